Background: an optimization exercise with open tools, aiming at small area. Do not read the settings as production practice.
Where RTL was checked, it was by simulation tests only, not by an equivalence proof against the original.
The runs stand in the order in which they began. Some may have run side by side, so a run need not build on the results above it, and the first need not be the original design.
Not every run is shown, and edits may drop behaviour that the tests do not exercise.
No functional check of the RTL was part of runs 6, 7, 11, 12 and 14.
Power and IR drop assume default switching activity. No driver is modelled on the clock port, so clocking that relies on it looks cheaper here than on a real chip.

===== design/flow/run.sh =====
#!/bin/bash
# synth_recipe.tcl (not shown) runs the flow's synth.tcl, then flattens the netlist and writes it again
# the make line also repeats each setting of config.mk as NAME=value (left out here)
make -C /OpenROAD-flow-scripts/flow DESIGN_CONFIG=/design/flow/config.mk WORK_HOME=/design/flow/orfs CLKGATE_MAP_FILE= SYNTH_SCRIPT=/design/flow/synth_recipe.tcl finish

===== design/flow/config.mk =====
export PLATFORM = sky130hd
export DESIGN_NAME = sha1_core
export DESIGN_NICKNAME = sha1_core
export VERILOG_FILES = /design/flow/design.v
export SDC_FILE = /design/flow/constraint.sdc
export NUM_CORES = 4
export LEC_CHECK = 0
export CAP_MARGIN = 20
export CORE_MARGIN = 2
export CORE_UTILIZATION = 40
export SLEW_MARGIN = 20

===== design/flow/constraint.sdc =====
create_clock -name core_clock -period 10.0 [get_ports {clk}]
set_input_delay 2.0000 -clock core_clock [delete_from_list [all_inputs] [get_ports {clk}]]
set_output_delay 2.0000 -clock core_clock [all_outputs]
set_load 0.01 [all_outputs]

===== design/flow/design.v =====
`default_nettype none
package sha1_pkg;
	localparam int word_bits    = 32;
	localparam int block_words  = 16;
	localparam int digest_words = 5;
	typedef logic [word_bits-1:0]              word_t;
	typedef logic [block_words*word_bits-1:0]  block_t;
	typedef logic [digest_words*word_bits-1:0] digest_t;
	typedef logic [1:0] group_t;
	localparam digest_t init_hash = {
		32'h67452301,
		32'hEFCDAB89,
		32'h98BADCFE,
		32'h10325476,
		32'hC3D2E1F0
	};
	localparam logic [4*word_bits-1:0] k_const = {
		32'hCA62C1D6,
		32'h8F1BBCDC,
		32'h6ED9EBA1,
		32'h5A827999
	};
	localparam int round_count = 80;
	localparam int group_len   = 20;
endpackage
`default_nettype wire
`default_nettype none
package sha1_ctrl_pkg;
	typedef logic [6:0] round_t;
	typedef enum logic [1:0]
	{
		st_idle,
		st_load,
		st_run
	} sched_state_t;
endpackage
`default_nettype wire
`default_nettype none
`timescale 1ns/10ps
module sha1_schedule (
	input  logic                  clk,
	input  logic                  reset,
	input  logic                  start,
	input  sha1_pkg::block_t      block,
	output logic                  busy,
	output logic                  load,
	output logic                  round_en,
	output sha1_ctrl_pkg::round_t round,
	output sha1_pkg::word_t       w,
	output logic                  finish
);
	sha1_ctrl_pkg::sched_state_t state;
	sha1_ctrl_pkg::sched_state_t state_next;
	logic         accept;
	logic         last_round;
	logic         expand;
	sha1_pkg::word_t        sched_q [sha1_pkg::block_words];
	sha1_pkg::word_t        mix;
	sha1_pkg::word_t        w_exp;
	assign accept     = start && !busy;
	assign last_round = (round == sha1_ctrl_pkg::round_t'(sha1_pkg::round_count - 1));
	always_comb
	begin
		state_next = state;
		case (state)
			sha1_ctrl_pkg::st_idle:
				if (accept)
					state_next = sha1_ctrl_pkg::st_load;
			sha1_ctrl_pkg::st_load:
				state_next = sha1_ctrl_pkg::st_run;
			sha1_ctrl_pkg::st_run:
				if (last_round)
					state_next = sha1_ctrl_pkg::st_idle;
			default:
				state_next = sha1_ctrl_pkg::st_idle;
		endcase
	end
	always_ff @(posedge clk)
	begin
		if (reset)
			state <= sha1_ctrl_pkg::st_idle;
		else
			state <= state_next;
	end
	assign load     = (state == sha1_ctrl_pkg::st_load);
	assign round_en = (state == sha1_ctrl_pkg::st_run);
	always_ff @(posedge clk)
	begin
		if (reset)
			round <= '0;
		else if (load)
			round <= '0;
		else if (round_en && !last_round)
			round <= round + sha1_ctrl_pkg::round_t'(1);
	end
	always_ff @(posedge clk)
	begin
		if (reset)
		begin
			finish <= 1'b0;
			busy   <= 1'b0;
		end
		else
		begin
			finish <= round_en && last_round;
			if (accept)
				busy <= 1'b1;
			else if (finish)
				busy <= 1'b0;
		end
	end
	assign expand = (round >= sha1_ctrl_pkg::round_t'(sha1_pkg::block_words));
	assign mix    = sched_q[sha1_pkg::block_words - 3] ^ sched_q[sha1_pkg::block_words - 8]
		^ sched_q[sha1_pkg::block_words - 14] ^ sched_q[0];
	assign w_exp  = {mix[sha1_pkg::word_bits-2:0], mix[sha1_pkg::word_bits-1]};
	assign w      = expand ? w_exp : sched_q[0];
	always_ff @(posedge clk)
	begin
		if (accept)
		begin
			for (int i = 0; i < sha1_pkg::block_words; i++)
				sched_q[i] <= block[(sha1_pkg::block_words - 1 - i) * sha1_pkg::word_bits +: sha1_pkg::word_bits];
		end
		else if (round_en)
		begin
			for (int i = 0; i < sha1_pkg::block_words - 1; i++)
				sched_q[i] <= sched_q[i + 1];
			sched_q[sha1_pkg::block_words - 1] <= w;
		end
	end
endmodule
`default_nettype wire
`default_nettype none
`timescale 1ns/10ps
module sha1_round (
	input  logic                  clk,
	input  logic                  reset,
	input  logic                  load,
	input  logic                  round_en,
	input  sha1_ctrl_pkg::round_t round,
	input  sha1_pkg::word_t       w,
	output sha1_pkg::digest_t     work
);
	sha1_pkg::group_t rnd_group;
	sha1_pkg::word_t  a;
	sha1_pkg::word_t  b;
	sha1_pkg::word_t  c;
	sha1_pkg::word_t  d;
	sha1_pkg::word_t  e;
	sha1_pkg::word_t  f;
	sha1_pkg::word_t  k;
	sha1_pkg::word_t  a_rot5;
	sha1_pkg::word_t  b_rot30;
	sha1_pkg::word_t  a_next;
	assign {a, b, c, d, e} = work;
	assign rnd_group = sha1_pkg::group_t'(round / sha1_pkg::group_len);
	assign k         = sha1_pkg::k_const[rnd_group*sha1_pkg::word_bits +: sha1_pkg::word_bits];
	always_comb
	begin
		case (rnd_group)
			2'd0:
				f = (b & c) | (~b & d);
			2'd2:
				f = (b & c) | (b & d) | (c & d);
			default:
				f = b ^ c ^ d;
		endcase
	end
	assign a_rot5  = {a[sha1_pkg::word_bits-6:0], a[sha1_pkg::word_bits-1:sha1_pkg::word_bits-5]};
	assign b_rot30 = {b[1:0], b[sha1_pkg::word_bits-1:2]};
	assign a_next  = a_rot5 + f + e + k + w;
	always_ff @(posedge clk)
	begin
		if (reset)
			work <= '0;
		else if (load)
			work <= sha1_pkg::init_hash;
		else if (round_en)
			work <= {a_next, a, b_rot30, c, d};
	end
endmodule
`default_nettype wire
`default_nettype none
`timescale 1ns/10ps
module sha1_digest (
	input  logic              clk,
	input  logic              reset,
	input  logic              finish,
	input  sha1_pkg::digest_t work,
	output sha1_pkg::digest_t hash,
	output logic              done
);
	sha1_pkg::digest_t sum;
	always_comb
	begin
		for (int i = 0; i < sha1_pkg::digest_words; i++)
			sum[i*sha1_pkg::word_bits +: sha1_pkg::word_bits] = sha1_pkg::init_hash[i*sha1_pkg::word_bits +: sha1_pkg::word_bits]
				+ work[i*sha1_pkg::word_bits +: sha1_pkg::word_bits];
	end
	always_ff @(posedge clk)
	begin
		if (reset)
		begin
			hash <= '0;
			done <= 1'b0;
		end
		else
		begin
			done <= finish;
			if (finish)
				hash <= sum;
		end
	end
endmodule
`default_nettype wire
`default_nettype none
`timescale 1ns/10ps
module sha1_core (
	input  logic              clk,
	input  logic              reset,
	input  logic              start,
	input  sha1_pkg::block_t  block,
	output logic              busy,
	output logic              done,
	output sha1_pkg::digest_t hash
);
	logic    load;
	logic    round_en;
	logic    finish;
	sha1_ctrl_pkg::round_t  round;
	sha1_pkg::word_t   w;
	sha1_pkg::digest_t work;
	sha1_schedule schedule_i (
		.clk      (clk),
		.reset    (reset),
		.start    (start),
		.block    (block),
		.busy     (busy),
		.load     (load),
		.round_en (round_en),
		.round    (round),
		.w        (w),
		.finish   (finish)
	);
	sha1_round round_i (
		.clk      (clk),
		.reset    (reset),
		.load     (load),
		.round_en (round_en),
		.round    (round),
		.w        (w),
		.work     (work)
	);
	sha1_digest digest_i (
		.clk      (clk),
		.reset    (reset),
		.finish   (finish),
		.work     (work),
		.hash     (hash),
		.done     (done)
	);
endmodule
`default_nettype wire

==> results of run 1 <==
[cell usage after synthesis (all sizes together), types with 100 or more instances]
master | count | area (um^2)
xnor2 | 184 | 1610
fa | 120 | 2400
a21oi | 170 | 862
o21ai | 106 | 538
edfxtp | 512 | 15400
clkbuf | 244 | 920
nor2 | 417 | 1570
nand2 | 1561 | 5860
mux2i | 157 | 1570
dfxtp | 332 | 6650
inv | 213 | 800
nor3 | 100 | 516
[power breakdown]
part / switching, mW / internal, mW / leakage, nW / total (mW)
combinational: 1.54 / 1.05 / 12.5 / 2.58
sequential: 0.349 / 4.11 / 7.67 / 4.46
clock: 1.51 / 2.01 / 1.50 / 3.52
[cell type report]
cell class,instances,area share (%)
Timing Repair Buffer,719,13.3
Sequential cell,844,40.8
Inverter,213,1.48
Clock inverter,44,0.850
Antenna cell,29,0.134
Clock buffer,128,4.87
Multi-Input combinational cell,3302,35.4
Tap cell,1403,3.25
[state kept, by name, indices dropped and copies added (netlist names)]
signal,cells
schedule_i.sched_q,512
schedule_i.finish,1
schedule_i.busy,1
schedule_i.round,7
digest_i.hash,160
digest_i.done,1
schedule_i.state,2
round_i.work,160
[metrics by stage]
step | total power, mW | cell area (um^2) | cells
2_1_floorplan | 6.17 | 42900 | 4637
6_report | 10.6 | 54000 | 6682
3_3_place_gp | 7.06 | 50800 | 6480
3_5_place_dp | 7.07 | 50800 | 6480
4_1_cts | 10.6 | 53900 | 6652
5_1_grt | 11.0 | 54000 | 6671
[path summary, 6_finish.rpt]
kind                             from  slack (ps)  depth (start not counted)           endpoint
setup / recovery  schedule_i.round[4]        2420                         27  round_i.work[158]
setup reg to reg  schedule_i.round[4]        2420                         27  round_i.work[158]
hold reg to reg     digest_i.hash[22]         470                          2  digest_i.hash[22]
hold / removal      digest_i.hash[22]         470                          2  digest_i.hash[22]
[tightest hold or removal path, cell delays in order (launching register included)]
cell	delay, ps
dfxtp_1	310
nand2_1	60
a21oi_1	50
[per-layer routing]
metal	wire (um)	global-route usage (%)	share of wire, %	vias to the layer above
met3	12300	6.92	7.6	284
met2	78300	48.6	49	1303
li1	-	-	-	16500
met1	64000	35.2	40	16500
met4	6260	10.6	3.9	56
met5	377	0	0.23	-
[logic make-up (layout without fill, tap and decap cells)]
| kind of cell | Yosys count | in the layout | share of synthesized area (%) |
|---|---|---|---|
| buffers and inverters | 491 | 1104 | 4.33 |
| other | 0 | 29 | 0 |
| and+or+nand+nor | 2213 | 2213 | 20.5 |
| AOI/OAI and AO/OA | 514 | 514 | 7.93 |
| DFF | 844 | 844 | 51.3 |
| xor gates and xnor gates | 236 | 236 | 4.82 |
| adders and majority gates | 178 | 178 | 7.28 |
| muxes | 161 | 161 | 3.77 |
==> impl_metrics.yaml, run 1 <==
timing:
  post-route-min-period_ps: 7580
  finalHoldViolCount: 0
  maxSlewHeadroom_pct: 23.7
  setup-tns-final_ps: 0
  fin_ws_ps: 2420
  timing.hold.ws_ps: 468
  max_slew.worst_pin.slew_ps: 1140
  finalSetupViolations: 0
  rsz0062_at_grt: "no"
  maxClockFrequency_mhz: 132
  final.setup_skew_ps: 36.2
  slew_violations: 0
  period_share_pct: 75.8
clock_network:
  cts.hold.buffers_added: 0
  cts_setup_buffers: 0
  clock-root-buffer: "clkbuf_16"
  cts_resized: 0
  clk-insertion-delay-late_ps: 690
  cts_buffer_depth: 3
  cts_max_level: 3
  cts_buffers: 96
  cts.reportedPaths.clkPinSlew_ps: 70
  cts_sinks: 844
  cts_tree: "built"
logic_synthesis:
  seq_area_frac_synth_pct: 51.3
  ys_types: 82
  yosys_warnings: 4
  syn_avg_cell_area_um2: 9.25
  syn_nets: 5329
  synthArstFlopShare_pct: 0
  synth_edf_count: 512
  synth_seq_cells: 844
  synthCells: 4637
  ys.flop_type: "edfxtp_1"
  syn-cell-area_um2: 42900
worst_setup_path:
  worst_ep_required_time_ps: 10590
  cpMostUsedCell: "inv_1"
  worstSetupPathType: "reg -> reg"
  crit_path_end_kind: "register"
  cp.arrival_ps: 8170
  startpoint_type: "register"
  cp_top_family: "adder cells"
  critPathBufInv: 8
  slowest_delay_ps: 640
  slowest_stage: "or4_4"
  critPathMaxFanout: 34
pwr:
  irDropWorstVdd_v: 0.000139
  leakagePower_nw: 21.6
  power_density_nw_per_um2: 195
floorplanning:
  rows: 120
  die_w_um: 332
  core_um2: 107000
  initial_core_util_pct: 40.2
  die_h_um: 332
  die_area_um2: 110000
  pin_count: 677
final_layout:
  area_delta_synth_final_pct: 25.9
  nets: 5868
  final_common_cell: "nand2_1"
  seq_area_um2: 22000
  multiInputGateArea_um2: 19100
  fill_cells: 9971
  postLayoutCoreUtil_pct: 50.6
  layout-drive-gt1-share_pct: 4.34
  mostFrequentLayoutCells: "nand2_1, clkdlybuf4s50_1, edfxtp_1"
min_path:
  min_path_type: "reg -> reg"
placement:
  portBuffers: 676
  hpwlAfterDp_um: 123000
  place.gp.congestion: 0.947
  pre_cts_ws_ps: 2430
outcome:
  status: "complete, no violations"
route:
  vias: 34600
  wl_um: 161000
  via_per_inst: 5.18
  drcViolationCount: 0
  drt_iter0_markers: 3523
  ant_nets: 0
  dr.pass1.iters: 5
  avgRoutedWirePerCell_um: 24.1
global_route:
  grt_overflow: 0
  grt_usage_pct: 28.6
  grt_max_degree: 213
  antenna_found_initial: 63
  grt_pass1_vias: 33000
  grt_pass1_wl_um: 230000
run:
  cap_violations: 0
==> run 2: changes to the inputs <==
==> design/flow/design.v (replaced) <==
`default_nettype none
`timescale 1ns/10ps
module sha1_core (
	input  logic           clk,
	input  logic           reset,
	input  logic           start,
	input  logic [511:0]   block,
	output logic           busy,
	output logic           done,
	output logic [159:0]   hash
);
	localparam logic [31:0] iv0 = 32'h67452301;
	localparam logic [31:0] iv1 = 32'hEFCDAB89;
	localparam logic [31:0] iv2 = 32'h98BADCFE;
	localparam logic [31:0] iv3 = 32'h10325476;
	localparam logic [31:0] iv4 = 32'hC3D2E1F0;
	localparam logic [31:0] k0  = 32'h5A827999;
	localparam logic [31:0] k1  = 32'h6ED9EBA1;
	localparam logic [31:0] k2  = 32'h8F1BBCDC;
	localparam logic [31:0] k3  = 32'hCA62C1D6;
	localparam logic [7:0] last_cnt = 8'd179;
	logic         accept;
	logic [7:0]   cnt;
	logic [6:0]   r;
	logic         j;
	logic         last;
	assign accept = start & ~busy;
	assign r      = cnt[7:1];
	assign j      = cnt[0];
	assign last   = (cnt == last_cnt);
	always_ff @(posedge clk)
	begin
		if (accept)
			cnt <= 8'd0;
		else
			cnt <= cnt + 8'd1;
	end
	always_ff @(posedge clk)
	begin
		if (reset)
		begin
			busy <= 1'b0;
			done <= 1'b0;
		end
		else
		begin
			done <= busy & last;
			if (accept)
				busy <= 1'b1;
			else if (last)
				busy <= 1'b0;
		end
	end
	logic        pre;
	logic        post;
	logic        e_rot;
	logic        e_unrot;
	logic        expand;
	logic [1:0]  grp;
	logic [31:0] kw;
	logic [15:0] kd;
	assign pre    = (r < 7'd5);
	assign post   = (r >= 7'd85);
	assign expand = (r >= 7'd21);
	assign e_unrot = (r >= 7'd88);
	assign e_rot   = ~pre & ~e_unrot;
	always_comb
	begin
		if (r < 7'd25)
			grp = 2'd0;
		else if (r < 7'd45)
			grp = 2'd1;
		else if (r < 7'd65)
			grp = 2'd2;
		else
			grp = 2'd3;
	end
	always_comb
	begin
		case (r)
			7'd0:    kw = {iv4[29:0], iv4[31:30]};
			7'd1:    kw = {iv3[29:0], iv3[31:30]};
			7'd2:    kw = {iv2[29:0], iv2[31:30]};
			7'd3:    kw = iv1;
			7'd4:    kw = iv0;
			7'd85:   kw = iv4;
			7'd86:   kw = iv3;
			7'd87:   kw = iv2;
			7'd88:   kw = iv1;
			7'd89:   kw = iv0;
			default:
				case (grp)
					2'd0:    kw = k0;
					2'd1:    kw = k1;
					2'd2:    kw = k2;
					default: kw = k3;
				endcase
		endcase
	end
	assign kd = j ? kw[31:16] : kw[15:0];
	logic [161:0] ws;
	logic [15:0]  dg [0:9];
	logic [1:0]   d10;
	always_comb
	begin
		for (int i = 0; i < 10; i++)
			dg[i] = ws[159 - 16*i -: 16];
	end
	assign d10 = ws[161:160];
	logic [15:0] op_a;
	logic [15:0] op_b;
	logic [15:0] op_c;
	logic [15:0] op_d;
	logic [15:0] op_e;
	logic [15:0] op_f;
	logic [15:0] op_w;
	logic [15:0] t_d;
	assign op_a = (pre | post) ? 16'd0 : {dg[1][10:0], j ? dg[2][15:11] : dg[0][15:11]};
	assign op_b = dg[3];
	assign op_c = {j ? dg[6][1:0] : dg[4][1:0], dg[5][15:2]};
	assign op_d = {j ? dg[8][1:0] : dg[6][1:0], dg[7][15:2]};
	always_comb
	begin
		if (e_rot)
			op_e = {j ? d10 : dg[8][1:0], dg[9][15:2]};
		else if (e_unrot)
			op_e = dg[9];
		else
			op_e = 16'd0;
	end
	always_comb
	begin
		if (pre | post)
			op_f = 16'd0;
		else
			case (grp)
				2'd0:    op_f = (op_b & op_c) | (~op_b & op_d);
				2'd2:    op_f = (op_b & op_c) | (op_b & op_d) | (op_c & op_d);
				default: op_f = op_b ^ op_c ^ op_d;
			endcase
	end
	logic [511:0] ss;
	logic [15:0]  sd [0:31];
	logic [15:0]  xb;
	logic         xtop;
	logic         xsave;
	logic [15:0]  wd;
	always_comb
	begin
		for (int i = 0; i < 32; i++)
			sd[i] = ss[16*i +: 16];
	end
	assign xb   = sd[5] ^ sd[15] ^ sd[27] ^ sd[31];
	assign xtop = j ? xsave : (sd[4][15] ^ sd[14][15] ^ sd[26][15] ^ sd[30][15]);
	assign wd   = expand ? {xb[14:0], xtop} : sd[31];
	assign op_w = (pre | post) ? 16'd0 : wd;
	always_ff @(posedge clk)
		xsave <= xb[15];
	logic [511:0] ss_load;
	always_comb
	begin
		for (int k = 0; k < 16; k++)
		begin
			ss_load[16*((53 - 2*k) % 32) +: 16] = block[(15 - k)*32 +: 16];
			ss_load[16*((52 - 2*k) % 32) +: 16] = block[(15 - k)*32 + 16 +: 16];
		end
	end
	always_ff @(posedge clk)
	begin
		if (accept)
			ss <= ss_load;
		else
			ss <= {ss[495:0], wd};
	end
	logic [3:0]  cy;
	logic [3:0]  cin;
	logic [15:0] s1, c1, s2, c2, s3, c3;
	logic [16:0] rc;
	assign cin = j ? cy : 4'd0;
	assign s1 = op_a ^ op_f ^ op_e;
	assign c1 = (op_a & op_f) | (op_a & op_e) | (op_f & op_e);
	logic [15:0] c1s;
	assign c1s = {c1[14:0], cin[0]};
	assign s2 = s1 ^ c1s ^ op_w;
	assign c2 = (s1 & c1s) | (s1 & op_w) | (c1s & op_w);
	logic [15:0] c2s;
	assign c2s = {c2[14:0], cin[1]};
	assign s3 = s2 ^ c2s ^ kd;
	assign c3 = (s2 & c2s) | (s2 & kd) | (c2s & kd);
	logic [15:0] c3s;
	assign c3s = {c3[14:0], cin[2]};
	always_comb
	begin
		rc[0] = cin[3];
		for (int i = 0; i < 16; i++)
		begin
			t_d[i]    = s3[i] ^ c3s[i] ^ rc[i];
			rc[i + 1] = (s3[i] & c3s[i]) | (s3[i] & rc[i]) | (c3s[i] & rc[i]);
		end
	end
	always_ff @(posedge clk)
	begin
		cy <= {rc[16], c3[15], c2[15], c1[15]};
		ws <= {ws[1:0], t_d, ws[159:16]};
	end
	assign hash = ws[159:0];
endmodule
`default_nettype wire
==> run 2 against run 1 <==
Effect of this change: via count decreased by 53%; maximum frequency decreased by 22%; combinational power decreased by 22%; clock skew decreased by 17 ps; worst setup slack got worse by 2200 ps; critical endpoint is now ws[159]; first-iteration DRC count decreased by 77%; still clean; highest routed layer unchanged; total power decreased by 19%; sequential share of layout area decreased by 0.88 points; die area decreased by 42%; count of clock-buffer cells in the layout decreased by 25; flip-flop and latch count decreased by 155.
==> impl_metrics.yaml, run 2 <==
outcome:
  status: "complete, no violations"
worst_setup_path:
  worst_ep_required_time_ps: 10490
  slowest_delay_ps: 520
  worstSetupPathType: "reg -> reg"
  slowest_stage: "fa_1"
  startpoint_type: "register"
  cp.arrival_ps: 10260
  critPathMaxFanout: 2
  cpMostUsedCell: "fa_2"
  crit_path_end_kind: "register"
global_route:
  grt_max_degree: 183
  grt_usage_pct: 26.3
  grt_pass1_vias: 17200
  grt_pass1_wl_um: 119000
  antenna_found_initial: 38
  grt_overflow: 0
timing:
  final.setup_skew_ps: 19.0
  maxClockFrequency_mhz: 102
  slew_violations: 0
  maxSlewHeadroom_pct: 16.2
  post-route-min-period_ps: 9770
  period_share_pct: 97.7
  rsz0062_at_grt: "no"
  finalHoldViolCount: 0
  setup-tns-final_ps: 0
  finalSetupViolations: 0
  max_slew.worst_pin.slew_ps: 1260
logic_synthesis:
  syn_nets: 2426
  synth_top_area_share_pct: 56.2
  seq_area_frac_synth_pct: 56.2
  synth_seq_cells: 689
  syn_avg_cell_area_um2: 13.5
  synth_edf_count: 0
  synth_area_leaders: "dfxtp_1, mux2_2, fa_1"
  synthCells: 1824
  syn-cell-area_um2: 24500
  yosysMostFrequentCell: "dfxtp_1"
  ys.flop_type: "dfxtp_1"
  yosys_warnings: 3
  synthArstFlopShare_pct: 0
  synthTopCellsByCount: "dfxtp_1, mux2_2, fa_1, inv_1, buf_2"
  ys_types: 71
  synth_largest_area_cell: "dfxtp_1"
pwr:
  total_power_mw: 8.61
  irDropWorstVdd_v: 0.000150
  leakagePower_nw: 13.4
  power_density_nw_per_um2: 249
final_layout:
  layout-drive-gt1-share_pct: 27.0
  nets: 3111
  reg_top3: "ss: 512 flops, ws: 162 flops, cnt: 8 flops"
  final_area_um2: 34600
  largest_reg_flops: 512
  area_delta_synth_final_pct: 41.0
  largest_register: "ss"
  mostFrequentLayoutCells: "dfxtp_1, clkdlybuf4s50_1, mux2_2"
  final_common_cell: "dfxtp_1"
  instances_no_fill: 3360
clock_network:
  cts_buffer_depth: 3
  clk-insertion-delay-late_ps: 610
  clock-root-buffer: "clkbuf_16"
  cts.reportedPaths.clkPinSlew_ps: 70
  cts_sinks: 689
  cts_max_level: 3
  cts_tree: "built"
  cts_buffers: 72
placement:
  place.gp.congestion: 0.904
  placed_cell_area_um2: 32100
  portBuffers: 676
  placed_cells: 3217
  hpwlAfterDp_um: 68900
min_path:
  min_path_type: "reg -> reg"
floorplanning:
  pin_count: 677
  rows: 90
  die_h_um: 252
  core_um2: 60500
  die_w_um: 252
  die_area_um2: 63300
  initial_core_util_pct: 40.6
run:
  cap_violations: 0
route:
  wl_um: 84700
  ant_nets: 0
  dr.pass1.iters: 5
  via_per_inst: 4.83
  vias: 16200
  avgRoutedWirePerCell_um: 25.2
  drcViolationCount: 0
  drt_iter0_markers: 822
run 2: cell types whose count changed in the layout (fill, tap and decap cells not counted), sizes merged, moves of 50 or more:
cell    before  now
o21ai      106   26
nor3       100    5
nand2     1561   38
a21oi      170   31
a211oi      75   17
nor2       417   53
ha          57    7
mux2         4  506
inv        217   67
mux2i      157   34
xnor2      184   38
edfxtp     512    0
dfxtp      332  689
run 2: final cells by class:
cell class,count,area [um^2]
flip-flops and latches,689,13800
clock buffers,103,2080
repair buffers,708,7040
diodes,12,30.0
clock inverters,28,354
multi-input cells,975,10100
fillers,4974,25900
well taps,782,978
inverters,63,236
run 2: path summary, 6_finish.rpt:
kind | from | endpoint | slack, ps | cells past startpoint
setup reg to reg | cnt[2] | ws[159] | 230 | 30
hold reg to reg | ws[117] | ws[101] | 350 | 0
hold / removal | ws[117] | ws[101] | 350 | 0
setup / recovery | cnt[2] | ws[159] | 230 | 30
run 2: what timing repair did:
item,4_1_cts,5_1_grt
setup endpoints to repair,1,1
resized for setup,1,5
pin swaps,1,5
hold buffers,0,0
setup buffers,0,0
run 2: stage by stage:
stage | hold slack [ps] | utilization [%] | setup WS (ps)
after floorplan | 382 | - | 0.590
after global placement | 335 | 53.1 | 53.9
after detailed placement | 334 | 53.1 | 4.13
after CTS | 348 | 57.1 | 52.1
after global routing | 350 | 57.2 | 21.2
final | 348 | 57.2 | 231
run 2: kinds of logic after synthesis:
family                   share of synthesized area, %
flip-flops                                       56.2
AO/OA/AOI/OAI                                    4.05
AND/OR/NAND/NOR                                  3.19
buffers and inverters                            3.00
adder cells (fa/ha/maj)                          6.88
XOR/XNOR                                         2.03
multiplexers                                     24.6
run 2: worst max-delay path: cells and delay by family (launching register included):
family | cells | cell delay [ps]
buffers and inverters | 5 | 300
DFF | 1 | 310
AOI/OAI and AO/OA | 4 | 740
adders and majority gates | 20 | 7990
and+or+nand+nor | 1 | 310
run 2: power breakdown:
part	internal, mW	switching, mW	leakage, nW
sequential	3.39	0.476	5.80
combinational	1.19	0.812	6.43
clock	1.62	1.13	1.20
run 2: per-layer routing:
layer  wire, um  vias up  GRT usage, %
met3       6050      126          8.34
met2      44300      541          48.2
met4       1480       44          6.48
met5        273        -             0
li1           -     7626             -
met1      32500     7875          29.4
==> run 3: changes to the inputs <==
==> design/flow/flow/run.sh (new file) <==
#!/bin/bash
# Standard layout, with plain buf_1 cells as the port buffers.
set -euo pipefail
export BUFFER_PORTS_ARGS="-buffer_cell sky130_fd_sc_hd__buf_1"
bash standard.sh > standard_flow.log 2>&1
==> design/flow/standard.sh (new file) <==
#!/bin/bash
# synth_recipe.tcl (not shown) runs the flow's synth.tcl, then flattens the netlist and writes it again
# the make line also repeats each setting of config.mk as NAME=value (left out here)
make -C /OpenROAD-flow-scripts/flow DESIGN_CONFIG=/design/flow/config.mk WORK_HOME=/design/flow/orfs CLKGATE_MAP_FILE= SYNTH_SCRIPT=/design/flow/synth_recipe.tcl "${@:-finish}"
--- a/design/flow/config.mk
+++ b/design/flow/config.mk
@@ -8,4 +8,5 @@
 export CAP_MARGIN = 20
 export CORE_MARGIN = 2
-export CORE_UTILIZATION = 40
+export CORE_UTILIZATION = 60
+export CTS_BUF_LIST = sky130_fd_sc_hd__clkbuf_4
 export SLEW_MARGIN = 20
removed: design/flow/run.sh
==> run 3 against run 2 <==
Effect of this change: sequential power is essentially flat; critical path depth is the same; clock skew grew 25 ps.
==> impl_metrics.yaml, run 3 <==
floorplanning:
  die_w_um: 206
  initial_core_util_pct: 60.5
  die_h_um: 206
  core_um2: 40600
  rows: 74
  pin_count: 677
  die_area_um2: 42500
final_layout:
  layout-drive-gt1-share_pct: 30.5
  final_area_um2: 29700
  instances_no_fill: 3260
  mostFrequentLayoutCells: "dfxtp_1, buf_1, mux2_2"
  nets: 3201
  largest_register: "ss"
  largest_reg_flops: 512
  reg_top3: "ss: 512 flops, ws: 162 flops, cnt: 8 flops"
  final_common_cell: "dfxtp_1"
  postLayoutCoreUtil_pct: 73.2
  area_delta_synth_final_pct: 21.0
logic_synthesis:
  synth_edf_count: 0
  syn_nets: 2426
  synth_seq_cells: 689
  syn_avg_cell_area_um2: 13.5
  ys.flop_type: "dfxtp_1"
  yosys_warnings: 3
  synthCells: 1824
  seq_area_frac_synth_pct: 56.2
  synth_top_area_share_pct: 56.2
  synth_area_leaders: "dfxtp_1, mux2_2, fa_1"
  yosysMostFrequentCell: "dfxtp_1"
  synth_largest_area_cell: "dfxtp_1"
  synthTopCellsByCount: "dfxtp_1, mux2_2, fa_1, inv_1, buf_2"
  syn-cell-area_um2: 24500
  ys_types: 71
  synthArstFlopShare_pct: 0
clock_network:
  cts_buffers: 166
  cts_tree: "built"
  cts_setup_buffers: 0
  cts_buffer_depth: 3
  clk-insertion-delay-late_ps: 1010
  cts.reportedPaths.clkPinSlew_ps: 70
  cts_sinks: 689
  cts.hold.buffers_added: 0
  cts_max_level: 4
  clock-root-buffer: "clkbuf_4"
worst_setup_path:
  cp.arrival_ps: 10510
  cpMostUsedCell: "fa_2"
  worstSetupPathType: "reg -> reg"
  critPathBufInv: 5
  worst_ep_required_time_ps: 10860
  startpoint_type: "register"
  critPathMaxFanout: 3
  crit_path_end_kind: "register"
  slowest_delay_ps: 500
  cp_top_family: "adder cells"
  r2r_start: "cnt[2]"
  slowest_stage: "fa_1"
  crit_path_start: "cnt[2]"
outcome:
  status: "complete, no violations"
global_route:
  grtUsageMet1_pct: 38.1
  use_met3_pct: 11.3
  grt_pass1_wl_um: 103000
  grt_pass1_vias: 17500
  antenna_found_initial: 23
  grt_overflow: 0
  grt_most_used_layer: "met2"
  grt_usage_pct: 33.9
  use_met2_pct: 57.1
  grt_max_degree: 177
timing:
  maxClockFrequency_mhz: 104
  timing.hold.ws_ps: 322
  period_share_pct: 96.5
  slew_violations: 0
  post-route-min-period_ps: 9650
  setup-tns-final_ps: 0
  finalSetupViolations: 0
  finalHoldViolCount: 0
  max_slew.worst_pin.slew_ps: 1100
  rsz0062_at_grt: "no"
  final.setup_skew_ps: 43.9
  maxSlewHeadroom_pct: 26.9
  fin_ws_ps: 351
route:
  avgRoutedWirePerCell_um: 22.5
  dr.pass1.iters: 4
  drcViolationCount: 0
  ant_nets: 0
  via_per_inst: 5.18
  vias: 16900
  drt_iter0_markers: 966
  wl_um: 73300
min_path:
  min_path_type: "reg -> reg"
  hp-start: "ws[88]"
placement:
  placed_cell_area_um2: 27500
  pre_cts_ws_ps: 45.5
  placed_cells: 2963
  place.gp.congestion: 0.916
  hpwlAfterDp_um: 57400
  portBuffers: 676
pwr:
  irDropWorstVdd_v: 0.000141
  power_density_nw_per_um2: 259
  total_power_mw: 7.68
  leakagePower_nw: 11.6
run:
  cap_violations: 0
[run 3: cell type report]
cell class              count  area (um^2)
multi-input cells         975        10100
diodes                     16         40.0
clock buffers             233         1750
well taps                 532          666
flip-flops and latches    689        13800
clock inverters            48          363
inverters                  63          236
fillers                  2910        10900
repair buffers            704         2770
[run 3: worst register-to-register path: cells and delay by family, from the launching register on]
kind,cells,cell delay [ps]
AOI/OAI and AO/OA,4,750
adders and majority gates,20,7850
DFF,1,300
and+or+nand+nor,1,330
buffers and inverters,5,270
[run 3: worst paths after layout]
path / depth (start not counted) / end / slack [ps]
worst max-delay path: 30 / ws[159] / 350
worst min-delay path: 0 / ws[72] / 320
worst max register to register: 30 / ws[159] / 350
worst min register to register: 0 / ws[72] / 320
[run 3: timing repair]
item / CTS / global route
gates resized for setup: 0 / 5
setup endpoints to repair: 0 / 1
hold endpoints to repair: 0 / 0
[run 3: logic make-up (layout without fill, tap and decap cells)]
kind of cell	count (synthesis)	in the layout	share of synthesized area (%)
fa+ha+maj	87	87	6.88
other cells	0	16	0
mux	540	540	24.6
flops	689	689	56.2
simple gates	155	155	3.19
xor+xnor	57	57	2.03
compound gates	136	136	4.05
buf+inv	160	1048	3.00
[run 3: report_power, final]
group / total (mW) / switching, mW / internal, mW / leakage [nW]
clock: 2.32 / 1.09 / 1.23 / 1.24
sequential: 3.86 / 0.473 / 3.39 / 5.80
combinational: 1.50 / 0.790 / 0.712 / 4.57
[run 3: metal layers]
layer	up-vias	wire length, um
li1	7880	-
met1	8170	28000
met2	687	36800
met3	146	5580
met4	14	2810
met5	-	99
==> run 4: changes to the inputs <==
==> design/flow/run.sh (new file) <==
#!/bin/bash
# synth_recipe.tcl (not shown) runs the flow's synth.tcl, then flattens the netlist and writes it again
# the make line also repeats each setting of config.mk as NAME=value (left out here)
make -C /OpenROAD-flow-scripts/flow DESIGN_CONFIG=/design/flow/config.mk WORK_HOME=/design/flow/orfs CLKGATE_MAP_FILE= SYNTH_SCRIPT=/design/flow/synth_recipe.tcl finish
removed: design/flow/flow/run.sh
removed: design/flow/standard.sh
==> run 4 against run 3 <==
Effect of this change: synthesized cell count unchanged; critical endpoint unchanged; highest routed layer unchanged; critical path type unchanged; still clean; sequential share of layout area fell by 5.7 points; first-iteration DRC count grew 26%; clock power is essentially flat.
==> impl_metrics.yaml, run 4 <==
outcome:
  status: "complete, no violations"
logic_synthesis:
  yosys_warnings: 3
  synth_area_leaders: "dfxtp_1, mux2_2, fa_1"
  syn-cell-area_um2: 24500
  synth_edf_count: 0
  synth_seq_cells: 689
  synthTopCellsByCount: "dfxtp_1, mux2_2, fa_1, inv_1, buf_2"
  syn_avg_cell_area_um2: 13.5
  seq_area_frac_synth_pct: 56.2
  ys.flop_type: "dfxtp_1"
  synthArstFlopShare_pct: 0
  syn_nets: 2426
  yosysMostFrequentCell: "dfxtp_1"
  ys_types: 71
  synth_largest_area_cell: "dfxtp_1"
  synthCells: 1824
  synth_top_area_share_pct: 56.2
worst_setup_path:
  cp.arrival_ps: 10580
  r2r_slack_ps: 290
  crit_path_end_kind: "register"
  slowest_delay_ps: 520
  worstSetupPathType: "reg -> reg"
  startpoint_type: "register"
  cpMostUsedCell: "fa_2"
  r2r_start: "cnt[2]"
  worst-r2r-cell-count: 30
  slowest_stage: "fa_1"
  crit_path_start: "cnt[2]"
  rr_endpoint: "ws[159]"
  critPathMaxFanout: 3
  worst_ep_required_time_ps: 10870
clock_network:
  cts_setup_buffers: 0
  cts_max_level: 4
  clock-root-buffer: "clkbuf_4"
  cts.reportedPaths.clkPinSlew_ps: 60
  cts_sinks: 689
  cts_buffers: 170
  cts_tree: "built"
  cts_buffer_depth: 3
  clk-insertion-delay-late_ps: 1000
global_route:
  grt_pass1_wl_um: 113000
  grt_pass1_vias: 18600
  grt_usage_pct: 37.3
  antenna_found_initial: 32
  grt_max_degree: 210
  grt_overflow: 0
run:
  cap_violations: 0
final_layout:
  mostFrequentLayoutCells: "dfxtp_1, clkdlybuf4s50_1, mux2_2"
  multiInputGateArea_um2: 10100
  layout-drive-gt1-share_pct: 30.4
  nets: 3204
  largest_register: "ss"
  area_delta_synth_final_pct: 38.0
  fill_cells: 2067
  largest_reg_flops: 512
  reg_top3: "ss: 512 flops, ws: 162 flops, cnt: 8 flops"
  seq_area_um2: 13800
  final_common_cell: "dfxtp_1"
  instances_no_fill: 3264
floorplanning:
  rows: 74
  die_w_um: 206
  core_um2: 40600
  pin_count: 677
  die_area_um2: 42500
  die_h_um: 206
  initial_core_util_pct: 60.5
pwr:
  irDropWorstVdd_v: 0.000165
  leakagePower_nw: 13.4
  power_density_nw_per_um2: 243
placement:
  hpwlAfterDp_um: 60000
  placed_cells: 2962
  place.gp.congestion: 0.934
  portBuffers: 676
route:
  wl_um: 81000
  drcViolationCount: 0
  vias: 17500
  dr.pass1.iters: 5
  avgRoutedWirePerCell_um: 24.8
  drt_iter0_markers: 1214
  ant_nets: 0
  via_per_inst: 5.37
timing:
  finalSetupViolations: 0
  post-route-min-period_ps: 9710
  finalHoldViolCount: 0
  maxClockFrequency_mhz: 103
  final.setup_skew_ps: 51.5
  max_slew.worst_pin.slew_ps: 1190
  rsz0062_at_grt: "no"
  slew_violations: 0
  setup-tns-final_ps: 0
  period_share_pct: 97.1
  maxSlewHeadroom_pct: 20.5
min_path:
  min_path_type: "reg -> reg"
  hold_path_depth: 0
  min_to: "ws[12]"
  hp-start: "ws[28]"
-- run 4: cell counts after synthesis --
No cell type changed its count.
-- run 4: cell families after synthesis --
group	after synthesis	share of synthesized area, %
AO/OA/AOI/OAI	136	4.05
XOR/XNOR	57	2.03
adder cells (fa/ha/maj)	87	6.88
buffers and inverters	160	3.00
flip-flops	689	56.2
multiplexers	540	24.6
AND/OR/NAND/NOR	155	3.19
-- run 4: worst max-delay path by stage --
stage,end,slack [ps]
3_3_place_gp,ws[159],100
2_1_floorplan,ws[159],0.6
6_report,ws[159],290
3_5_place_dp,ws[159],3
4_1_cts,ws[159],3
5_1_grt,ws[159],30
-- run 4: per-stage QoR --
step / total power [mW] / setup slack, ps / area [um^2] / utilization [%] / hold WS [ps]
2_1_floorplan: 4.65 / 0.590 / 24600 / - / 382
3_3_place_gp: 5.84 / 105 / 31700 / 78.3 / 334
3_5_place_dp: 5.89 / 2.77 / 31700 / 78.3 / 334
4_1_cts: 8.21 / 2.68 / 33800 / 83.3 / 330
5_1_grt: 8.55 / 27.7 / 33800 / 83.4 / 338
6_report: 8.23 / 286 / 33900 / 83.5 / 330
-- run 4: critical path, delay by kind of cell (launching register included) --
family	cells	cell delay (ps)
AOI/OAI and AO/OA	4	710
buffers and inverters	5	300
adders and majority gates	20	7970
DFF	1	310
and+or+nand+nor	1	330
-- run 4: layer usage --
layer  GRT usage [%]  wire length, um  up-vias
li1                -                -     7909
met1            39.3            28600     8370
met2            63.1            40300      951
met3            13.8             7390      276
met4            23.8             4590       22
met5               0              145        -
-- run 4: where the power goes --
part / leakage [nW] / switching, mW / internal, mW
clock network: 1.21 / 1.13 / 1.17
registers: 5.80 / 0.513 / 3.39
logic: 6.40 / 0.839 / 1.19
total: 13.4 / 2.48 / 5.75
-- run 4: area by class of cell --
type                    count  share of cell area, %
clock buffers             238                   5.28
multi-input cells         975                   29.7
repair buffers            703                   20.7
clock inverters            40                  0.732
inverters                  63                  0.698
well taps                 532                   1.97
diodes                     24                  0.177
flip-flops and latches    689                   40.7
-- run 4: timing repair --
action,4_1_cts,5_1_grt
cloned,0,0
hold buffers,0,0
gates resized for setup,0,3
pin swaps,1,3
endpoints found under the setup margin,1,1
==> run 5: changes to the inputs <==
--- a/design/flow/design.v
+++ b/design/flow/design.v
@@ -142,7 +142,10 @@
 	logic [511:0] ss;
 	logic [15:0]  sd [0:31];
+	logic         pol;
 	logic [15:0]  xb;
 	logic         xtop;
 	logic         xsave;
+	logic [15:0]  wx;
+	logic [15:0]  ring_in;
 	logic [15:0]  wd;
 	always_comb
@@ -151,8 +154,11 @@
 			sd[i] = ss[16*i +: 16];
 	end
+	assign pol = ~j;
 	assign xb   = sd[5] ^ sd[15] ^ sd[27] ^ sd[31];
 	assign xtop = j ? xsave : (sd[4][15] ^ sd[14][15] ^ sd[26][15] ^ sd[30][15]);
-	assign wd   = expand ? {xb[14:0], xtop} : sd[31];
-	assign op_w = (pre | post) ? 16'd0 : wd;
+	assign wx   = {xb[14:0], xtop};
+	assign ring_in = expand ? (wx ^ {16{pol}}) : sd[31];
+	assign wd      = ring_in ^ {16{pol}};
+	assign op_w    = (pre | post) ? 16'd0 : wd;
 	always_ff @(posedge clk)
 		xsave <= xb[15];
@@ -169,7 +175,7 @@
 	begin
 		if (accept)
-			ss <= ss_load;
-		else
-			ss <= {ss[495:0], wd};
+			ss <= ~ss_load;
+		else
+			ss <= ~{ss[495:0], ring_in};
 	end
 	logic [3:0]  cy;
==> design/flow/flow/run.sh (new file) <==
#!/bin/bash
# Standard layout, with plain buf_1 cells as the port buffers and a clock
# tree of larger sink clusters without dummy loads.
set -euo pipefail
export BUFFER_PORTS_ARGS="-buffer_cell sky130_fd_sc_hd__buf_1"
export CTS_ARGS="$(cat flow/cts_args.txt)"
bash standard.sh > standard_flow.log 2>&1
==> design/flow/flow/cts_args.txt (new file) <==
-sink_clustering_enable -repair_clock_nets -dont_use_dummy_load -sink_clustering_size 30 -sink_clustering_max_diameter 200 -buf_list sky130_fd_sc_hd__clkbuf_16
==> design/flow/standard.sh (new file) <==
#!/bin/bash
# synth_recipe.tcl (not shown) runs the flow's synth.tcl, then flattens the netlist and writes it again
# the make line also repeats each setting of config.mk as NAME=value (left out here)
make -C /OpenROAD-flow-scripts/flow DESIGN_CONFIG=/design/flow/config.mk WORK_HOME=/design/flow/orfs CLKGATE_MAP_FILE= SYNTH_SCRIPT=/design/flow/synth_recipe.tcl "${@:-finish}"
--- a/design/flow/config.mk
+++ b/design/flow/config.mk
@@ -9,4 +9,3 @@
 export CORE_MARGIN = 2
 export CORE_UTILIZATION = 60
-export CTS_BUF_LIST = sky130_fd_sc_hd__clkbuf_4
 export SLEW_MARGIN = 20
removed: design/flow/run.sh
==> run 5 against run 4 <==
Effect of this change: still clean; sequential share of layout area is 8.4 points higher; count of clock-buffer cells in the layout is 212 lower; final cell count is 6.2% lower; flip-flop and latch count stayed put; largest power group unchanged.
==> impl_metrics.yaml, run 5 <==
final_layout:
  mostFrequentLayoutCells: "dfxtp_1, buf_1, mux2i_1"
  fill_cells: 2962
  final_common_cell: "dfxtp_1"
  layout-drive-gt1-share_pct: 4.71
  largest_register: "ss"
  area_delta_synth_final_pct: 16.2
  reg_top3: "ss: 512 flops, ws: 162 flops, cnt: 8 flops"
  nets: 3132
  final_area_um2: 28100
  largest_reg_flops: 512
worst_setup_path:
  startpoint_type: "register"
  cpMostUsedCell: "fa_2"
  cp_top_family: "adder cells"
  slowest_stage: "fa_1"
  slowest_delay_ps: 500
  critPathBufInv: 2
  worst_ep_required_time_ps: 10490
  cp.arrival_ps: 10230
  crit_path_end_kind: "register"
  path_depth: 27
  critPathMaxFanout: 5
  worstSetupPathType: "reg -> reg"
  worst-r2r-cell-count: 27
floorplanning:
  die_w_um: 205
  die_h_um: 205
  pin_count: 677
  die_area_um2: 41900
  initial_core_util_pct: 60.8
  rows: 73
  core_um2: 39700
timing:
  post-route-min-period_ps: 9740
  maxClockFrequency_mhz: 103
  max_slew.worst_pin.slew_ps: 1080
  rsz0062_at_grt: "no"
  period_share_pct: 97.4
  setup-tns-final_ps: 0
  final.setup_skew_ps: 12.9
  finalSetupViolations: 0
  finalHoldViolCount: 0
  maxSlewHeadroom_pct: 27.9
  slew_violations: 0
  timing.hold.ws_ps: 352
logic_synthesis:
  seq_area_frac_synth_pct: 57.1
  synthCells: 1878
  synth_seq_cells: 689
  ys_types: 64
  synth_largest_area_cell: "dfxtp_1"
  syn_avg_cell_area_um2: 12.9
  synth_top_area_share_pct: 57.1
  synth_edf_count: 0
  yosysMostFrequentCell: "dfxtp_1"
  synthArstFlopShare_pct: 0
  syn_nets: 2480
  ys.flop_type: "dfxtp_1"
  synth_area_leaders: "dfxtp_1, mux2i_1, fa_1"
  yosys_warnings: 3
  synthTopCellsByCount: "dfxtp_1, mux2i_1, fa_1, nor2_1, inv_1"
  syn-cell-area_um2: 24100
clock_network:
  cts.reportedPaths.clkPinSlew_ps: 120
  cts_max_level: 1
  cts_tree: "built"
  clock-root-buffer: "clkbuf_16"
  cts_buffers: 26
  cts.hold.buffers_added: 0
  cts_sinks: 689
  cts_buffer_depth: 3
  clk-insertion-delay-late_ps: 600
route:
  drcViolationCount: 0
  drt_iter0_markers: 1063
  ant_nets: 0
  via_per_inst: 5.37
  avgRoutedWirePerCell_um: 23.9
  vias: 16500
  wl_um: 73300
  dr.pass1.iters: 5
global_route:
  grt_pass1_wl_um: 104000
  antenna_found_initial: 18
  grt_max_degree: 144
  grt_usage_pct: 33.9
  grt_pass1_vias: 16600
  grt_overflow: 0
outcome:
  status: "complete, no violations"
placement:
  portBuffers: 676
  place.gp.congestion: 0.934
  hpwlAfterDp_um: 59500
  placed_cell_area_um2: 27300
min_path:
  min_path_type: "reg -> reg"
  hold_path_depth: 0
pwr:
  power_density_nw_per_um2: 238
  irDropWorstVdd_v: 0.000168
  leakagePower_nw: 11.6
run:
  cap_violations: 0
## run 5: final timing paths
check	slack, ps	from	to
worst min-delay path	350	ws[23]	ws[7]
worst min register to register	350	ws[23]	ws[7]
worst max register to register	260	cnt[2]	ws[159]
worst max-delay path	260	cnt[2]	ws[159]
## run 5: stage by stage
| step | setup slack [ps] | power (mW) | cells | util (%) |
|---|---|---|---|---|
| floorplan | 33.1 | 4.67 | 1878 | - |
| global placement | 131 | 5.43 | 3023 | 68.7 |
| detailed placement | 44.6 | 5.44 | 3023 | 68.7 |
| CTS | 31.1 | 6.68 | 3049 | 70.4 |
| global route | 1.26 | 6.97 | 3059 | 70.6 |
| finish | 264 | 6.68 | 3062 | 70.7 |
## run 5: worst reg2reg max path: cells and delay by family, from the launching register on
| family | cells | cell delay [ps] |
|---|---|---|
| AOI/OAI and AO/OA | 5 | 970 |
| adders and majority gates | 20 | 8140 |
| buffers and inverters | 2 | 130 |
| DFF | 1 | 390 |
## run 5: final cells by class
cell class | instances | area [um^2] | share of cell area (%)
Timing Repair Buffer | 719 | 2920 | 10.4
Clock buffer | 26 | 651 | 2.32
Sequential cell | 689 | 13800 | 49.2
Inverter | 61 | 229 | 0.816
Tap cell | 525 | 657 | 2.34
Multi-Input combinational cell | 1033 | 9780 | 34.9
Antenna cell | 9 | 22.5 | 0.0802
## run 5: per-layer routing
metal	global-route usage (%)	share of wire [%]	vias up
met4	11.9	3.8	20
met2	59.0	49	589
li1	-	-	7747
met5	0	0.18	-
met1	41.4	40	7973
met3	7.29	6.2	128
## run 5: cell families after synthesis
family | after synthesis | synth area share [%]
buf+inv | 156 | 2.77
mux | 524 | 21.8
xor+xnor | 87 | 3.16
flops | 689 | 57.1
compound gates | 184 | 5.19
simple gates | 151 | 2.96
fa+ha+maj | 87 | 6.99
## run 5: repair_timing
| action | 4_1_cts | 5_1_grt |
|---|---|---|
| resized for setup | 0 | 10 |
| setup endpoints to repair | 0 | 2 |
| setup buffers | 0 | 3 |
## run 5: power breakdown
part	internal (mW)	switching, mW
logic	0.655	0.870
clock network	0.470	0.801
registers	3.39	0.488
==> run 6: changes to the inputs <==
--- a/design/flow/design.v
+++ b/design/flow/design.v
@@ -116,5 +116,5 @@
 	logic [15:0] op_w;
 	logic [15:0] t_d;
-	assign op_a = (pre | post) ? 16'd0 : {dg[1][10:0], j ? dg[2][15:11] : dg[0][15:11]};
+	assign op_a = {dg[1][10:0], j ? dg[2][15:11] : dg[0][15:11]};
 	assign op_b = dg[3];
 	assign op_c = {j ? dg[6][1:0] : dg[4][1:0], dg[5][15:2]};
@@ -131,12 +131,9 @@
 	always_comb
 	begin
-		if (pre | post)
-			op_f = 16'd0;
-		else
-			case (grp)
-				2'd0:    op_f = (op_b & op_c) | (~op_b & op_d);
-				2'd2:    op_f = (op_b & op_c) | (op_b & op_d) | (op_c & op_d);
-				default: op_f = op_b ^ op_c ^ op_d;
-			endcase
+		case (grp)
+			2'd0:    op_f = (op_b & op_c) | (~op_b & op_d);
+			2'd2:    op_f = (op_b & op_c) | (op_b & op_d) | (op_c & op_d);
+			default: op_f = op_b ^ op_c ^ op_d;
+		endcase
 	end
 	logic [511:0] ss;
@@ -160,5 +157,5 @@
 	assign ring_in = expand ? (wx ^ {16{pol}}) : sd[31];
 	assign wd      = ring_in ^ {16{pol}};
-	assign op_w    = (pre | post) ? 16'd0 : wd;
+	assign op_w    = wd;
 	always_ff @(posedge clk)
 		xsave <= xb[15];
@@ -184,10 +181,15 @@
 	logic [16:0] rc;
 	assign cin = j ? cy : 4'd0;
-	assign s1 = op_a ^ op_f ^ op_e;
-	assign c1 = (op_a & op_f) | (op_a & op_e) | (op_f & op_e);
+	logic        pseudo;
+	logic [15:0] s1g, c1g;
+	assign pseudo = pre | post;
+	assign s1  = op_a ^ op_f ^ op_w;
+	assign c1  = (op_a & op_f) | (op_a & op_w) | (op_f & op_w);
+	assign s1g = pseudo ? 16'd0 : s1;
+	assign c1g = pseudo ? 16'd0 : c1;
 	logic [15:0] c1s;
-	assign c1s = {c1[14:0], cin[0]};
-	assign s2 = s1 ^ c1s ^ op_w;
-	assign c2 = (s1 & c1s) | (s1 & op_w) | (c1s & op_w);
+	assign c1s = {c1g[14:0], cin[0]};
+	assign s2 = s1g ^ c1s ^ op_e;
+	assign c2 = (s1g & c1s) | (s1g & op_e) | (c1s & op_e);
 	logic [15:0] c2s;
 	assign c2s = {c2[14:0], cin[1]};
@@ -207,5 +209,5 @@
 	always_ff @(posedge clk)
 	begin
-		cy <= {rc[16], c3[15], c2[15], c1[15]};
+		cy <= {rc[16], c3[15], c2[15], c1g[15]};
 		ws <= {ws[1:0], t_d, ws[159:16]};
 	end
==> design/flow/flow/cts_args.txt (replaced) <==
-sink_clustering_enable -repair_clock_nets -dont_use_dummy_load -sink_clustering_size 40 -sink_clustering_max_diameter 150 -buf_list sky130_fd_sc_hd__clkbuf_16
--- a/design/flow/config.mk
+++ b/design/flow/config.mk
@@ -8,4 +8,4 @@
 export CAP_MARGIN = 20
 export CORE_MARGIN = 2
-export CORE_UTILIZATION = 60
+export CORE_UTILIZATION = 75
 export SLEW_MARGIN = 20
==> run 6 against run 5 <==
Effect of this change: the run now fails in 3_2_place_iop; synthesized area barely moved; synthesized cell count down 1.3%.
==> impl_metrics.yaml, run 6 <==
logic_synthesis:
  synth_largest_area_cell: "dfxtp_1"
  syn_avg_cell_area_um2: 13.0
  synth.mux.area_fraction_pct: 23.2
  yosys_warnings: 3
  synth_area_leaders: "dfxtp_1, mux2i_1, fa_1"
  yosysMostFrequentCell: "dfxtp_1"
  synthTopCellsByCount: "dfxtp_1, mux2i_1, fa_1, xnor2_1, inv_1"
  synth_xor_area_share_pct: 3.19
  synthArstFlopShare_pct: 0
  synth_comb_area_leader: "multiplexers"
  ys_types: 63
  syn-cell-area_um2: 24100
  synth_adder_area_share_pct: 7.00
  synth_top_area_share_pct: 57.1
  synth-compound-area-share_pct: 3.62
  ys.flop_type: "dfxtp_1"
  synth_seq_cells: 689
  syn_nets: 2456
  synthCells: 1854
  synth_edf_count: 0
  synth-simple-area-share_pct: 3.27
  seq_area_frac_synth_pct: 57.1
floorplanning:
  initial_core_util_pct: 76.3
  die_h_um: 183
  die_w_um: 183
  rows: 65
outcome:
  haltStage: "3_2_place_iop"
  error: "[ERROR PPL-0024] Number of IO pins (677) exceeds maximum number of available positions (658). Increase the die perimeter from 733.56um to 920.72um."
  status: "aborted with a tool error"
run 6: logic make-up after synthesis:
kind of cell               after synthesis
xor gates and xnor gates                88
buffers and inverters                  155
muxes                                  556
AOI/OAI and AO/OA                      127
adders and majority gates               87
DFF                                    689
and+or+nand+nor                        152
==> run 7: changes to the inputs <==
--- a/design/flow/design.v
+++ b/design/flow/design.v
@@ -19,20 +19,37 @@
 	localparam logic [31:0] k2  = 32'h8F1BBCDC;
 	localparam logic [31:0] k3  = 32'hCA62C1D6;
-	localparam logic [7:0] last_cnt = 8'd179;
+	localparam logic [2:0] ph_load = 3'd7;
 	logic         accept;
-	logic [7:0]   cnt;
-	logic [6:0]   r;
 	logic         j;
+	logic [4:0]   sub;
+	logic [2:0]   ph;
+	logic         pseudo;
+	logic         pre;
+	logic         post;
+	logic         wrap;
 	logic         last;
 	assign accept = start & ~busy;
-	assign r      = cnt[7:1];
-	assign j      = cnt[0];
-	assign last   = (cnt == last_cnt);
+	assign pseudo = ph[2];
+	assign pre    = ph[2] & ph[0];
+	assign post   = ph[2] & ~ph[0];
+	assign wrap   = pseudo ? (sub == 5'd4) : (sub == 5'd19);
+	assign last   = post & wrap & j;
 	always_ff @(posedge clk)
 	begin
 		if (accept)
-			cnt <= 8'd0;
-		else
-			cnt <= cnt + 8'd1;
+		begin
+			j   <= 1'b0;
+			sub <= 5'd0;
+			ph  <= ph_load;
+		end
+		else
+		begin
+			j <= ~j;
+			if (j)
+			begin
+				sub <= wrap ? 5'd0 : sub + 5'd1;
+				ph  <= wrap ? ph + 3'd1 : ph;
+			end
+		end
 	end
 	always_ff @(posedge clk)
@@ -52,6 +69,4 @@
 		end
 	end
-	logic        pre;
-	logic        post;
 	logic        e_rot;
 	logic        e_unrot;
@@ -60,41 +75,25 @@
 	logic [31:0] kw;
 	logic [15:0] kd;
-	assign pre    = (r < 7'd5);
-	assign post   = (r >= 7'd85);
-	assign expand = (r >= 7'd21);
-	assign e_unrot = (r >= 7'd88);
+	assign grp     = ph[1:0];
+	assign expand  = ~ph[2] & (ph[1] | ph[0] | sub[4]);
+	assign e_unrot = post & (sub[2] | (sub[1] & sub[0]));
 	assign e_rot   = ~pre & ~e_unrot;
 	always_comb
 	begin
-		if (r < 7'd25)
-			grp = 2'd0;
-		else if (r < 7'd45)
-			grp = 2'd1;
-		else if (r < 7'd65)
-			grp = 2'd2;
-		else
-			grp = 2'd3;
-	end
-	always_comb
-	begin
-		case (r)
-			7'd0:    kw = {iv4[29:0], iv4[31:30]};
-			7'd1:    kw = {iv3[29:0], iv3[31:30]};
-			7'd2:    kw = {iv2[29:0], iv2[31:30]};
-			7'd3:    kw = iv1;
-			7'd4:    kw = iv0;
-			7'd85:   kw = iv4;
-			7'd86:   kw = iv3;
-			7'd87:   kw = iv2;
-			7'd88:   kw = iv1;
-			7'd89:   kw = iv0;
-			default:
-				case (grp)
-					2'd0:    kw = k0;
-					2'd1:    kw = k1;
-					2'd2:    kw = k2;
-					default: kw = k3;
-				endcase
-		endcase
+		if (pseudo)
+			case (sub[2:0])
+				3'd0:    kw = pre ? {iv4[29:0], iv4[31:30]} : iv4;
+				3'd1:    kw = pre ? {iv3[29:0], iv3[31:30]} : iv3;
+				3'd2:    kw = pre ? {iv2[29:0], iv2[31:30]} : iv2;
+				3'd3:    kw = iv1;
+				default: kw = iv0;
+			endcase
+		else
+			case (grp)
+				2'd0:    kw = k0;
+				2'd1:    kw = k1;
+				2'd2:    kw = k2;
+				default: kw = k3;
+			endcase
 	end
 	assign kd = j ? kw[31:16] : kw[15:0];
@@ -181,7 +180,5 @@
 	logic [16:0] rc;
 	assign cin = j ? cy : 4'd0;
-	logic        pseudo;
 	logic [15:0] s1g, c1g;
-	assign pseudo = pre | post;
 	assign s1  = op_a ^ op_f ^ op_w;
 	assign c1  = (op_a & op_f) | (op_a & op_w) | (op_f & op_w);
==> design/flow/flow/cts_args.txt (replaced) <==
-sink_clustering_enable -repair_clock_nets -dont_use_dummy_load -sink_clustering_size 30 -sink_clustering_max_diameter 200 -buf_list sky130_fd_sc_hd__clkbuf_16
--- a/design/flow/config.mk
+++ b/design/flow/config.mk
@@ -6,6 +6,6 @@
 export NUM_CORES = 4
 export LEC_CHECK = 0
-export CAP_MARGIN = 20
+export CAP_MARGIN = 0
 export CORE_MARGIN = 2
-export CORE_UTILIZATION = 75
-export SLEW_MARGIN = 20
+export CORE_UTILIZATION = 60
+export SLEW_MARGIN = 0
==> run 7 against run 6 <==
Effect of this change: now clean on timing, DRC and antenna; synthesized area did not move; synthesized cell count is 2.3% lower.
==> impl_metrics.yaml, run 7 <==
route:
  drt_iter0_markers: 1017
  dr.max_layer_used: "met5"
  via_per_inst: 5.27
  wl_um: 71600
  avgRoutedWirePerCell_um: 24.1
  met1Wirelength_um: 30000
  wl_met2_um: 34600
  dr.pass1.iters: 7
  drcViolationCount: 0
  vias: 15700
  ant_nets: 0
  met3WireLength_um: 5550
run:
  cap_violations: 0
min_path:
  min_path_type: "reg -> reg"
  hp-start: "ws[116]"
clock_network:
  cts_sinks: 690
  clk-insertion-delay-late_ps: 620
  cts_max_level: 1
  cts_tree: "built"
  cts.reportedPaths.clkPinSlew_ps: 120
  clock-root-buffer: "clkbuf_16"
  cts.hold.buffers_added: 0
  cts_buffer_depth: 3
  cts_buffers: 26
floorplanning:
  initial_core_util_pct: 60.7
  pin_count: 677
  rows: 73
  die_area_um2: 41800
  die_w_um: 205
  core_um2: 39700
  die_h_um: 205
worst_setup_path:
  critPathMaxFanout: 19
  worstSetupPathType: "reg -> reg"
  crit_path_start: "ph[0]"
  cp.arrival_ps: 9970
  slowest_delay_ps: 510
  slowest_stage: "fa_1"
  r2r_start: "ph[0]"
  startpoint_type: "register"
  worst_ep_required_time_ps: 10450
  cp_top_family: "adder cells"
  cpMostUsedCell: "fa_1"
  critPathBufInv: 9
  crit_path_end_kind: "register"
logic_synthesis:
  ys.flop_type: "dfxtp_1"
  synth_area_leaders: "dfxtp_1, mux2i_1, fa_1"
  yosys_warnings: 3
  synthArstFlopShare_pct: 0
  synthCells: 1812
  yosysMostFrequentCell: "dfxtp_1"
  synth_seq_cells: 690
  seq_area_frac_synth_pct: 57.2
  syn_nets: 2420
  ys_types: 56
  syn-cell-area_um2: 24100
  synth_edf_count: 0
  syn_avg_cell_area_um2: 13.3
  synth_largest_area_cell: "dfxtp_1"
  synth_top_area_share_pct: 57.2
  synthTopCellsByCount: "dfxtp_1, mux2i_1, fa_1, buf_2, nand2_1"
pwr:
  leakagePower_nw: 11.6
  irDropWorstVdd_v: 0.000268
  total_power_mw: 6.92
  power_density_nw_per_um2: 249
final_layout:
  instances_no_fill: 2972
  largest_register: "ss"
  largest_reg_flops: 512
  final_common_cell: "dfxtp_1"
  nets: 3047
  mostFrequentLayoutCells: "dfxtp_1, buf_1, mux2i_1"
  layout-drive-gt1-share_pct: 3.41
  fill_cells: 3006
  area_delta_synth_final_pct: 14.9
  postLayoutCoreUtil_pct: 69.8
  reg_top3: "ss: 512 flops, ws: 162 flops, sub: 5 flops"
timing:
  post-route-min-period_ps: 9510
  finalSetupViolations: 0
  final.setup_skew_ps: 59.2
  maxClockFrequency_mhz: 105
  slew_violations: 0
  rsz0062_at_grt: "no"
  finalHoldViolCount: 0
  max_slew.worst_pin.slew_ps: 1000
  maxSlewHeadroom_pct: 31.2
  period_share_pct: 95.1
  setup-tns-final_ps: 0
global_route:
  grt_overflow: 0
  grt_pass1_wl_um: 99900
  grt_pass1_vias: 15400
  antenna_found_initial: 15
  grt_usage_pct: 32.7
  grt_max_degree: 133
placement:
  placed_cells: 2936
  portBuffers: 676
  hpwlAfterDp_um: 57000
  place.gp.congestion: 0.904
outcome:
  status: "complete, no violations"
run 7: cell count changes after synthesis, moves of 16 or more:
cell	previous run	this run
a22oi_1	3	29
xnor2_1	68	49
xor2_1	20	3
nor2b_1	5	30
clkbuf_1	48	20
nand2_1	41	57
and3_1	29	1
buf_2	13	66
buf_1	36	4
run 7: path summary, 6_finish.rpt:
check,depth (start not counted),slack [ps],to
max reg2reg,33,490,ws[159]
max,33,490,ws[159]
min reg2reg,0,320,ws[100]
min,0,320,ws[100]
run 7: per-stage QoR:
stage / setup WS, ps / hold WS [ps] / area, um^2
CTS: 342 / 317 / 27700
global route: 19.3 / 318 / 27700
detailed placement: 395 / 336 / 27100
finish: 486 / 322 / 27700
global placement: 548 / 333 / 27100
floorplan: 823 / 382 / 24100
run 7: power by group:
group	internal [mW]	total, mW	switching [mW]
Combinational	0.820	1.79	0.974
Sequential	3.39	3.86	0.470
Clock	0.470	1.27	0.795
run 7: final cells by class:
cell class	instances	area, um^2	area share [%]
Inverter	47	176	0.636
Antenna cell	10	25.0	0.0902
Multi-Input combinational cell	980	9710	35.0
Sequential cell	690	13800	49.8
Clock buffer	26	651	2.35
Tap cell	525	657	2.37
Timing Repair Buffer	694	2710	9.78
run 7: logic make-up (layout without fill, tap and decap cells):
family          after synthesis  in the layout  share of synthesized area (%)
simple gates                146            146                           2.93
compound gates              130            130                           3.85
fa+ha+maj                    93             93                           7.31
flops                       690            690                           57.2
xor+xnor                     67             67                           3.29
buf+inv                     142            767                           2.69
other cells                   0             10                              0
mux                         544            544                           22.7
run 7: repair_timing:
item	in CTS	in global routing
gates resized for setup	0	3
setup endpoints to repair	0	2
setup buffers	0	0
run 7: routing by layer:
layer | vias to the layer above | GRT usage (%)
met2 | 570 | 54.1
met5 | - | 0
li1 | 7441 | -
met3 | 88 | 8.83
met1 | 7554 | 42.8
met4 | 14 | 7.97
==> run 8: changes to the inputs <==
--- a/design/flow/design.v
+++ b/design/flow/design.v
@@ -181,16 +181,13 @@
 	assign cin = j ? cy : 4'd0;
 	logic [15:0] s1g, c1g;
-	assign s1  = op_a ^ op_f ^ op_w;
-	assign c1  = (op_a & op_f) | (op_a & op_w) | (op_f & op_w);
+	always_comb for (int i = 0; i < 16; i++) {c1[i], s1[i]} = {1'b0, op_a[i]} + {1'b0, op_f[i]} + {1'b0, op_w[i]};
 	assign s1g = pseudo ? 16'd0 : s1;
 	assign c1g = pseudo ? 16'd0 : c1;
 	logic [15:0] c1s;
 	assign c1s = {c1g[14:0], cin[0]};
-	assign s2 = s1g ^ c1s ^ op_e;
-	assign c2 = (s1g & c1s) | (s1g & op_e) | (c1s & op_e);
+	always_comb for (int i = 0; i < 16; i++) {c2[i], s2[i]} = {1'b0, s1g[i]} + {1'b0, c1s[i]} + {1'b0, op_e[i]};
 	logic [15:0] c2s;
 	assign c2s = {c2[14:0], cin[1]};
-	assign s3 = s2 ^ c2s ^ kd;
-	assign c3 = (s2 & c2s) | (s2 & kd) | (c2s & kd);
+	always_comb for (int i = 0; i < 16; i++) {c3[i], s3[i]} = {1'b0, s2[i]} + {1'b0, c2s[i]} + {1'b0, kd[i]};
 	logic [15:0] c3s;
 	assign c3s = {c3[14:0], cin[2]};
@@ -200,6 +197,5 @@
 		for (int i = 0; i < 16; i++)
 		begin
-			t_d[i]    = s3[i] ^ c3s[i] ^ rc[i];
-			rc[i + 1] = (s3[i] & c3s[i]) | (s3[i] & rc[i]) | (c3s[i] & rc[i]);
+			{rc[i + 1], t_d[i]} = {1'b0, s3[i]} + {1'b0, c3s[i]} + {1'b0, rc[i]};
 		end
 	end
--- a/design/flow/config.mk
+++ b/design/flow/config.mk
@@ -6,6 +6,6 @@
 export NUM_CORES = 4
 export LEC_CHECK = 0
-export CAP_MARGIN = 0
+export CAP_MARGIN = 20
 export CORE_MARGIN = 2
 export CORE_UTILIZATION = 60
-export SLEW_MARGIN = 0
+export SLEW_MARGIN = 20
==> run 8 against run 7 <==
Effect of this change: wire length is 3.6% higher; critical path depth decreased by 5; via count up 1.9%; largest cell class unchanged; global-route usage is 1.6 points higher; critical path type unchanged; clock power about the same; register-to-register slack got worse by 90 ps; synthesized area decreased by 0.57%; count of clock-buffer cells in the layout stayed put; die area decreased by 0.56%; sequential power grew 1%.
==> impl_metrics.yaml, run 8 <==
floorplanning:
  initial_core_util_pct: 60.5
  die_area_um2: 41600
  die_w_um: 204
  rows: 73
  die_h_um: 204
  core_um2: 39600
  pin_count: 677
placement:
  hpwlAfterDp_um: 60600
  pre_cts_ws_ps: -48.6
  place.gp.congestion: 0.996
  placed_cell_area_um2: 27000
  portBuffers: 676
route:
  ant_nets: 0
  avgRoutedWirePerCell_um: 24.7
  wl_um: 74200
  drcViolationCount: 0
  drt_iter0_markers: 1059
  via_per_inst: 5.32
  vias: 16000
  dr.pass1.iters: 5
final_layout:
  area_delta_synth_final_pct: 15.6
  multiInputGateArea_um2: 9590
  final_area_um2: 27800
  fill_cells: 3026
  final_common_cell: "dfxtp_1"
  largest_register: "ss"
  mostFrequentLayoutCells: "dfxtp_1, buf_1, mux2i_1"
  largest_reg_flops: 512
  nets: 3071
  reg_top3: "ss: 512 flops, ws: 162 flops, sub: 5 flops"
  layout-drive-gt1-share_pct: 4.30
  seq_area_um2: 13800
logic_synthesis:
  synth_largest_area_cell: "dfxtp_1"
  synthCells: 1821
  yosys_warnings: 3
  yosysMostFrequentCell: "dfxtp_1"
  syn_nets: 2427
  synth_area_leaders: "dfxtp_1, mux2i_1, fa_1"
  synth_edf_count: 0
  synth_top_area_share_pct: 57.6
  syn_avg_cell_area_um2: 13.2
  syn-cell-area_um2: 24000
  synth_seq_cells: 690
  seq_area_frac_synth_pct: 57.6
  ys_types: 57
  synthArstFlopShare_pct: 0
  synthTopCellsByCount: "dfxtp_1, mux2i_1, fa_1, nand2_1, buf_2"
  ys.flop_type: "dfxtp_1"
worst_setup_path:
  worst_ep_required_time_ps: 10550
  cp.arrival_ps: 10160
  slowest_delay_ps: 520
  worstSetupPathType: "reg -> reg"
  startpoint_type: "register"
  slowest_stage: "fa_1"
  critPathMaxFanout: 15
  cpMostUsedCell: "fa_1"
  crit_path_end_kind: "register"
timing:
  setup-tns-final_ps: 0
  period_share_pct: 96.1
  timing.hold.ws_ps: 346
  post-route-min-period_ps: 9610
  finalSetupViolations: 0
  slew_violations: 0
  final.setup_skew_ps: 34.0
  fin_ws_ps: 392
  maxSlewHeadroom_pct: 34.2
  rsz0062_at_grt: "no"
  maxClockFrequency_mhz: 104
  finalHoldViolCount: 0
  max_slew.worst_pin.slew_ps: 986
global_route:
  grt_overflow: 0
  antenna_found_initial: 18
  grt_usage_pct: 34.3
  grt_pass1_wl_um: 103000
  grt_max_degree: 140
  grt_pass1_vias: 15800
clock_network:
  cts_buffers: 26
  cts.hold.buffers_added: 0
  cts.reportedPaths.clkPinSlew_ps: 120
  cts_sinks: 690
  clk-insertion-delay-late_ps: 610
  cts_buffer_depth: 3
  cts_max_level: 1
  clock-root-buffer: "clkbuf_16"
  cts_tree: "built"
pwr:
  irDropWorstVdd_v: 0.000172
  power_density_nw_per_um2: 250
  total_power_mw: 6.95
  leakagePower_nw: 11.3
outcome:
  status: "complete, no violations"
min_path:
  min_path_type: "reg -> reg"
run:
  cap_violations: 0
==> run 8: worst paths after layout <==
kind	from	endpoint	slack, ps	depth (start not counted)
max	ph[0]	ws[159]	390	28
min	ws[88]	ws[72]	350	0
max reg2reg	ph[0]	ws[159]	390	28
min reg2reg	ws[88]	ws[72]	350	0
==> run 8: routing by layer <==
metal  share of wire, %  up-vias  track usage (%)  wire length (um)
li1                   -     7484                -                 -
met1                 38     7671             41.9             28500
met5              0.058        -                0                43
met2                 50      687             59.0             36700
met4                2.8        6             9.78              2070
met3                9.2      112             10.2              6810
==> run 8: cells by family after synthesis <==
logic type                 synth area share, %
xor gates and xnor gates                  3.20
AOI/OAI and AO/OA                         3.44
buffers and inverters                     2.70
and+or+nand+nor                           3.48
DFF                                       57.6
muxes                                     22.4
adders and majority gates                 7.25
==> run 8: power breakdown <==
part	total, mW	internal (mW)	leakage (nW)	switching [mW]
combinational	1.78	0.748	5.18	1.03
clock	1.27	0.470	0.320	0.797
sequential	3.91	3.38	5.81	0.526
==> run 8: critical path: cells and delay by family, from the launching register on <==
kind                       cells  cell delay, ps
adders and majority gates     19            7780
buffers and inverters          6             670
AOI/OAI and AO/OA              2             430
and+or+nand+nor                1             290
DFF                            1             360
==> run 8: metrics by stage <==
step | util (%) | std cells
final | 70.0 | 2998
after global routing | 70.0 | 2997
after CTS | 69.7 | 2984
after detailed placement | 68.1 | 2958
after global placement | 68.1 | 2958
after floorplan | - | 1821
==> run 8: layout make-up <==
type,instances,area share (%)
repair buffers,709,10.2
inverters,49,0.663
well taps,525,2.37
multi-input cells,989,34.6
diodes,10,0.0902
flip-flops and latches,690,49.8
clock buffers,26,2.34
==> run 8: what timing repair did <==
action                     4_1_cts  5_1_grt
pin swaps                        0        4
resized for setup                2        8
setup buffers                    0        3
setup endpoints to repair        1        2
==> run 9: changes to the inputs <==
--- a/design/flow/config.mk
+++ b/design/flow/config.mk
@@ -7,5 +7,6 @@
 export LEC_CHECK = 0
 export CAP_MARGIN = 20
+export CORE_ASPECT_RATIO = 1.5
 export CORE_MARGIN = 2
-export CORE_UTILIZATION = 60
+export CORE_UTILIZATION = 66
 export SLEW_MARGIN = 20
==> run 9 against run 8 <==
Effect of this change: still clean on timing, DRC and antenna; flip-flop and latch count did not move; synthesized area did not move; worst setup slack got worse by 55 ps; non-clock buffer count fell by 3; largest power group unchanged; highest routed layer unchanged.
==> impl_metrics.yaml, run 9 <==
logic_synthesis:
  syn_avg_cell_area_um2: 13.2
  seq_area_frac_synth_pct: 57.6
  synth_top_area_share_pct: 57.6
  synth_largest_area_cell: "dfxtp_1"
  synth_seq_cells: 690
  synth_area_leaders: "dfxtp_1, mux2i_1, fa_1"
  synthArstFlopShare_pct: 0
  syn-cell-area_um2: 24000
  yosysMostFrequentCell: "dfxtp_1"
  ys_types: 57
  synthCells: 1821
  synth_edf_count: 0
  ys.flop_type: "dfxtp_1"
  synthTopCellsByCount: "dfxtp_1, mux2i_1, fa_1, nand2_1, buf_2"
  yosys_warnings: 3
  syn_nets: 2427
timing:
  max_slew.worst_pin.slew_ps: 1050
  post-route-min-period_ps: 9660
  rsz0062_at_grt: "no"
  fin_ws_ps: 338
  maxClockFrequency_mhz: 103
  period_share_pct: 96.6
  timing.hold.ws_ps: 357
  finalSetupViolations: 0
  slew_violations: 0
  finalHoldViolCount: 0
  maxSlewHeadroom_pct: 29.7
  setup-tns-final_ps: 0
  final.setup_skew_ps: 18.9
final_layout:
  reg_top3: "ss: 512 flops, ws: 162 flops, sub: 5 flops"
  fill_cells: 2449
  area_delta_synth_final_pct: 15.3
  largest_register: "ss"
  largest_reg_flops: 512
  seq_area_um2: 13800
  instances_no_fill: 2954
  layout-drive-gt1-share_pct: 4.23
  final_common_cell: "dfxtp_1"
  mostFrequentLayoutCells: "dfxtp_1, buf_1, mux2i_1"
  multiInputGateArea_um2: 9600
  nets: 3068
clock_network:
  cts.reportedPaths.clkPinSlew_ps: 120
  cts_sinks: 690
  clock-root-buffer: "clkbuf_16"
  cts_tree: "built"
  clk-insertion-delay-late_ps: 600
  cts_buffers: 26
  cts_max_level: 1
  cts_buffer_depth: 3
floorplanning:
  pin_count: 677
  rows: 85
  die_area_um2: 37900
  die_h_um: 238
  initial_core_util_pct: 67.0
  die_w_um: 160
  core_um2: 35800
pwr:
  power_density_nw_per_um2: 251
  irDropWorstVdd_v: 0.000225
  leakagePower_nw: 11.3
route:
  wl_um: 75100
  via_per_inst: 5.48
  dr.pass1.iters: 6
  vias: 16200
  drcViolationCount: 0
  avgRoutedWirePerCell_um: 25.4
  ant_nets: 0
  drt_iter0_markers: 1272
worst_setup_path:
  worst_ep_required_time_ps: 10560
  startpoint_type: "register"
  critPathMaxFanout: 3
  slowest_delay_ps: 540
  worst-r2r-cell-count: 29
  cpMostUsedCell: "fa_1"
  crit_path_start: "ph[0]"
  r2r_start: "ph[0]"
  worstSetupPathType: "reg -> reg"
  crit_path_end_kind: "register"
  rr_endpoint: "ws[159]"
  r2r_slack_ps: 340
  slowest_stage: "fa_1"
  cp.arrival_ps: 10220
min_path:
  hold_path_depth: 0
  min_to: "ws[74]"
  min_path_type: "reg -> reg"
  hp-start: "ws[90]"
outcome:
  status: "complete, no violations"
global_route:
  grt_overflow: 0
  grt_pass1_wl_um: 105000
  grt_max_degree: 156
  grt_usage_pct: 38.1
  grt_pass1_vias: 16500
  antenna_found_initial: 21
placement:
  place.gp.congestion: 0.954
  hpwlAfterDp_um: 61400
  portBuffers: 676
  placed_cells: 2911
  pre_cts_ws_ps: 75.5
run:
  cap_violations: 0
-- run 9: cell counts after synthesis --
Identical to the previous run, type by type.
-- run 9: per-layer routing --
| metal | vias to the layer above | part of all wire, % | GRT usage, % |
|---|---|---|---|
| met2 | 783 | 51 | 67.2 |
| met1 | 7749 | 34 | 41.0 |
| li1 | 7480 | - | - |
| met3 | 186 | 8.1 | 9.70 |
| met4 | 2 | 6.9 | 23.1 |
| met5 | - | 0.017 | 0 |
-- run 9: logic make-up (layout without fill, tap and decap cells) --
kind of cell,after synthesis,after routing,synth area share (%)
AO/OA/AOI/OAI,125,125,3.44
XOR/XNOR,72,72,3.20
adder cells (fa/ha/maj),91,91,7.25
buffers and inverters,142,781,2.70
flip-flops,690,690,57.6
multiplexers,534,534,22.4
other,0,16,0
AND/OR/NAND/NOR,167,167,3.48
-- run 9: repair_timing --
item / 4_1_cts / 5_1_grt
resized for setup: 0 / 13
hold buffers: 0 / 0
setup buffers: 0 / 1
setup endpoints to repair: 0 / 2
-- run 9: power by group --
group	total, mW	switching, mW	leakage [nW]	internal, mW
Clock	1.26	0.795	0.321	0.470
Sequential	3.91	0.527	5.81	3.38
Combinational	1.78	1.03	5.16	0.748
Total	6.95	2.35	11.3	4.60
-- run 9: area by class of cell --
type	instances	area share (%)
diodes	16	0.145
clock buffers	26	2.35
inverters	49	0.665
multi-input cells	989	34.7
flip-flops and latches	690	49.9
well taps	478	2.16
repair buffers	706	10.0
-- run 9: through the flow --
step | cell area, um^2 | total power [mW] | util (%)
final | 27700 | 6.95 | 77.2
after detailed placement | 26900 | 5.68 | 75.1
after global placement | 26900 | 5.62 | 75.1
after floorplan | 24000 | 4.77 | -
after global routing | 27700 | 7.21 | 77.2
after CTS | 27600 | 6.91 | 76.9
-- run 9: worst max path at each step --
stage | to | cells past startpoint
final | ws[159] | 29
after global routing | ws[159] | 29
after CTS | ws[159] | 29
after detailed placement | ws[159] | 29
after global placement | ws[159] | 29
after floorplan | ws[159] | 29
-- run 9: worst max-delay path, delay by kind of cell, from the launching register on --
family                     cells  cell delay (ps)
AOI/OAI and AO/OA              3              530
buffers and inverters          4              300
and+or+nand+nor                2              400
adders and majority gates     20             8050
DFF                            1              320
==> run 10: changes to the inputs <==
==> design/flow/flow/cts_args.txt (replaced) <==
-sink_clustering_enable -repair_clock_nets -dont_use_dummy_load -sink_clustering_size 16 -sink_clustering_max_diameter 150 -buf_list sky130_fd_sc_hd__clkbuf_8
==> run 10 against run 9 <==
Effect of this change: critical path depth did not move; worst hold slack worse by 13 ps; synthesized cell count did not move; flip-flop and latch count is the same; maximum frequency decreased by 0.30%; final cell count rose by 0.74%; final area about the same; worst setup slack worse by 29 ps; synthesized area unchanged; die area is the same; global-route usage rose by 0.32 points; non-clock buffer count unchanged.
==> impl_metrics.yaml, run 10 <==
placement:
  hpwlAfterDp_um: 61400
  placed_cell_area_um2: 26900
  portBuffers: 676
  place.gp.congestion: 0.954
logic_synthesis:
  syn-cell-area_um2: 24000
  synth_seq_cells: 690
  ys_types: 57
  synth_edf_count: 0
  synthTopCellsByCount: "dfxtp_1, mux2i_1, fa_1, nand2_1, buf_2"
  synth_top_area_share_pct: 57.6
  seq_area_frac_synth_pct: 57.6
  synthArstFlopShare_pct: 0
  yosysMostFrequentCell: "dfxtp_1"
  synth_area_leaders: "dfxtp_1, mux2i_1, fa_1"
  synthCells: 1821
  syn_nets: 2427
  synth_largest_area_cell: "dfxtp_1"
  ys.flop_type: "dfxtp_1"
  yosys_warnings: 3
  syn_avg_cell_area_um2: 13.2
route:
  avgRoutedWirePerCell_um: 25.3
  dr.pass1.iters: 8
  wl_um: 75200
  via_per_inst: 5.51
  drcViolationCount: 0
  drt_iter0_markers: 1302
  ant_nets: 0
  vias: 16400
floorplanning:
  die_w_um: 160
  pin_count: 677
  initial_core_util_pct: 67.0
  core_um2: 35800
  die_h_um: 238
  die_area_um2: 37900
  rows: 85
final_layout:
  mostFrequentLayoutCells: "dfxtp_1, buf_1, mux2i_1"
  final_area_um2: 27700
  area_delta_synth_final_pct: 15.4
  largest_reg_flops: 512
  multiInputGateArea_um2: 9600
  nets: 3091
  reg_top3: "ss: 512 flops, ws: 162 flops, sub: 5 flops"
  seq_area_um2: 13800
  largest_register: "ss"
  fill_cells: 2448
  final_common_cell: "dfxtp_1"
  layout-drive-gt1-share_pct: 5.11
pwr:
  power_density_nw_per_um2: 251
  leakagePower_nw: 11.3
  irDropWorstVdd_v: 0.000187
clock_network:
  cts_sinks: 690
  cts.reportedPaths.clkPinSlew_ps: 110
  cts_tree: "built"
  clk-insertion-delay-late_ps: 620
  cts_buffers: 49
  cts_buffer_depth: 3
  clock-root-buffer: "clkbuf_8"
  cts_max_level: 2
global_route:
  grt_pass1_vias: 16700
  grt_usage_pct: 38.4
  grt_pass1_wl_um: 105000
  grt_max_degree: 156
  antenna_found_initial: 22
  grt_overflow: 0
timing:
  post-route-min-period_ps: 9690
  finalHoldViolCount: 0
  final.setup_skew_ps: 64.7
  slew_violations: 0
  finalSetupViolations: 0
  max_slew.worst_pin.slew_ps: 1050
  maxSlewHeadroom_pct: 30.1
  rsz0062_at_grt: "no"
  maxClockFrequency_mhz: 103
  setup-tns-final_ps: 0
  period_share_pct: 96.9
worst_setup_path:
  startpoint_type: "register"
  cpMostUsedCell: "fa_1"
  worstSetupPathType: "reg -> reg"
  worst_ep_required_time_ps: 10580
  r2r_slack_ps: 310
  cp.arrival_ps: 10270
  crit_path_end_kind: "register"
  critPathMaxFanout: 3
  slowest_stage: "fa_1"
  slowest_delay_ps: 540
outcome:
  status: "complete, no violations"
run:
  cap_violations: 0
min_path:
  min_path_type: "reg -> reg"
==> run 10: cell counts after synthesis <==
No cell type changed its count.
==> run 10: critical path: cells and delay by family, from the launching register on <==
kind | cells | cell delay, ps
AND/OR/NAND/NOR | 2 | 390
flip-flops | 1 | 330
AO/OA/AOI/OAI | 3 | 530
buffers and inverters | 4 | 300
adder cells (fa/ha/maj) | 20 | 8090
==> run 10: what timing repair did <==
action | CTS | global route
setup endpoints to repair | 0 | 2
hold buffers | 0 | 0
resized for setup | 0 | 13
setup buffers | 0 | 1
==> run 10: kinds of logic after synthesis <==
family	share of synthesized area, %
compound gates	3.44
xor+xnor	3.20
fa+ha+maj	7.25
buf+inv	2.70
flops	57.6
mux	22.4
simple gates	3.48
==> run 10: layout make-up <==
type / count / area share (%)
flip-flops and latches: 690 / 49.9
multi-input cells: 989 / 34.7
repair buffers: 706 / 10.0
clock buffers: 49 / 2.44
well taps: 478 / 2.16
inverters: 49 / 0.664
diodes: 15 / 0.136
==> run 10: path summary, 6_finish.rpt <==
path,depth (start not counted),endpoint,startpoint
max,29,ws[159],ph[1]
min,0,ws[126],ws[142]
max reg2reg,29,ws[159],ph[1]
min reg2reg,0,ws[126],ws[142]
==> run 10: power by group <==
| group | internal, mW | switching (mW) | total (mW) | leakage, nW |
|---|---|---|---|---|
| Sequential | 3.38 | 0.525 | 3.91 | 5.81 |
| Combinational | 0.748 | 1.03 | 1.78 | 5.16 |
| Clock | 0.440 | 0.815 | 1.26 | 0.352 |
| Total | 4.57 | 2.37 | 6.94 | 11.3 |
==> run 10: routing by layer <==
layer | global-route usage, % | routed length (um)
met1 | 40.8 | 25700
met5 | 0 | 41
met2 | 68.1 | 38300
met4 | 22.8 | 4850
met3 | 10.7 | 6310
==> run 10: stage by stage <==
| step | power [mW] | hold WS, ps | worst slack, ps | util [%] | cells |
|---|---|---|---|---|---|
| 2_1_floorplan | 4.77 | 382 | 42.1 | - | 1821 |
| 3_3_place_gp | 5.62 | 333 | 254 | 75.1 | 2911 |
| 3_5_place_dp | 5.68 | 337 | 75.5 | 75.1 | 2911 |
| 4_1_cts | 6.91 | 350 | 49.6 | 77.0 | 2960 |
| 5_1_grt | 7.21 | 362 | 9.86 | 77.2 | 2973 |
| 6_report | 6.94 | 345 | 309 | 77.3 | 2976 |
==> run 11: changes to the inputs <==
--- a/design/flow/design.v
+++ b/design/flow/design.v
@@ -169,10 +169,5 @@
 	end
 	always_ff @(posedge clk)
-	begin
-		if (accept)
-			ss <= ~ss_load;
-		else
-			ss <= ~{ss[495:0], ring_in};
-	end
+		ss <= ~(({512{~accept}} | ss_load) & ({512{~busy}} | {ss[495:0], ring_in}));
 	logic [3:0]  cy;
 	logic [3:0]  cin;
==> design/flow/flow/cts_args.txt (replaced) <==
-sink_clustering_enable -repair_clock_nets -dont_use_dummy_load -sink_clustering_size 30 -sink_clustering_max_diameter 200 -buf_list sky130_fd_sc_hd__clkbuf_16
==> run 11 against run 10 <==
Effect of this change: the flow now stops in 3_2_place_iop; synthesized area is 6.5% lower; synthesized cell count is 4.2% higher.
==> impl_metrics.yaml, run 11 <==
logic_synthesis:
  synthTopCellsByCount: "dfxtp_1, o22ai_1, buf_2, fa_1, nand2_1"
  synthCells: 1898
  synth_area_leaders: "dfxtp_1, o22ai_1, fa_1"
  ys.flop_type: "dfxtp_1"
  seq_area_frac_synth_pct: 61.6
  yosys_warnings: 3
  syn_nets: 2504
  yosysMostFrequentCell: "dfxtp_1"
  synth_largest_area_cell: "dfxtp_1"
  synth_edf_count: 0
  synthArstFlopShare_pct: 0
  syn_avg_cell_area_um2: 11.8
  synth_top_area_share_pct: 61.6
  ys_types: 67
  synth_seq_cells: 690
  syn-cell-area_um2: 22400
floorplanning:
  initial_core_util_pct: 67.1
  die_h_um: 230
  die_w_um: 155
  rows: 82
outcome:
  error: "[ERROR PPL-0024] Number of IO pins (677) exceeds maximum number of available positions (662). Increase the die perimeter from 768.78um to 920.72um."
  haltStage: "3_2_place_iop"
  status: "aborted with a tool error"
-- run 11: changes by cell type after synthesis, sizes merged, moves of 14 or more --
cell,change
o22ai,+500
clkbuf,+28
o32a,+14
xnor2,+20
mux2i,-492
buf,+30
xor2,-16
-- run 11: cells by family after synthesis --
family,after synthesis,synth area share [%]
flip-flops,690,61.6
AO/OA/AOI/OAI,626,17.9
buffers and inverters,201,4.02
AND/OR/NAND/NOR,176,3.80
adder cells (fa/ha/maj),91,7.75
XOR/XNOR,68,2.78
multiplexers,46,2.17
==> run 12: changes to the inputs <==
--- a/design/flow/config.mk
+++ b/design/flow/config.mk
@@ -7,6 +7,5 @@
 export LEC_CHECK = 0
 export CAP_MARGIN = 20
-export CORE_ASPECT_RATIO = 1.5
 export CORE_MARGIN = 2
-export CORE_UTILIZATION = 66
+export CORE_UTILIZATION = 52
 export SLEW_MARGIN = 20
==> run 12 against run 11 <==
Effect of this change: the run now finishes clean; synthesized cell count unchanged; synthesized area unchanged.
==> impl_metrics.yaml, run 12 <==
outcome:
  status: "complete, no violations"
clock_network:
  clock-root-buffer: "clkbuf_16"
  cts.hold.buffers_added: 0
  cts_buffer_depth: 3
  cts_buffers: 26
  cts_sinks: 690
  cts_max_level: 1
  cts.reportedPaths.clkPinSlew_ps: 130
  cts_tree: "built"
  clk-insertion-delay-late_ps: 620
placement:
  hpwlAfterDp_um: 58800
  placed_cell_area_um2: 25200
  pre_cts_ws_ps: -122
  portBuffers: 676
  place.gp.congestion: 0.916
logic_synthesis:
  synth_area_leaders: "dfxtp_1, o22ai_1, fa_1"
  syn_nets: 2504
  syn-cell-area_um2: 22400
  synthCells: 1898
  synth_seq_cells: 690
  synth_top_area_share_pct: 61.6
  yosys_warnings: 3
  ys.flop_type: "dfxtp_1"
  yosysMostFrequentCell: "dfxtp_1"
  seq_area_frac_synth_pct: 61.6
  synthArstFlopShare_pct: 0
  synth_edf_count: 0
  ys_types: 67
  synth_largest_area_cell: "dfxtp_1"
  syn_avg_cell_area_um2: 11.8
  synthTopCellsByCount: "dfxtp_1, o22ai_1, buf_2, fa_1, nand2_1"
timing:
  finalSetupViolations: 0
  period_share_pct: 95.9
  rsz0062_at_grt: "no"
  final.setup_skew_ps: 60.1
  maxClockFrequency_mhz: 104
  finalHoldViolCount: 0
  post-route-min-period_ps: 9590
  fin_ws_ps: 406
  max_slew.worst_pin.slew_ps: 1140
  slew_violations: 0
  maxSlewHeadroom_pct: 23.7
min_path:
  hp-start: "ws[21]"
  min_to: "ws[5]"
  min_path_type: "reg -> reg"
  hold_path_depth: 0
pwr:
  leakagePower_nw: 9.74
  intPower_mw: 4.45
  irDropWorstVdd_v: 0.000213
  pwr-share-clk_pct: 19.1
  p_sw_mw: 2.24
  power_density_nw_per_um2: 258
  total_power_mw: 6.70
  power_frac_comb_pct: 25.1
  pwr-share-seq_pct: 55.7
  switching_share_pct: 33.5
worst_setup_path:
  cp_top_family: "adder cells"
  worst_ep_required_time_ps: 10520
  r2r_slack_ps: 410
  r2r_start: "ph[0]"
  slowest_stage: "fa_1"
  rr_endpoint: "ws[159]"
  crit_path_end_kind: "register"
  cp.arrival_ps: 10120
  startpoint_type: "register"
  cpMostUsedCell: "fa_1"
  worst-r2r-cell-count: 29
  crit_path_start: "ph[0]"
  critPathMaxFanout: 2
  slowest_delay_ps: 540
  worstSetupPathType: "reg -> reg"
  critPathBufInv: 5
floorplanning:
  pin_count: 677
  die_w_um: 212
  core_um2: 42800
  die_h_um: 212
  die_area_um2: 44800
  rows: 76
  initial_core_util_pct: 52.4
global_route:
  grt_pass1_wl_um: 105000
  grt_max_degree: 244
  antenna_found_initial: 35
  grt_usage_pct: 32.2
  grt_pass1_vias: 16400
  grt_overflow: 0
final_layout:
  reg_top3: "ss: 512 flops, ws: 162 flops, sub: 5 flops"
  largest_register: "ss"
  nets: 3089
  area_delta_synth_final_pct: 15.8
  final_common_cell: "dfxtp_1"
  layout-drive-gt1-share_pct: 4.80
  largest_reg_flops: 512
  mostFrequentLayoutCells: "dfxtp_1, buf_1, o22ai_1"
  final_area_um2: 26000
route:
  wl_um: 76000
  dr.pass1.iters: 5
  via_per_inst: 5.60
  ant_nets: 0
  avgRoutedWirePerCell_um: 25.0
  drt_iter0_markers: 1597
  vias: 17100
  drcViolationCount: 0
run:
  cap_violations: 0
## run 12: layer usage
metal	global-route usage, %	part of all wire [%]	vias up
met1	40.3	40	8126
met4	12.7	3.3	32
met2	52.3	48	670
met3	9.70	8.2	133
li1	-	-	8097
met5	0	0.29	-
## run 12: power by group through the flow
stage	Combinational, mW	Sequential [mW]	Clock (mW)
finish	1.68	3.73	1.28
global placement	1.67	3.77	0
floorplan	0.880	3.75	0
CTS	1.69	3.73	1.29
detailed placement	1.67	3.79	0
global route	1.86	3.78	1.38
## run 12: cells by family after synthesis
| family | share of synthesized area, % |
|---|---|
| flip-flops | 61.6 |
| adder cells (fa/ha/maj) | 7.75 |
| AO/OA/AOI/OAI | 17.9 |
| multiplexers | 2.17 |
| buffers and inverters | 4.02 |
| AND/OR/NAND/NOR | 3.80 |
| XOR/XNOR | 2.78 |
## run 12: final cells by class
| cell class | instances | area, um^2 |
|---|---|---|
| diodes | 18 | 45.0 |
| inverters | 50 | 196 |
| well taps | 546 | 683 |
| clock buffers | 26 | 651 |
| repair buffers | 708 | 2800 |
| fillers | 3718 | 16800 |
| flip-flops and latches | 690 | 13800 |
| multi-input cells | 1007 | 7780 |
## run 12: what timing repair did
| action | CTS | global route |
|---|---|---|
| endpoints found under the setup margin | 1 | 2 |
| setup buffers | 0 | 0 |
| gates resized for setup | 5 | 6 |
## run 12: worst max path at each step
stage / to / slack (ps) / cells after the start
final: ws[159] / 410 / 29
after detailed placement: ws[159] / -120 / 29
after floorplan: ws[159] / 10 / 30
after global placement: ws[159] / -60 / 29
after CTS: ws[159] / 40 / 29
after global routing: ws[159] / 60 / 29
## run 12: per-stage QoR
step / hold WS [ps] / instances / TNS (ps) / util (%)
after floorplan: 382 / 1898 / 0 / -
after global placement: 332 / 3001 / -56.4 / 59.0
after detailed placement: 335 / 3001 / -122 / 59.0
after CTS: 356 / 3027 / 0 / 60.5
after global routing: 358 / 3042 / 0 / 60.7
final: 352 / 3045 / 0 / 60.7
==> run 13: changes to the inputs <==
--- a/design/flow/design.v
+++ b/design/flow/design.v
@@ -128,12 +128,13 @@
 			op_e = 16'd0;
 	end
-	always_comb
-	begin
-		case (grp)
-			2'd0:    op_f = (op_b & op_c) | (~op_b & op_d);
-			2'd2:    op_f = (op_b & op_c) | (op_b & op_d) | (op_c & op_d);
-			default: op_f = op_b ^ op_c ^ op_d;
-		endcase
-	end
+	logic f_ch;
+	logic f_maj;
+	logic f_par;
+	assign f_ch  = (grp == 2'd0);
+	assign f_maj = (grp == 2'd2);
+	assign f_par = grp[0];
+	assign op_f = ({16{f_ch}} & ((op_b & op_c) | (~op_b & op_d)))
+		| ({16{f_maj}} & ((op_b & op_c) | (op_b & op_d) | (op_c & op_d)))
+		| ({16{f_par}} & (op_b ^ op_c ^ op_d));
 	logic [511:0] ss;
 	logic [15:0]  sd [0:31];
==> run 13 against run 12 <==
Effect of this change: sequential share of layout area is 0.20 points higher; synthesized cell count is 1.3% lower; die area is 0.41% lower; total power is 0.68% lower; register-to-register slack worse by 20 ps; worst setup slack worse by 23 ps; count of clock-buffer cells in the layout stayed put; final area is 0.37% lower; global-route usage is 0.28 points higher; maximum frequency is 0.24% lower; flip-flop and latch count stayed put; highest routed layer unchanged.
==> impl_metrics.yaml, run 13 <==
placement:
  portBuffers: 676
  placed_cell_area_um2: 25200
  place.gp.congestion: 0.923
  hpwlAfterDp_um: 58900
floorplanning:
  pin_count: 677
  die_w_um: 211
  initial_core_util_pct: 52.9
  die_area_um2: 44600
  die_h_um: 211
  core_um2: 42200
  rows: 75
logic_synthesis:
  syn-cell-area_um2: 22300
  yosysMostFrequentCell: "dfxtp_1"
  seq_area_frac_synth_pct: 61.8
  synth_seq_cells: 690
  yosys_warnings: 3
  synthArstFlopShare_pct: 0
  ys.flop_type: "dfxtp_1"
  synth_edf_count: 0
  syn_nets: 2480
  synth_area_leaders: "dfxtp_1, o22ai_1, fa_1"
  synth_largest_area_cell: "dfxtp_1"
  syn_avg_cell_area_um2: 11.9
  synthTopCellsByCount: "dfxtp_1, o22ai_1, buf_2, fa_1, xnor2_1"
  synth_top_area_share_pct: 61.8
  synthCells: 1873
  ys_types: 62
worst_setup_path:
  critPathBufInv: 6
  startpoint_type: "register"
  critPathMaxFanout: 6
  crit_path_end_kind: "register"
  slowest_delay_ps: 550
  cp.arrival_ps: 10190
  worstSetupPathType: "reg -> reg"
  worst_ep_required_time_ps: 10570
  cp_top_family: "adder cells"
  cpMostUsedCell: "fa_1"
  slowest_stage: "fa_1"
  r2r_slack_ps: 380
clock_network:
  clk-insertion-delay-late_ps: 620
  cts_sinks: 690
  cts_setup_buffers: 0
  cts_buffers: 26
  clock-root-buffer: "clkbuf_16"
  cts.hold.buffers_added: 0
  cts.reportedPaths.clkPinSlew_ps: 110
  cts_tree: "built"
  cts_max_level: 1
  cts_buffer_depth: 3
timing:
  setup-tns-final_ps: 0
  final.setup_skew_ps: 59.5
  maxSlewHeadroom_pct: 20.2
  finalSetupViolations: 0
  maxClockFrequency_mhz: 104
  slew_violations: 0
  period_share_pct: 96.2
  max_slew.worst_pin.slew_ps: 1200
  timing.hold.ws_ps: 318
  rsz0062_at_grt: "no"
  post-route-min-period_ps: 9620
  finalHoldViolCount: 0
route:
  vias: 17000
  ant_nets: 0
  wl_um: 76000
  via_per_inst: 5.64
  drt_iter0_markers: 1708
  drcViolationCount: 0
  avgRoutedWirePerCell_um: 25.2
  dr.pass1.iters: 6
final_layout:
  reg_top3: "ss: 512 flops, ws: 162 flops, sub: 5 flops"
  fill_cells: 3669
  largest_reg_flops: 512
  multiInputGateArea_um2: 7670
  area_delta_synth_final_pct: 15.8
  mostFrequentLayoutCells: "dfxtp_1, buf_1, o22ai_1"
  nets: 3067
  final_area_um2: 25900
  seq_area_um2: 13800
  largest_register: "ss"
  layout-drive-gt1-share_pct: 4.72
  final_common_cell: "dfxtp_1"
pwr:
  irDropWorstVdd_v: 0.000219
  power_density_nw_per_um2: 257
  leakagePower_nw: 9.74
  total_power_mw: 6.65
run:
  cap_violations: 0
global_route:
  grt_pass1_vias: 16500
  grt_usage_pct: 32.5
  grt_pass1_wl_um: 106000
  antenna_found_initial: 23
  grt_overflow: 0
  grt_max_degree: 212
outcome:
  status: "complete, no violations"
min_path:
  min_path_type: "reg -> reg"
[run 13: repair_timing]
item                                    CTS  global route
pin swaps                                 0             0
endpoints found under the setup margin    1             2
gates resized for setup                   2             7
cloned                                    0             0
[run 13: area by class of cell]
class | instances | share of cell area (%)
Antenna cell | 14 | 0.135
Tap cell | 539 | 2.61
Sequential cell | 690 | 53.4
Timing Repair Buffer | 708 | 10.8
Clock buffer | 26 | 2.51
Multi-Input combinational cell | 976 | 29.6
Inverter | 58 | 0.880
[run 13: worst reg2reg max path: cells and delay by family (launching register included)]
kind | cells | cell delay (ps)
buf+inv | 6 | 600
mux | 2 | 330
simple gates | 1 | 300
fa+ha+maj | 20 | 7880
flops | 1 | 350
compound gates | 1 | 130
[run 13: path summary, 6_finish.rpt]
path,startpoint,end,depth (start not counted)
worst max-delay path,ph[1],ws[159],30
worst min-delay path,ws[62],ws[46],0
worst max register to register,ph[1],ws[159],30
worst min register to register,ws[62],ws[46],0
[run 13: kinds of logic after synthesis]
| kind of cell | count (synthesis) | share of synthesized area, % |
|---|---|---|
| flip-flops | 690 | 61.8 |
| AO/OA/AOI/OAI | 624 | 17.9 |
| buffers and inverters | 207 | 4.04 |
| AND/OR/NAND/NOR | 146 | 3.31 |
| adder cells (fa/ha/maj) | 92 | 7.84 |
| XOR/XNOR | 69 | 2.89 |
| multiplexers | 45 | 2.16 |
[run 13: through the flow]
stage                     cells  setup WS, ps  util, %
after global placement     2971           107     59.6
after floorplan            1873          12.9        -
after CTS                  2997          35.6     61.2
final                      3011           383     61.3
after detailed placement   2971         -56.6     59.6
after global routing       3006          47.0     61.3
[run 13: routing by layer]
metal	up-vias	track usage, %	routed length [um]
met3	99	6.82	5710
met5	-	0	103
li1	8008	-	-
met1	8246	42.8	31400
met2	624	54.4	36800
met4	14	8.86	1960
[run 13: power by group]
part / leakage (nW) / switching (mW) / total (mW) / internal [mW]
sequential: 5.79 / 0.425 / 3.71 / 3.28
clock: 0.320 / 0.796 / 1.27 / 0.470
combinational: 3.63 / 0.976 / 1.68 / 0.703
==> run 14: changes to the inputs <==
--- a/design/flow/design.v
+++ b/design/flow/design.v
@@ -37,5 +37,5 @@
 	always_ff @(posedge clk)
 	begin
-		if (accept)
+		if (!busy)
 		begin
 			j   <= 1'b0;
@@ -155,5 +155,5 @@
 	assign xtop = j ? xsave : (sd[4][15] ^ sd[14][15] ^ sd[26][15] ^ sd[30][15]);
 	assign wx   = {xb[14:0], xtop};
-	assign ring_in = expand ? (wx ^ {16{pol}}) : sd[31];
+	assign ring_in = ({16{expand}} & (wx ^ {16{pol}})) | ({16{~expand}} & sd[31]);
 	assign wd      = ring_in ^ {16{pol}};
 	assign op_w    = wd;
==> run 14 against run 13 <==
Effect of this change: global-route usage down 0.25 points; maximum frequency fell by 0.17%; final area up 0.42%; highest routed layer unchanged; worst hold slack improved by 27 ps; sequential power decreased by 13%; die area is 0.52% higher; still clean on timing, DRC and antenna; critical path depth is 1 lower; largest power group unchanged; synthesized cell count up 0.21%; via count rose by 0.25%; sequential share of layout area shrank 0.22 points; core utilization decreased by 0.69 points.
==> impl_metrics.yaml, run 14 <==
route:
  via_per_inst: 5.55
  dr.pass1.iters: 5
  vias: 17000
  drt_iter0_markers: 1493
  ant_nets: 0
  drcViolationCount: 0
  avgRoutedWirePerCell_um: 24.6
  wl_um: 75400
clock_network:
  cts_buffers: 26
  cts_sinks: 690
  cts.reportedPaths.clkPinSlew_ps: 120
  cts_buffer_depth: 3
  cts_max_level: 1
  clk-insertion-delay-late_ps: 630
  clock-root-buffer: "clkbuf_16"
  cts_tree: "built"
final_layout:
  largest_register: "ss"
  reg_top3: "ss: 512 flops, ws: 162 flops, sub: 5 flops"
  final_common_cell: "dfxtp_1"
  seq_area_um2: 13800
  nets: 3070
  postLayoutCoreUtil_pct: 60.6
  mostFrequentLayoutCells: "dfxtp_1, buf_1, o22ai_1"
  multiInputGateArea_um2: 7720
  largest_reg_flops: 512
  final_area_um2: 26000
  layout-drive-gt1-share_pct: 4.71
  fill_cells: 3734
  area_delta_synth_final_pct: 15.7
floorplanning:
  core_um2: 42900
  die_w_um: 212
  die_area_um2: 44900
  pin_count: 677
  initial_core_util_pct: 52.4
  die_h_um: 212
  rows: 76
min_path:
  min_to: "ws[64]"
  hp-start: "ws[80]"
  min_path_type: "reg -> reg"
  hold_path_depth: 0
global_route:
  grt_most_used_layer: "met2"
  grt_usage_pct: 32.2
  grt_pass1_wl_um: 105000
  use_met2_pct: 53.1
  grt_max_degree: 259
  use_met3_pct: 9.60
  grt_overflow: 0
  grtUsageMet1_pct: 40.2
  antenna_found_initial: 36
  grt_pass1_vias: 16300
logic_synthesis:
  synthArstFlopShare_pct: 0
  synth_edf_count: 0
  synth_top_area_share_pct: 61.5
  yosys_warnings: 3
  syn_avg_cell_area_um2: 12.0
  synth-compound-area-share_pct: 17.8
  ys_types: 69
  seq_area_frac_synth_pct: 61.5
  synth-simple-area-share_pct: 3.66
  syn_nets: 2484
  synthTopCellsByCount: "dfxtp_1, o22ai_1, buf_2, fa_1, nand2_1"
  synth_adder_area_share_pct: 7.80
  synthCells: 1877
  ys.flop_type: "dfxtp_1"
  synth_largest_area_cell: "dfxtp_1"
  syn-cell-area_um2: 22500
  synth.mux.area_fraction_pct: 2.04
  synth_seq_cells: 690
  synth_xor_area_share_pct: 2.94
  yosysMostFrequentCell: "dfxtp_1"
  synth_area_leaders: "dfxtp_1, o22ai_1, fa_1"
  synth_comb_area_leader: "compound AO/OA/AOI/OAI gates"
worst_setup_path:
  r2r_slack_ps: 370
  crit_path_end_kind: "register"
  cpMostUsedCell: "fa_1"
  rr_endpoint: "ws[159]"
  slowest_stage: "fa_1"
  cp.arrival_ps: 10170
  slowest_delay_ps: 550
  startpoint_type: "register"
  critPathMaxFanout: 4
  worst-r2r-cell-count: 29
  worstSetupPathType: "reg -> reg"
  worst_ep_required_time_ps: 10540
  r2r_start: "ph[1]"
timing:
  maxSlewHeadroom_pct: 20.4
  period_share_pct: 96.3
  maxClockFrequency_mhz: 104
  post-route-min-period_ps: 9630
  max_slew.worst_pin.slew_ps: 1190
  final.setup_skew_ps: 56.9
  slew_violations: 0
  rsz0062_at_grt: "no"
  fin_ws_ps: 367
  finalHoldViolCount: 0
  finalSetupViolations: 0
pwr:
  irDropWorstVdd_v: 0.000160
  p_sw_mw: 1.38
  power_frac_comb_pct: 13.5
  pwr-share-clk_pct: 24.5
  total_power_mw: 5.20
  pwr-share-seq_pct: 62.0
  leakagePower_nw: 9.66
  intPower_mw: 3.82
  switching_share_pct: 26.5
  power_density_nw_per_um2: 200
placement:
  pre_cts_ws_ps: -52.3
  hpwlAfterDp_um: 58600
  place.gp.congestion: 0.916
  portBuffers: 676
  placed_cell_area_um2: 25200
run:
  cap_violations: 0
outcome:
  status: "complete, no violations"
[run 14: changes by cell type after synthesis, sizes merged, moves of 3 or more]
cell | before | now
a21o | 3 | 0
a21oi | 40 | 35
buf | 104 | 131
clkbuf | 45 | 16
nand2 | 57 | 60
nor2b | 5 | 8
nor3 | 11 | 8
nor3b | 4 | 1
o21ai | 22 | 27
or3 | 0 | 3
[run 14: cell families after synthesis]
family | Yosys count
buf+inv | 205
xor+xnor | 68
compound gates | 621
fa+ha+maj | 92
mux | 43
flops | 690
simple gates | 158
[run 14: per-stage QoR]
step           hold slack (ps)  TNS [ps]  instances
2_1_floorplan              382         0       1877
3_3_place_gp               330     -22.2       3020
3_5_place_dp               334     -52.3       3020
4_1_cts                    339         0       3046
5_1_grt                    343         0       3062
6_report                   345         0       3069
[run 14: area by class of cell]
type	instances	share of cell area [%]
Antenna cell	23	0.221
Inverter	58	0.867
Timing Repair Buffer	705	10.7
Tap cell	585	2.82
Clock buffer	26	2.50
Sequential cell	690	53.2
Multi-Input combinational cell	982	29.7
[run 14: worst max path at each step]
stage | from | to | slack [ps] | cells after the start
after global placement | ph[1] | ws[159] | -20 | 29
after floorplan | ph[0] | ws[159] | 20 | 32
after detailed placement | ph[1] | ws[159] | -50 | 29
after CTS | ph[1] | ws[159] | 60 | 29
after global routing | ph[1] | ws[159] | 30 | 29
final | ph[1] | ws[159] | 370 | 29
[run 14: critical path: cells and delay by family, from the launching register on]
kind,cells,cell delay [ps]
buffers and inverters,4,250
muxes,2,390
and+or+nand+nor,3,600
adders and majority gates,20,7920
DFF,1,360
[run 14: repair_timing]
| action | in CTS | in global routing |
|---|---|---|
| setup buffers | 0 | 0 |
| endpoints found under the setup margin | 1 | 1 |
| hold endpoints to repair | 0 | 0 |
| hold buffers | 0 | 0 |
| pin swaps | 0 | 0 |
| resized for setup | 3 | 4 |
[run 14: routing by layer]
| metal | vias up | wire length (um) |
|---|---|---|
| met5 | - | 170 |
| met4 | 26 | 2150 |
| met3 | 120 | 6230 |
| met2 | 631 | 36700 |
| met1 | 8226 | 30100 |
| li1 | 8031 | - |
[run 14: power by group through the flow]
stage	registers [mW]	logic (mW)	clock network, mW
after floorplan	3.23	0.422	0
after global routing	3.25	0.767	1.37
after CTS	3.22	0.700	1.29
after global placement	3.28	0.688	0
final	3.22	0.701	1.27
after detailed placement	3.28	0.693	0
==> run 15: changes to the inputs <==
--- a/design/flow/design.v
+++ b/design/flow/design.v
@@ -37,5 +37,5 @@
 	always_ff @(posedge clk)
 	begin
-		if (!busy)
+		if (accept)
 		begin
 			j   <= 1'b0;
@@ -155,5 +155,5 @@
 	assign xtop = j ? xsave : (sd[4][15] ^ sd[14][15] ^ sd[26][15] ^ sd[30][15]);
 	assign wx   = {xb[14:0], xtop};
-	assign ring_in = ({16{expand}} & (wx ^ {16{pol}})) | ({16{~expand}} & sd[31]);
+	assign ring_in = expand ? (wx ^ {16{pol}}) : sd[31];
 	assign wd      = ring_in ^ {16{pol}};
 	assign op_w    = wd;
--- a/design/flow/config.mk
+++ b/design/flow/config.mk
@@ -9,3 +9,4 @@
 export CORE_MARGIN = 2
 export CORE_UTILIZATION = 52
+export PLACE_DENSITY = 0.75
 export SLEW_MARGIN = 20
==> run 15 against run 14 <==
Effect of this change: still clean; count of clock-buffer cells in the layout did not move; clock power barely moved; clock skew rose by 18 ps; sequential share of layout area rose by 0.12 points; non-clock buffer count rose by 4; core utilization rose by 0.81 points; register-to-register slack improved by 20 ps; worst hold slack improved by 8.4 ps; synthesized area fell by 0.52%; total power rose by 29%; largest cell class unchanged; highest routed layer unchanged.
==> impl_metrics.yaml, run 15 <==
worst_setup_path:
  critPathMaxFanout: 6
  path_depth: 29
  slowest_stage: "fa_1"
  worst_ep_required_time_ps: 10520
  rr_endpoint: "ws[159]"
  slowest_delay_ps: 540
  r2r_start: "ph[1]"
  worstSetupPathType: "reg -> reg"
  crit_end: "ws[159]"
  cpMostUsedCell: "fa_1"
  startpoint_type: "register"
  crit_path_end_kind: "register"
  cp_top_family: "adder cells"
  cp.arrival_ps: 10140
  critPathBufInv: 5
  worst-r2r-cell-count: 29
  r2r_slack_ps: 380
  crit_path_start: "ph[1]"
run:
  cap_violations: 0
clock_network:
  cts_resized: 0
  cts.reportedPaths.clkPinSlew_ps: 120
  cts.hold.buffers_added: 0
  cts_buffers: 26
  cts_max_level: 1
  clock-root-buffer: "clkbuf_16"
  cts_sinks: 690
  cts_tree: "built"
  cts_buffer_depth: 3
  clk-insertion-delay-late_ps: 630
  cts_setup_buffers: 0
timing:
  final.setup_skew_ps: 74.8
  finalSetupViolations: 0
  rsz0062_at_grt: "no"
  setup-tns-final_ps: 0
  post-route-min-period_ps: 9620
  finalHoldViolCount: 0
  maxSlewHeadroom_pct: 28.9
  slew_violations: 0
  maxClockFrequency_mhz: 104
  period_share_pct: 96.2
  max_slew.worst_pin.slew_ps: 1070
pwr:
  switching_share_pct: 33.6
  irDropWorstVdd_v: 0.000186
  power_density_nw_per_um2: 258
  p_sw_mw: 2.25
  leakagePower_nw: 9.76
  intPower_mw: 4.44
  pwr-share-clk_pct: 19.0
  power_frac_comb_pct: 25.2
  pwr-share-seq_pct: 55.8
  total_power_mw: 6.69
placement:
  hpwlAfterDp_um: 61600
  place.gp.congestion: 0.989
  placed_cell_area_um2: 25200
  portBuffers: 676
logic_synthesis:
  synth_seq_cells: 690
  syn_nets: 2480
  yosys_warnings: 3
  synth_edf_count: 0
  ys.flop_type: "dfxtp_1"
  syn_avg_cell_area_um2: 11.9
  synth_largest_area_cell: "dfxtp_1"
  seq_area_frac_synth_pct: 61.8
  synth_top_area_share_pct: 61.8
  syn-cell-area_um2: 22300
  synthArstFlopShare_pct: 0
  yosysMostFrequentCell: "dfxtp_1"
  synthCells: 1873
  synth_area_leaders: "dfxtp_1, o22ai_1, fa_1"
  ys_types: 62
  synthTopCellsByCount: "dfxtp_1, o22ai_1, buf_2, fa_1, xnor2_1"
floorplanning:
  core_um2: 42200
  die_area_um2: 44600
  rows: 75
  pin_count: 677
  die_w_um: 211
  die_h_um: 211
  initial_core_util_pct: 52.9
route:
  drcViolationCount: 0
  vias: 17400
  dr.pass1.iters: 5
  avgRoutedWirePerCell_um: 26.1
  wl_um: 78800
  drt_iter0_markers: 1552
  ant_nets: 0
  via_per_inst: 5.77
final_layout:
  final_common_cell: "dfxtp_1"
  layout-drive-gt1-share_pct: 4.72
  nets: 3068
  fill_cells: 3546
  largest_reg_flops: 512
  multiInputGateArea_um2: 7690
  final_area_um2: 25900
  largest_register: "ss"
  seq_area_um2: 13800
  reg_top3: "ss: 512 flops, ws: 162 flops, sub: 5 flops"
  mostFrequentLayoutCells: "dfxtp_1, buf_1, o22ai_1"
  area_delta_synth_final_pct: 16.0
global_route:
  grt_pass1_wl_um: 110000
  grt_max_degree: 230
  grt_pass1_vias: 17000
  antenna_found_initial: 21
  grt_overflow: 0
  grt_usage_pct: 33.9
min_path:
  min_path_type: "reg -> reg"
outcome:
  status: "complete, no violations"
[run 15: worst register-to-register path, delay by kind of cell (launching register included)]
family | cells | cell delay [ps]
fa+ha+maj | 20 | 7980
compound gates | 1 | 140
mux | 2 | 350
simple gates | 1 | 300
flops | 1 | 340
buf+inv | 5 | 440
[run 15: cells by family (layout without fill, tap and decap cells)]
kind of cell	Yosys count	count (layout)	share of synthesized area, %
flip-flops	690	690	61.8
AO/OA/AOI/OAI	624	624	17.9
buffers and inverters	207	793	4.04
AND/OR/NAND/NOR	146	146	3.31
adder cells (fa/ha/maj)	92	92	7.84
XOR/XNOR	69	69	2.89
multiplexers	45	45	2.16
other	0	17	0
[run 15: how the worst min path moves through the flow]
stage	startpoint	endpoint	cells past startpoint
after floorplan	ws[116]	ws[100]	0
after global placement	ws[20]	ws[4]	0
after detailed placement	ws[61]	ws[45]	0
after CTS	ws[23]	ws[7]	0
after global routing	ws[23]	ws[7]	0
final	ws[86]	ws[70]	0
[run 15: through the flow]
stage | hold slack (ps) | setup slack, ps | util [%] | instances
after floorplan | 382 | 12.9 | - | 1873
after global placement | 334 | 107 | 59.6 | 2971
after detailed placement | 333 | 57.3 | 59.6 | 2971
after CTS | 355 | 13.4 | 61.1 | 2997
after global routing | 362 | 46.8 | 61.4 | 3010
final | 354 | 383 | 61.4 | 3015
[run 15: power by group through the flow]
stage / Clock, mW / Combinational, mW / Sequential [mW]
4_1_cts: 1.28 / 1.68 / 3.72
6_report: 1.27 / 1.69 / 3.73
3_5_place_dp: 0 / 1.67 / 3.78
3_3_place_gp: 0 / 1.66 / 3.76
5_1_grt: 1.37 / 1.85 / 3.77
2_1_floorplan: 0 / 0.884 / 3.72
[run 15: layout make-up]
| type | count | area share [%] |
|---|---|---|
| flip-flops and latches | 690 | 53.3 |
| multi-input cells | 976 | 29.6 |
| repair buffers | 709 | 10.9 |
| well taps | 539 | 2.60 |
| clock buffers | 26 | 2.51 |
| inverters | 58 | 0.878 |
| diodes | 17 | 0.164 |
[run 15: per-layer routing]
layer	GRT usage, %	part of all wire (%)	up-vias
met5	0	0.072	-
met4	11.4	3.4	8
met3	8.47	8.4	116
met2	57.7	49	798
met1	42.1	39	8438
li1	-	-	8026
==> run 16: changes to the inputs <==
--- a/design/flow/config.mk
+++ b/design/flow/config.mk
@@ -9,4 +9,4 @@
 export CORE_MARGIN = 2
 export CORE_UTILIZATION = 52
-export PLACE_DENSITY = 0.75
+export PLACE_DENSITY = 0.9
 export SLEW_MARGIN = 20
==> run 16 against run 15 <==
Effect of this change: final cell count hardly changed; critical path type unchanged; die area did not move; largest cell class unchanged; combinational power barely moved; global-route usage is 1.2 points higher; sequential share of layout area hardly changed; core utilization down 0.053 points; largest power group unchanged; first-iteration DRC count increased by 9.8%; wire length grew 2.9%; clock power hardly changed.
==> impl_metrics.yaml, run 16 <==
outcome:
  status: "complete, no violations"
placement:
  place.gp.congestion: 1.04
  portBuffers: 676
  hpwlAfterDp_um: 64000
  pre_cts_ws_ps: 26.4
floorplanning:
  rows: 75
  die_h_um: 211
  core_um2: 42200
  pin_count: 677
  die_w_um: 211
  die_area_um2: 44600
  initial_core_util_pct: 52.9
worst_setup_path:
  worstSetupPathType: "reg -> reg"
  critPathMaxFanout: 2
  slowest_stage: "fa_1"
  crit_path_end_kind: "register"
  slowest_delay_ps: 540
  cpMostUsedCell: "fa_1"
  startpoint_type: "register"
  worst_ep_required_time_ps: 10540
  cp.arrival_ps: 10160
final_layout:
  largest_reg_flops: 512
  mostFrequentLayoutCells: "dfxtp_1, buf_1, o22ai_1"
  final_common_cell: "dfxtp_1"
  area_delta_synth_final_pct: 15.9
  fill_cells: 3499
  largest_register: "ss"
  layout-drive-gt1-share_pct: 4.95
  reg_top3: "ss: 512 flops, ws: 162 flops, sub: 5 flops"
  nets: 3074
clock_network:
  cts_sinks: 690
  cts_max_level: 1
  cts_buffer_depth: 3
  cts_buffers: 26
  cts_tree: "built"
  cts.reportedPaths.clkPinSlew_ps: 120
  cts.hold.buffers_added: 0
  clk-insertion-delay-late_ps: 620
  clock-root-buffer: "clkbuf_16"
logic_synthesis:
  synthCells: 1873
  syn-cell-area_um2: 22300
  synthTopCellsByCount: "dfxtp_1, o22ai_1, buf_2, fa_1, xnor2_1"
  synth_seq_cells: 690
  yosys_warnings: 3
  synth_edf_count: 0
  synth_area_leaders: "dfxtp_1, o22ai_1, fa_1"
  syn_nets: 2480
  seq_area_frac_synth_pct: 61.8
  synth_largest_area_cell: "dfxtp_1"
  syn_avg_cell_area_um2: 11.9
  synth_top_area_share_pct: 61.8
  synthArstFlopShare_pct: 0
  ys.flop_type: "dfxtp_1"
  yosysMostFrequentCell: "dfxtp_1"
  ys_types: 62
timing:
  rsz0062_at_grt: "no"
  maxClockFrequency_mhz: 104
  post-route-min-period_ps: 9620
  finalHoldViolCount: 0
  period_share_pct: 96.2
  finalSetupViolations: 0
  max_slew.worst_pin.slew_ps: 1020
  slew_violations: 0
  setup-tns-final_ps: 0
  final.setup_skew_ps: 44.5
  maxSlewHeadroom_pct: 31.7
  fin_ws_ps: 380
route:
  avgRoutedWirePerCell_um: 26.9
  drt_iter0_markers: 1704
  drcViolationCount: 0
  wl_um: 81100
  ant_nets: 0
  vias: 17600
  dr.pass1.iters: 5
  via_per_inst: 5.83
pwr:
  total_power_mw: 6.73
  irDropWorstVdd_v: 0.000178
  leakagePower_nw: 9.76
  power_density_nw_per_um2: 260
global_route:
  grt_usage_pct: 35.1
  grt_max_degree: 155
  grt_overflow: 0
  antenna_found_initial: 18
  grt_pass1_wl_um: 113000
  grt_pass1_vias: 17100
min_path:
  min_path_type: "reg -> reg"
run:
  cap_violations: 0
==> run 16: changes by cell type in the layout (fill, tap and decap cells not counted), moves of 2 or more <==
| cell | change |
|---|---|
| buf_4 | +7 |
| diode_2 | -5 |
| fa_1 | -2 |
| mux2i_4 | -2 |
| buf_12 | -2 |
| buf_6 | +2 |
| fa_2 | +2 |
==> run 16: area by class of cell <==
type                       count  area [um^2]  area share, %
sequential                   690        13800           53.3
multi-input combinational    976         7670           29.6
timing repair buffer         715         2840           11.0
tap                          539          674           2.60
clock buffer                  26          651           2.51
inverter                      58          228          0.879
antenna                       12         30.0          0.116
==> run 16: logic make-up after synthesis <==
family / count (synthesis) / synth area share, %
flip-flops: 690 / 61.8
AO/OA/AOI/OAI: 624 / 17.9
buffers and inverters: 207 / 4.04
AND/OR/NAND/NOR: 146 / 3.31
adder cells (fa/ha/maj): 92 / 7.84
XOR/XNOR: 69 / 2.89
multiplexers: 45 / 2.16
==> run 16: repair_timing <==
action	4_1_cts	5_1_grt
hold endpoints to repair	0	0
setup endpoints to repair	1	2
resized for setup	1	8
setup buffers	0	0
pin swaps	0	0
==> run 16: worst paths after layout <==
path,from,endpoint,slack [ps],cells past startpoint
min reg2reg,ws[144],ws[128],350,0
min,ws[144],ws[128],350,0
max,ph[1],ws[159],380,29
max reg2reg,ph[1],ws[159],380,29
==> run 16: power breakdown <==
group / switching (mW) / total [mW] / internal, mW / leakage [nW]
Clock: 0.806 / 1.28 / 0.470 / 0.320
Sequential: 0.453 / 3.73 / 3.28 / 5.79
Combinational: 1.02 / 1.72 / 0.701 / 3.66
==> run 16: worst max-delay path, delay by kind of cell, from the launching register on <==
| family | cells | cell delay, ps |
|---|---|---|
| and+or+nand+nor | 1 | 300 |
| DFF | 1 | 360 |
| adders and majority gates | 20 | 7820 |
| buffers and inverters | 5 | 430 |
| AOI/OAI and AO/OA | 1 | 160 |
| muxes | 2 | 510 |
==> run 16: layer usage <==
metal	vias to the layer above	GRT usage (%)	wire, um
met1	8540	45.1	32500
met4	12	14.1	3620
met3	159	7.03	6530
met2	847	58.2	38400
li1	8028	-	-
met5	-	0.222	80
==> run 16: metrics by stage <==
step / utilization (%) / hold slack [ps] / cell area, um^2 / cells
finish: 61.3 / 350 / 25900 / 3016
global route: 61.3 / 354 / 25900 / 3013
CTS: 61.2 / 344 / 25800 / 3004
detailed placement: 59.7 / 335 / 25200 / 2978
global placement: 59.7 / 334 / 25200 / 2978
floorplan: - / 382 / 22400 / 1873
==> run 17: changes to the inputs <==
--- a/design/flow/config.mk
+++ b/design/flow/config.mk
@@ -6,7 +6,6 @@
 export NUM_CORES = 4
 export LEC_CHECK = 0
-export CAP_MARGIN = 20
+export CAP_MARGIN = 0
 export CORE_MARGIN = 2
 export CORE_UTILIZATION = 52
-export PLACE_DENSITY = 0.9
-export SLEW_MARGIN = 20
+export SLEW_MARGIN = 0
==> run 17 against run 16 <==
Effect of this change: clock power about the same; sequential power about the same; critical path depth increased by 1; flip-flop and latch count unchanged; critical endpoint unchanged; largest power group unchanged.
==> impl_metrics.yaml, run 17 <==
route:
  vias: 17000
  dr.pass1.iters: 6
  drt_iter0_markers: 1708
  via_per_inst: 5.64
  avgRoutedWirePerCell_um: 25.2
  ant_nets: 0
  drcViolationCount: 0
  wl_um: 76000
final_layout:
  fill_cells: 3669
  final_area_um2: 25900
  final_common_cell: "dfxtp_1"
  mostFrequentLayoutCells: "dfxtp_1, buf_1, o22ai_1"
  area_delta_synth_final_pct: 15.8
  largest_register: "ss"
  largest_reg_flops: 512
  nets: 3067
  reg_top3: "ss: 512 flops, ws: 162 flops, sub: 5 flops"
  postLayoutCoreUtil_pct: 61.3
  layout-drive-gt1-share_pct: 4.72
timing:
  fin_ws_ps: 383
  maxClockFrequency_mhz: 104
  slew_violations: 0
  final.setup_skew_ps: 59.5
  finalHoldViolCount: 0
  max_slew.worst_pin.slew_ps: 1200
  post-route-min-period_ps: 9620
  finalSetupViolations: 0
  rsz0062_at_grt: "no"
  period_share_pct: 96.2
  maxSlewHeadroom_pct: 20.2
placement:
  place.gp.congestion: 0.923
  placed_cell_area_um2: 25200
  pre_cts_ws_ps: -56.6
  hpwlAfterDp_um: 58900
  portBuffers: 676
logic_synthesis:
  syn_avg_cell_area_um2: 11.9
  synth_largest_area_cell: "dfxtp_1"
  synthArstFlopShare_pct: 0
  synth_edf_count: 0
  synthCells: 1873
  ys.flop_type: "dfxtp_1"
  seq_area_frac_synth_pct: 61.8
  yosysMostFrequentCell: "dfxtp_1"
  synth_area_leaders: "dfxtp_1, o22ai_1, fa_1"
  syn_nets: 2480
  yosys_warnings: 3
  synthTopCellsByCount: "dfxtp_1, o22ai_1, buf_2, fa_1, xnor2_1"
  ys_types: 62
  syn-cell-area_um2: 22300
  synth_top_area_share_pct: 61.8
  synth_seq_cells: 690
global_route:
  grt_pass1_wl_um: 106000
  grt_usage_pct: 32.5
  antenna_found_initial: 23
  grt_max_degree: 212
  grt_pass1_vias: 16500
  grt_overflow: 0
clock_network:
  cts_tree: "built"
  cts_setup_buffers: 0
  clk-insertion-delay-late_ps: 620
  cts.reportedPaths.clkPinSlew_ps: 110
  cts_buffers: 26
  clock-root-buffer: "clkbuf_16"
  cts.hold.buffers_added: 0
  cts_sinks: 690
  cts_buffer_depth: 3
  cts_max_level: 1
floorplanning:
  die_h_um: 211
  die_w_um: 211
  core_um2: 42200
  rows: 75
  die_area_um2: 44600
  initial_core_util_pct: 52.9
  pin_count: 677
worst_setup_path:
  worstSetupPathType: "reg -> reg"
  crit_path_end_kind: "register"
  cp.arrival_ps: 10190
  slowest_stage: "fa_1"
  slowest_delay_ps: 550
  r2r_slack_ps: 380
  cpMostUsedCell: "fa_1"
  worst_ep_required_time_ps: 10570
  critPathMaxFanout: 6
  startpoint_type: "register"
pwr:
  leakagePower_nw: 9.74
  pwr-share-clk_pct: 19.0
  switching_share_pct: 33.0
  p_sw_mw: 2.20
  power_density_nw_per_um2: 257
  irDropWorstVdd_v: 0.000219
  power_frac_comb_pct: 25.3
  pwr-share-seq_pct: 55.7
  total_power_mw: 6.65
  intPower_mw: 4.45
min_path:
  min_path_type: "reg -> reg"
run:
  cap_violations: 0
outcome:
  status: "complete, no violations"
==> run 17: cell types whose count changed in the layout (fill, tap and decap cells not counted), sizes merged <==
cell   change
buf        -7
diode      +2
==> run 17: worst paths after layout <==
path / from / to / depth (start not counted)
worst max register to register: ph[1] / ws[159] / 30
worst max-delay path: ph[1] / ws[159] / 30
worst min-delay path: ws[62] / ws[46] / 0
worst min register to register: ws[62] / ws[46] / 0
==> run 17: worst max-delay path: cells and delay by family (launching register included) <==
| family | cells | cell delay [ps] |
|---|---|---|
| muxes | 2 | 330 |
| and+or+nand+nor | 1 | 300 |
| adders and majority gates | 20 | 7880 |
| buffers and inverters | 6 | 600 |
| AOI/OAI and AO/OA | 1 | 130 |
| DFF | 1 | 350 |
==> run 17: power by group through the flow <==
stage | logic, mW | registers (mW) | clock network, mW
finish | 1.68 | 3.71 | 1.27
global route | 1.86 | 3.75 | 1.38
CTS | 1.68 | 3.70 | 1.29
detailed placement | 1.66 | 3.76 | 0
floorplan | 0.884 | 3.72 | 0
global placement | 1.66 | 3.75 | 0
==> run 17: metal layers <==
metal	routed length, um	GRT usage [%]
met2	36800	54.4
met3	5710	6.82
met4	1960	8.86
met5	103	0
met1	31400	42.8
==> run 17: cells by family (layout without fill, tap and decap cells) <==
kind of cell | count (synthesis) | after routing | synth area share [%]
xor+xnor | 69 | 69 | 2.89
mux | 45 | 45 | 2.16
fa+ha+maj | 92 | 92 | 7.84
buf+inv | 207 | 792 | 4.04
compound gates | 624 | 624 | 17.9
other cells | 0 | 14 | 0
simple gates | 146 | 146 | 3.31
flops | 690 | 690 | 61.8
==> run 17: area by class of cell <==
| type | instances | area (um^2) | share of cell area (%) |
|---|---|---|---|
| timing repair buffer | 708 | 2800 | 10.8 |
| sequential | 690 | 13800 | 53.4 |
| antenna | 14 | 35.0 | 0.135 |
| multi-input combinational | 976 | 7670 | 29.6 |
| tap | 539 | 674 | 2.61 |
| inverter | 58 | 228 | 0.880 |
| clock buffer | 26 | 651 | 2.51 |
==> run 17: through the flow <==
stage	hold WS, ps	std cells	TNS (ps)
after floorplan	382	1873	0
after global placement	331	2971	0
after detailed placement	333	2971	-56.6
after CTS	327	2997	0
after global routing	335	3006	0
final	318	3011	0
==> run 17: what timing repair did <==
item / CTS / global route
gates cloned: 0 / 0
resized for setup: 2 / 7
setup endpoints to repair: 1 / 2

[static timing again, ports no longer ideal]
No port has a modelled driver above. Below, the same layouts with a new extraction and two added sets of constraints. Step 1: set_driving_cell puts a clkbuf_16 on clk and a buf_2 on each other input, an assumption about the parent block. Step 2 times the ports against the registers' clock, not the clock port: input delays grow and output delays shrink by t, the midpoint of the rising clock arrivals with the driver on. Three values: ideal ports, drivers, drivers and shift; two values: the first two.
| run | t (ns) | slack for setup (ns) | clock arrival spread, ns | worst register clock-pin slew, ns | worst data-port slew with drivers (ns) |
|---|---|---|---|---|---|
| run 1 | 0.736 | 2.422 / 2.422 / 2.422 | 0.040 / 0.041 | 0.07 / 0.07 | 0.20 |
| run 2 | 0.667 | 0.231 / 0.231 / 0.231 | 0.019 / 0.020 | 0.07 / 0.07 | 0.17 |
| run 3 | 1.042 | 0.351 / 0.351 / 0.351 | 0.047 / 0.046 | 0.08 / 0.08 | 0.13 |
| run 4 | 1.024 | 0.286 / 0.286 / 0.286 | 0.051 / 0.052 | 0.08 / 0.08 | 0.16 |
| run 5 | 0.651 | 0.264 / 0.264 / 0.264 | 0.017 / 0.017 | 0.12 / 0.12 | 0.15 |
| run 7 | 0.648 | 0.486 / 0.486 / 0.486 | 0.060 / 0.060 | 0.12 / 0.12 | 0.14 |
| run 8 | 0.651 | 0.392 / 0.392 / 0.392 | 0.035 / 0.036 | 0.12 / 0.12 | 0.15 |
| run 9 | 0.647 | 0.338 / 0.338 / 0.338 | 0.020 / 0.019 | 0.12 / 0.12 | 0.22 |
| run 10 | 0.649 | 0.309 / 0.309 / 0.309 | 0.071 / 0.072 | 0.11 / 0.11 | 0.20 |
| run 12 | 0.649 | 0.406 / 0.406 / 0.406 | 0.066 / 0.065 | 0.13 / 0.13 | 0.14 |
| run 13 | 0.639 | 0.383 / 0.383 / 0.383 | 0.061 / 0.061 | 0.12 / 0.12 | 0.18 |
| run 14 | 0.660 | 0.367 / 0.367 / 0.367 | 0.056 / 0.057 | 0.12 / 0.12 | 0.16 |
| run 15 | 0.652 | 0.383 / 0.383 / 0.383 | 0.081 / 0.081 | 0.12 / 0.12 | 0.15 |
| run 16 | 0.653 | 0.380 / 0.380 / 0.380 | 0.049 / 0.049 | 0.12 / 0.12 | 0.24 |
| run 17 | 0.639 | 0.383 / 0.383 / 0.383 | 0.061 / 0.061 | 0.12 / 0.12 | 0.18 |
After both steps setup and hold are still met in every run listed.
